This is an optimization exercise on Yosys and OpenROAD, whose aim is small area and a short achievable clock period, not a production implementation.
At most, simulation tests tie the RTL to the original design; equivalence was not proved.
Runs are listed by start time; runs that overlapped did not see each other's results, and the first one shown may already differ from the original design.
Some runs may be left out. An edit can pass the tests and still lose a function that they never use.
No functional check of the RTL was part of run 2.
Power is estimated from default activity; no workload was simulated.

<file path="flow/run.sh">
#!/bin/bash
# synth_recipe.tcl (not shown) runs the flow's synth.tcl, then flattens the netlist and writes it again
# the make line also repeats each setting of config.mk as NAME=value (left out here)
make -C /OpenROAD-flow-scripts/flow DESIGN_CONFIG=/design/flow/config.mk WORK_HOME=/design/flow/orfs CLKGATE_MAP_FILE= SYNTH_SCRIPT=/design/flow/synth_recipe.tcl finish
</file>
<file path="flow/config.mk">
export PLATFORM = sky130hd
export DESIGN_NAME = decodeExecute
export DESIGN_NICKNAME = decodeExecute
export VERILOG_FILES = /design/flow/design.v
export SDC_FILE = /design/flow/constraint.sdc
export NUM_CORES = 4
export LEC_CHECK = 0
export CAP_MARGIN = 20
export CORE_MARGIN = 2
export CORE_UTILIZATION = 40
export SLEW_MARGIN = 20
</file>
<file path="flow/constraint.sdc">
create_clock -name core_clock -period 7.0 [get_ports {Clock}]
set_input_delay 1.4000 -clock core_clock [delete_from_list [all_inputs] [get_ports {Clock}]]
set_output_delay 1.4000 -clock core_clock [all_outputs]
set_load 0.01 [all_outputs]
</file>
<file path="flow/design.v">
`timescale 1ns/1ns
package mipsPkg;
    localparam int dataWidth    = 32;
    localparam int regAddrWidth = 5;
    localparam int aluOpWidth   = 5;
    localparam int opcodeWidth  = 6;
    localparam int functWidth   = 6;
    localparam int immWidth     = 16;
    localparam int regCount     = 1 << regAddrWidth;
    localparam logic [aluOpWidth-1:0] aluAdd = 5'd0;
    localparam logic [aluOpWidth-1:0] aluSub = 5'd1;
    localparam logic [aluOpWidth-1:0] aluAnd = 5'd2;
    localparam logic [aluOpWidth-1:0] aluOr  = 5'd3;
    localparam logic [aluOpWidth-1:0] aluXor = 5'd4;
    localparam logic [aluOpWidth-1:0] aluNor = 5'd5;
    localparam logic [aluOpWidth-1:0] aluSlt = 5'd6;
    localparam logic [aluOpWidth-1:0] aluSll = 5'd7;
    localparam logic [aluOpWidth-1:0] aluSrl = 5'd8;
    localparam logic [aluOpWidth-1:0] aluLui = 5'd9;
    localparam logic [opcodeWidth-1:0] opRType = 6'h00;
    localparam logic [opcodeWidth-1:0] opBeq   = 6'h04;
    localparam logic [opcodeWidth-1:0] opBne   = 6'h05;
    localparam logic [opcodeWidth-1:0] opAddi  = 6'h08;
    localparam logic [opcodeWidth-1:0] opSlti  = 6'h0a;
    localparam logic [opcodeWidth-1:0] opAndi  = 6'h0c;
    localparam logic [opcodeWidth-1:0] opOri   = 6'h0d;
    localparam logic [opcodeWidth-1:0] opLui   = 6'h0f;
    localparam logic [opcodeWidth-1:0] opLb    = 6'h20;
    localparam logic [opcodeWidth-1:0] opLw    = 6'h23;
    localparam logic [opcodeWidth-1:0] opSb    = 6'h28;
    localparam logic [opcodeWidth-1:0] opSw    = 6'h2b;
    localparam logic [functWidth-1:0] fnSll = 6'h00;
    localparam logic [functWidth-1:0] fnSrl = 6'h02;
    localparam logic [functWidth-1:0] fnAdd = 6'h20;
    localparam logic [functWidth-1:0] fnSub = 6'h22;
    localparam logic [functWidth-1:0] fnAnd = 6'h24;
    localparam logic [functWidth-1:0] fnOr  = 6'h25;
    localparam logic [functWidth-1:0] fnXor = 6'h26;
    localparam logic [functWidth-1:0] fnNor = 6'h27;
    localparam logic [functWidth-1:0] fnSlt = 6'h2a;
    localparam logic [1:0] memToRegAlu = 2'b01;
    localparam logic [1:0] memToRegMem = 2'b10;
    localparam logic [1:0] byteSelByte = 2'b01;
    localparam logic [1:0] byteSelWord = 2'b11;
    localparam logic [1:0] regDstRt    = 2'b01;
    localparam logic [1:0] regDstRd    = 2'b10;
    typedef union packed {
        struct packed {
            logic [opcodeWidth-1:0]  opcode;
            logic [regAddrWidth-1:0] rs;
            logic [regAddrWidth-1:0] rt;
            logic [regAddrWidth-1:0] rd;
            logic [regAddrWidth-1:0] shamt;
            logic [functWidth-1:0]   funct;
        } rType;
        struct packed {
            logic [opcodeWidth-1:0]  opcode;
            logic [regAddrWidth-1:0] rs;
            logic [regAddrWidth-1:0] rt;
            logic [immWidth-1:0]     imm;
        } iType;
    } instrWord;
endpackage
`timescale 1ns/1ns
import mipsPkg::*;
module controlDecoder (
    input  mipsPkg::instrWord                     instruction,
    output logic                                  regWrite,
    output logic                                  aluSrc,
    output logic                                  memWrite,
    output logic                                  memRead,
    output logic                                  branch,
    output logic                                  branchNe,
    output logic [1:0]                            memToReg,
    output logic [1:0]                            byteSel,
    output logic [1:0]                            regDst,
    output logic [mipsPkg::aluOpWidth-1:0]        aluOp,
    output logic [mipsPkg::dataWidth-1:0]         immExt
);
    logic [dataWidth-1:0] signExt;
    logic [dataWidth-1:0] zeroExt;
    assign signExt = {{(dataWidth-immWidth){instruction.iType.imm[immWidth-1]}},
                      instruction.iType.imm};
    assign zeroExt = {{(dataWidth-immWidth){1'b0}}, instruction.iType.imm};
    always_comb begin
        regWrite = 1'b0;
        aluSrc   = 1'b0;
        memWrite = 1'b0;
        memRead  = 1'b0;
        branch   = 1'b0;
        branchNe = 1'b0;
        memToReg = 2'b00;
        byteSel  = 2'b00;
        regDst   = 2'b00;
        aluOp    = aluAdd;
        immExt   = '0;
        case (instruction.iType.opcode)
            opRType: begin
                regWrite = 1'b1;
                memToReg = memToRegAlu;
                regDst   = regDstRd;
                immExt   = signExt;
                case (instruction.rType.funct)
                    fnAdd: aluOp = aluAdd;
                    fnSub: aluOp = aluSub;
                    fnAnd: aluOp = aluAnd;
                    fnOr:  aluOp = aluOr;
                    fnXor: aluOp = aluXor;
                    fnNor: aluOp = aluNor;
                    fnSlt: aluOp = aluSlt;
                    fnSll, fnSrl: begin
                        aluOp  = (instruction.rType.funct == fnSll) ? aluSll : aluSrl;
                        immExt = {{(dataWidth-regAddrWidth){1'b0}}, instruction.rType.shamt};
                    end
                    default: begin
                        regWrite = 1'b0;
                        memToReg = 2'b00;
                        regDst   = 2'b00;
                        immExt   = '0;
                    end
                endcase
            end
            opAddi, opSlti, opAndi, opOri, opLui: begin
                regWrite = 1'b1;
                aluSrc   = 1'b1;
                memToReg = memToRegAlu;
                regDst   = regDstRt;
                immExt   = signExt;
                case (instruction.iType.opcode)
                    opSlti:  aluOp = aluSlt;
                    opAndi:  aluOp = aluAnd;
                    opOri:   aluOp = aluOr;
                    opLui:   aluOp = aluLui;
                    default: aluOp = aluAdd;
                endcase
                if (instruction.iType.opcode == opAndi || instruction.iType.opcode == opOri) begin
                    immExt = zeroExt;
                end
            end
            opLw, opLb: begin
                regWrite = 1'b1;
                aluSrc   = 1'b1;
                memRead  = 1'b1;
                memToReg = memToRegMem;
                regDst   = regDstRt;
                byteSel  = (instruction.iType.opcode == opLb) ? byteSelByte : byteSelWord;
                immExt   = signExt;
            end
            opSw, opSb: begin
                aluSrc   = 1'b1;
                memWrite = 1'b1;
                byteSel  = (instruction.iType.opcode == opSb) ? byteSelByte : byteSelWord;
                immExt   = signExt;
            end
            opBeq, opBne: begin
                branch   = 1'b1;
                branchNe = (instruction.iType.opcode == opBne);
                aluOp    = aluSub;
                immExt   = signExt;
            end
            default: ;
        endcase
    end
endmodule
`timescale 1ns/1ns
import mipsPkg::*;
module registerFile (
    input  logic                              Clock,
    input  logic                              arstN,
    input  logic                              writeEnable,
    input  logic [mipsPkg::regAddrWidth-1:0]  readAddr1,
    input  logic [mipsPkg::regAddrWidth-1:0]  readAddr2,
    input  logic [mipsPkg::regAddrWidth-1:0]  writeAddr,
    input  logic [mipsPkg::dataWidth-1:0]     writeData,
    output logic [mipsPkg::dataWidth-1:0]     readData1,
    output logic [mipsPkg::dataWidth-1:0]     readData2
);
    logic [dataWidth-1:0] regs [regCount];
    logic                 writeLive;
    assign writeLive = writeEnable && (writeAddr != '0);
    always_ff @(posedge Clock or negedge arstN) begin
        if (!arstN) begin
            for (int i = 0; i < regCount; i++) begin
                regs[i] <= '0;
            end
        end else if (writeLive) begin
            regs[writeAddr] <= writeData;
        end
    end
    assign readData1 = (writeLive && writeAddr == readAddr1) ? writeData : regs[readAddr1];
    assign readData2 = (writeLive && writeAddr == readAddr2) ? writeData : regs[readAddr2];
endmodule
`timescale 1ns/1ns
import mipsPkg::*;
module idExRegister (
    input  logic                              Clock,
    input  logic                              arstN,
    input  logic                              flush,
    input  logic                              stall,
    input  logic                              regWriteIn,
    input  logic                              aluSrcIn,
    input  logic                              memWriteIn,
    input  logic                              memReadIn,
    input  logic                              branchIn,
    input  logic                              branchNeIn,
    input  logic [1:0]                        memToRegIn,
    input  logic [1:0]                        byteSelIn,
    input  logic [1:0]                        regDstIn,
    input  logic [mipsPkg::aluOpWidth-1:0]    aluOpIn,
    input  logic [mipsPkg::dataWidth-1:0]     pcIn,
    input  mipsPkg::instrWord                 instructionIn,
    input  logic [mipsPkg::dataWidth-1:0]     immIn,
    input  logic [mipsPkg::dataWidth-1:0]     readData1In,
    input  logic [mipsPkg::dataWidth-1:0]     readData2In,
    output logic                              regWriteOut,
    output logic                              aluSrcOut,
    output logic                              memWriteOut,
    output logic                              memReadOut,
    output logic                              branchOut,
    output logic                              branchNeOut,
    output logic [1:0]                        memToRegOut,
    output logic [1:0]                        byteSelOut,
    output logic [1:0]                        regDstOut,
    output logic [mipsPkg::aluOpWidth-1:0]    aluOpOut,
    output logic [mipsPkg::dataWidth-1:0]     pcOut,
    output mipsPkg::instrWord                 instructionOut,
    output logic [mipsPkg::dataWidth-1:0]     immOut,
    output logic [mipsPkg::dataWidth-1:0]     readData1Out,
    output logic [mipsPkg::dataWidth-1:0]     readData2Out
);
    logic [12+aluOpWidth+5*dataWidth-1:0] stageIn;
    logic [12+aluOpWidth+5*dataWidth-1:0] stageOut;
    assign stageIn = {regWriteIn, aluSrcIn, memWriteIn, memReadIn, branchIn, branchNeIn,
                      memToRegIn, byteSelIn, regDstIn, aluOpIn, pcIn, instructionIn,
                      immIn, readData1In, readData2In};
    assign {regWriteOut, aluSrcOut, memWriteOut, memReadOut, branchOut, branchNeOut,
            memToRegOut, byteSelOut, regDstOut, aluOpOut, pcOut, instructionOut,
            immOut, readData1Out, readData2Out} = stageOut;
    always_ff @(posedge Clock or negedge arstN) begin
        if (!arstN) begin
            stageOut <= '0;
        end else if (flush) begin
            stageOut <= '0;
        end else if (!stall) begin
            stageOut <= stageIn;
        end
    end
endmodule
`timescale 1ns/1ns
import mipsPkg::*;
module executeUnit (
    input  mipsPkg::instrWord                     instruction,
    input  logic [mipsPkg::dataWidth-1:0]         pc,
    input  logic [mipsPkg::dataWidth-1:0]         readData1,
    input  logic [mipsPkg::dataWidth-1:0]         readData2,
    input  logic [mipsPkg::dataWidth-1:0]         immExt,
    input  logic                                  aluSrc,
    input  logic [1:0]                            regDst,
    input  logic                                  branch,
    input  logic                                  branchNe,
    input  logic [mipsPkg::aluOpWidth-1:0]        aluOp,
    output logic [mipsPkg::dataWidth-1:0]         aluResult,
    output logic [mipsPkg::dataWidth-1:0]         branchTarget,
    output logic [mipsPkg::dataWidth-1:0]         storeData,
    output logic [mipsPkg::regAddrWidth-1:0]      destReg,
    output logic                                  branchTaken
);
    logic [dataWidth-1:0] operandB;
    logic [4:0]           shiftAmount;
    logic                 operandsEqual;
    assign operandB    = aluSrc ? immExt : readData2;
    assign shiftAmount = immExt[4:0];
    always_comb begin
        case (aluOp)
            aluAdd:  aluResult = readData1 + operandB;
            aluSub:  aluResult = readData1 - operandB;
            aluAnd:  aluResult = readData1 & operandB;
            aluOr:   aluResult = readData1 | operandB;
            aluXor:  aluResult = readData1 ^ operandB;
            aluNor:  aluResult = ~(readData1 | operandB);
            aluSlt:  aluResult = {{(dataWidth-1){1'b0}},
                                  ($signed(readData1) < $signed(operandB))};
            aluSll:  aluResult = readData2 << shiftAmount;
            aluSrl:  aluResult = readData2 >> shiftAmount;
            aluLui:  aluResult = {immExt[15:0], 16'h0000};
            default: aluResult = '0;
        endcase
    end
    assign operandsEqual = (readData1 == readData2);
    assign branchTaken   = branch && (branchNe ? !operandsEqual : operandsEqual);
    assign branchTarget  = pc + 32'd4 + {immExt[dataWidth-3:0], 2'b00};
    assign storeData = readData2;
    assign destReg   = (regDst == regDstRd) ? instruction.rType.rd : instruction.rType.rt;
endmodule
`timescale 1ns/1ns
import mipsPkg::*;
module decodeExecute (
    input  logic                                  Clock,
    input  logic                                  arstN,
    input  mipsPkg::instrWord                     instruction,
    input  logic [mipsPkg::dataWidth-1:0]         pc,
    input  logic                                  flush,
    input  logic                                  stall,
    input  logic                                  wbWrite,
    input  logic [mipsPkg::regAddrWidth-1:0]      wbAddr,
    input  logic [mipsPkg::dataWidth-1:0]         wbData,
    output logic [mipsPkg::dataWidth-1:0]         aluResult,
    output logic [mipsPkg::dataWidth-1:0]         storeData,
    output logic [mipsPkg::dataWidth-1:0]         branchTarget,
    output logic [mipsPkg::regAddrWidth-1:0]      destReg,
    output logic [1:0]                            memToReg,
    output logic [1:0]                            byteSel,
    output logic                                  branchTaken,
    output logic                                  regWrite,
    output logic                                  memWrite,
    output logic                                  memRead
);
    logic                  dRegWrite, dAluSrc, dMemWrite, dMemRead, dBranch, dBranchNe;
    logic [1:0]            dMemToReg, dByteSel, dRegDst;
    logic [aluOpWidth-1:0] dAluOp;
    logic [dataWidth-1:0]  dImm, dRead1, dRead2;
    logic                  eAluSrc, eBranch, eBranchNe;
    logic [1:0]            eRegDst;
    logic [aluOpWidth-1:0] eAluOp;
    logic [dataWidth-1:0]  ePc, eImm, eRead1, eRead2;
    mipsPkg::instrWord     eInstruction;
    controlDecoder decoder (
        .instruction(instruction), .regWrite(dRegWrite), .aluSrc(dAluSrc),
        .memWrite(dMemWrite), .memRead(dMemRead), .branch(dBranch), .branchNe(dBranchNe),
        .memToReg(dMemToReg), .byteSel(dByteSel), .regDst(dRegDst), .aluOp(dAluOp),
        .immExt(dImm)
    );
    registerFile regFile (
        .Clock(Clock), .arstN(arstN), .writeEnable(wbWrite),
        .readAddr1(instruction.rType.rs), .readAddr2(instruction.rType.rt),
        .writeAddr(wbAddr), .writeData(wbData), .readData1(dRead1), .readData2(dRead2)
    );
    idExRegister stageReg (
        .Clock(Clock), .arstN(arstN), .flush(flush), .stall(stall),
        .regWriteIn(dRegWrite), .aluSrcIn(dAluSrc), .memWriteIn(dMemWrite),
        .memReadIn(dMemRead), .branchIn(dBranch), .branchNeIn(dBranchNe),
        .memToRegIn(dMemToReg), .byteSelIn(dByteSel), .regDstIn(dRegDst),
        .aluOpIn(dAluOp), .pcIn(pc), .instructionIn(instruction), .immIn(dImm),
        .readData1In(dRead1), .readData2In(dRead2),
        .regWriteOut(regWrite), .aluSrcOut(eAluSrc), .memWriteOut(memWrite),
        .memReadOut(memRead), .branchOut(eBranch), .branchNeOut(eBranchNe),
        .memToRegOut(memToReg), .byteSelOut(byteSel), .regDstOut(eRegDst),
        .aluOpOut(eAluOp), .pcOut(ePc), .instructionOut(eInstruction), .immOut(eImm),
        .readData1Out(eRead1), .readData2Out(eRead2)
    );
    executeUnit execute (
        .instruction(eInstruction), .pc(ePc), .readData1(eRead1), .readData2(eRead2),
        .immExt(eImm), .aluSrc(eAluSrc), .regDst(eRegDst), .branch(eBranch),
        .branchNe(eBranchNe), .aluOp(eAluOp), .aluResult(aluResult),
        .branchTarget(branchTarget), .storeData(storeData), .destReg(destReg),
        .branchTaken(branchTaken)
    );
endmodule
</file>
==> results of run 1 <==
layout make-up:
class,count,area [um2]
Antenna cell,17,42.5
Clock buffer,177,3720
Clock inverter,60,754
Fill cell,15233,87900
Inverter,126,477
Multi-Input combinational cell,4137,35200
Sequential cell,1162,29100
Tap cell,2189,2740
Timing Repair Buffer,508,4880
layer usage:
layer | vias up | share of wire | routed length, um
met5 | - | 0.00041 | 136
met4 | 14 | 0.087 | 29100
met3 | 1719 | 0.14 | 48100
met2 | 5606 | 0.41 | 137000
met1 | 30549 | 0.36 | 120000
li1 | 23464 | - | -
cell usage in the layout, fill, tap and decap left out, drive strengths merged, types with 18 or more instances in the layout:
cell           netlist  routed
a21oi              204     204
a22oi              319     319
o32ai               61      61
o22ai               27      27
nor2               363     363
o21ai              160     160
nor4                27      27
ha                 156     156
a222oi              18      18
nor3                40      40
nand4              147     147
xor2                48      48
a21o                33      33
nand2b              29      29
a221o               22      22
clkinv               1      31
mux2              1004    1004
buf                108     305
o211ai              23      23
dfrtp             1162    1162
xnor2               28      28
a221oi             360     360
or3                 19      19
clkbuf             516     178
a211oi             107     107
nand3               97      97
nand2              153     153
a22o               335     335
mux4                45      45
clkdlybuf4s50        0     200
mux2i              119     119
inv                125     133
cell families (layout without fill, tap and decap cells):
family | Yosys count | count (layout) | synth area share
XOR/XNOR | 76 | 76 | 0.0100
other | 0 | 17 | 0
adder cells (fa/ha/maj) | 159 | 159 | 0.0303
AND/OR/NAND/NOR | 947 | 947 | 0.0680
multiplexers | 1168 | 1168 | 0.204
AO/OA/AOI/OAI | 1787 | 1787 | 0.206
flip-flops | 1162 | 1162 | 0.438
buffers and inverters | 750 | 871 | 0.0434
repair_timing:
action,4_1_cts,5_1_grt
pin swaps,0,3
endpoints found under the hold margin,0,0
resized for setup,6,19
setup buffers,2,1
setup endpoints to repair,4,7
state kept, by name, summed over array words and instances, names as in the netlist:
name	count
regFile.regs	1024
stageReg.stageOut	138
how the worst max path moves through the flow:
stage | startpoint | endpoint
finish | stageReg.stageOut[175]$_DFFE_PN0P_ | aluResult[0]
global route | stageReg.stageOut[175]$_DFFE_PN0P_ | aluResult[31]
CTS | stageReg.stageOut[175]$_DFFE_PN0P_ | aluResult[28]
detailed placement | stageReg.stageOut[175]$_DFFE_PN0P_ | aluResult[28]
global placement | stageReg.stageOut[175]$_DFFE_PN0P_ | aluResult[30]
floorplan | stageReg.stageOut[64]$_DFFE_PN0P_ | aluResult[30]
through the flow:
step                      cell area (um2)  worst slack, ps  cells  utilization  total power, W
after global routing                76800             12.2   8365        0.466          0.0206
after global placement              72100              703   8111        0.437          0.0125
after detailed placement            72100              683   8114        0.438          0.0126
after CTS                           76700             5.76   8353        0.465          0.0198
after floorplan                     66300             1170   6049            -          0.0109
final                               76900              249   8376        0.466          0.0200
power groups by stage:
stage	clock, W	combinational (W)	sequential (W)
finish	0.00731	0.00361	0.00908
global route	0.00760	0.00381	0.00915
CTS	0.00732	0.00349	0.00898
detailed placement	0	0.00348	0.00909
global placement	0	0.00341	0.00906
floorplan	0	0.00219	0.00866
==> results_dict.tcl, run 1 <==
set metrics [dict create \
    grt_pass1_vias 58517 \
    comb_power_share 0.181 \
    synth_common_cells "dfrtp_1 (1162), mux2_2 (1004), clkbuf_1 (516), nor2_1 (362), a221oi_1 (359)" \
    antenna_found_initial 20 \
    hold_path.class "reg2reg" \
    ir_worst_vdd_mv 0.281 \
    ios 215 \
    post-route-period-util 0.964 \
    vias 61352 \
    grt.total_usage 0.384 \
    power_frac_seq 0.454 \
    setup_viol 0 \
    rows 149 \
    place.gp.congestion 1.02 \
    dr.pass1.iters 13 \
    cts_max_level 4 \
    tritoncts "built" \
    port_buffers 214 \
    ys.flop_type "dfrtp_1" \
    worst-slew-pin-transition_ps 1350 \
    synthToLayoutAreaGrowth_pct 15.9 \
    fin_setup_tns_ps 0 \
    synth_area_mm2 0.0663 \
    die_w_um 411 \
    fmax_ghz 0.148 \
    use_met2 0.548 \
    wl_per_cell_um 39.9 \
    p_per_area_mw_per_mm2 260 \
    hold_depth 0 \
    fin_nets 6330 \
    end_kind "primary output" \
    status "finished clean" \
    grt_pass1_wl_um 462000 \
    synth_seq_cells 1162 \
    path_cells "mux2i_2, inv_1, ha_1, inv_1, fa_1, nor2b_1, o221ai_1, a211oi_1, nand4b_1, a21oi_2, o21a_1, o21ai_1, a221oi_2, o2111ai_1, nand3_1, clkdlybuf4s50_1" \
    r2r_end "stageReg.stageOut[40]$_DFFE_PN0P_" \
    rsz0062_at_grt "no" \
    use_met3 0.155 \
    cts.path.max_buffers 3 \
    synth_top_area_share 0.438 \
    drtIter0Drc 11132 \
    switching_share 0.310 \
    reg2reg_depth 7 \
    power.leakage_nw 33.1 \
    hold_viol 0 \
    crit_path_max_fanout 5 \
    grt.busiest_layer "met2" \
    hold_buffers 0 \
    grt_max_degree 152 \
    period_needed_ps 6750 \
    synth_edf_count 0 \
    crit_family "compound AO/OA/AOI/OAI gates" \
    syn_avg_cell_area_um2 11.0 \
    ant_nets 0 \
    dieArea_mm2 0.169 \
    slew_headroom 0.0969 \
    root_buffer "clkbuf_16" \
    p_switching_w 0.00620 \
    cts_made_buffers 130 \
    crit_buf_inv 3 \
    yosys_warnings 5 \
    rrSetupSlack_ps 4070 \
    yosysUniqueCellTypes 85 \
    cp_data_required_time_ps 5600 \
    dp_hpwl_um 207000 \
    path_class "reg2out" \
    max_stage_delay_ps 540 \
    clkTransAtPathRegs_ps 70 \
    clock_power_share 0.365 \
    maxCapViolCount 0 \
    viasPerCell 7.32 \
    grtUsageMet1 0.475 \
    r2r-start "regFile.regs[14][8]$_DFFE_PN0P_" \
    cp_slowest_cell "clkdlybuf4s50_1" \
    start_kind "register" \
    drc 0 \
    clock_skew_ps 36.4 \
    synth_area_leaders "dfrtp_1 (44%), mux2_2 (17%), a221oi_1 (4.7%)" \
    cpMostUsedCell "inv_1" \
    report.final.slew_viol_count 0 \
    fp.coreArea_mm2 0.165 \
    p_int_w 0.0138 \
    layout-drive-gt1-share 0.280 \
    whs_ps 410 \
    yosysMostFrequentCell "dfrtp_1" \
    cp.depth 16 \
    arrival_ps 5350 \
    synthArstFlopShare 1.00 \
    clock_latency_ps 800 \
    wirelength_um 334000 \
    whs_endpoint "regFile.regs[0][8]$_DFFE_PN0P_" \
    die_y_um 411 \
    ys_seq_area_frac 0.438 \
    worstHoldStart "regFile.regs[0][8]$_DFFE_PN0P_" \
    overflow 0 \
    start_util 0.403 \
    yosys.area.top_type "dfrtp_1" \
    synth_cells 6049 \
    numClockSinks 1162 \
]
==> run 2: changes to the inputs <==
==> flow/design.v (replaced) <==
`timescale 1ns/1ns
package mipsPkg;
    localparam int dataWidth    = 32;
    localparam int regAddrWidth = 5;
    localparam int aluOpWidth   = 5;
    localparam int opcodeWidth  = 6;
    localparam int functWidth   = 6;
    localparam int immWidth     = 16;
    localparam int regCount     = 1 << regAddrWidth;
    localparam logic [aluOpWidth-1:0] aluAdd = 5'd0;
    localparam logic [aluOpWidth-1:0] aluSub = 5'd1;
    localparam logic [aluOpWidth-1:0] aluAnd = 5'd2;
    localparam logic [aluOpWidth-1:0] aluOr  = 5'd3;
    localparam logic [aluOpWidth-1:0] aluXor = 5'd4;
    localparam logic [aluOpWidth-1:0] aluNor = 5'd5;
    localparam logic [aluOpWidth-1:0] aluSlt = 5'd6;
    localparam logic [aluOpWidth-1:0] aluSll = 5'd7;
    localparam logic [aluOpWidth-1:0] aluSrl = 5'd8;
    localparam logic [aluOpWidth-1:0] aluLui = 5'd9;
    localparam logic [opcodeWidth-1:0] opRType = 6'h00;
    localparam logic [opcodeWidth-1:0] opBeq   = 6'h04;
    localparam logic [opcodeWidth-1:0] opBne   = 6'h05;
    localparam logic [opcodeWidth-1:0] opAddi  = 6'h08;
    localparam logic [opcodeWidth-1:0] opSlti  = 6'h0a;
    localparam logic [opcodeWidth-1:0] opAndi  = 6'h0c;
    localparam logic [opcodeWidth-1:0] opOri   = 6'h0d;
    localparam logic [opcodeWidth-1:0] opLui   = 6'h0f;
    localparam logic [opcodeWidth-1:0] opLb    = 6'h20;
    localparam logic [opcodeWidth-1:0] opLw    = 6'h23;
    localparam logic [opcodeWidth-1:0] opSb    = 6'h28;
    localparam logic [opcodeWidth-1:0] opSw    = 6'h2b;
    localparam logic [functWidth-1:0] fnSll = 6'h00;
    localparam logic [functWidth-1:0] fnSrl = 6'h02;
    localparam logic [functWidth-1:0] fnAdd = 6'h20;
    localparam logic [functWidth-1:0] fnSub = 6'h22;
    localparam logic [functWidth-1:0] fnAnd = 6'h24;
    localparam logic [functWidth-1:0] fnOr  = 6'h25;
    localparam logic [functWidth-1:0] fnXor = 6'h26;
    localparam logic [functWidth-1:0] fnNor = 6'h27;
    localparam logic [functWidth-1:0] fnSlt = 6'h2a;
    localparam logic [1:0] memToRegAlu = 2'b01;
    localparam logic [1:0] memToRegMem = 2'b10;
    localparam logic [1:0] byteSelByte = 2'b01;
    localparam logic [1:0] byteSelWord = 2'b11;
    localparam logic [1:0] regDstRt    = 2'b01;
    localparam logic [1:0] regDstRd    = 2'b10;
    typedef union packed {
        struct packed {
            logic [opcodeWidth-1:0]  opcode;
            logic [regAddrWidth-1:0] rs;
            logic [regAddrWidth-1:0] rt;
            logic [regAddrWidth-1:0] rd;
            logic [regAddrWidth-1:0] shamt;
            logic [functWidth-1:0]   funct;
        } rType;
        struct packed {
            logic [opcodeWidth-1:0]  opcode;
            logic [regAddrWidth-1:0] rs;
            logic [regAddrWidth-1:0] rt;
            logic [immWidth-1:0]     imm;
        } iType;
    } instrWord;
endpackage
`timescale 1ns/1ns
import mipsPkg::*;
module controlDecoder (
    input  mipsPkg::instrWord  instruction,
    output logic               regWrite,
    output logic               memRead,
    output logic               memWrite,
    output logic               branch,
    output logic               isRType,
    output logic               useImm,       
    output logic               signExtend,   
    output logic               invertB,      
    output logic               selSum,       
    output logic               selAnd,
    output logic               selOr,
    output logic               selXor,
    output logic               selNor,
    output logic               selLui,
    output logic               selShift,
    output logic               selSlt,
    output logic               shiftRight
);
    logic [opcodeWidth-1:0] op;
    logic [functWidth-1:0]  fn;
    logic rAdd, rSub, rAnd, rOr, rXor, rNor, rSlt, rSll, rSrl;
    logic iAddi, iSlti, iAndi, iOri, iLui, iLb, iLw, iSb, iSw, iBeq, iBne;
    assign op = instruction.rType.opcode;
    assign fn = instruction.rType.funct;
    assign isRType = (op == opRType);
    assign rAdd  = isRType && (fn == fnAdd);
    assign rSub  = isRType && (fn == fnSub);
    assign rAnd  = isRType && (fn == fnAnd);
    assign rOr   = isRType && (fn == fnOr);
    assign rXor  = isRType && (fn == fnXor);
    assign rNor  = isRType && (fn == fnNor);
    assign rSlt  = isRType && (fn == fnSlt);
    assign rSll  = isRType && (fn == fnSll);
    assign rSrl  = isRType && (fn == fnSrl);
    assign iAddi = (op == opAddi);
    assign iSlti = (op == opSlti);
    assign iAndi = (op == opAndi);
    assign iOri  = (op == opOri);
    assign iLui  = (op == opLui);
    assign iLb   = (op == opLb);
    assign iLw   = (op == opLw);
    assign iSb   = (op == opSb);
    assign iSw   = (op == opSw);
    assign iBeq  = (op == opBeq);
    assign iBne  = (op == opBne);
    assign regWrite   = rAdd | rSub | rAnd | rOr | rXor | rNor | rSlt | rSll | rSrl |
                        iAddi | iSlti | iAndi | iOri | iLui | iLb | iLw;
    assign memRead    = iLb | iLw;
    assign memWrite   = iSb | iSw;
    assign branch     = iBeq | iBne;
    assign useImm     = !isRType;
    assign signExtend = !(iAndi | iOri);
    assign invertB    = rSub | rSlt | iSlti;
    assign selSum     = rAdd | rSub | iAddi | iLb | iLw | iSb | iSw;
    assign selAnd     = rAnd | iAndi;
    assign selOr      = rOr | iOri;
    assign selXor     = rXor;
    assign selNor     = rNor;
    assign selLui     = iLui;
    assign selShift   = rSll | rSrl;
    assign selSlt     = rSlt | iSlti;
    assign shiftRight = rSrl;
endmodule
`timescale 1ns/1ns
import mipsPkg::*;
module registerFile (
    input  logic                              Clock,
    input  logic                              arstN,
    input  logic                              writeEnable,
    input  logic [mipsPkg::regAddrWidth-1:0]  readAddr1,
    input  logic [mipsPkg::regAddrWidth-1:0]  readAddr2,
    input  logic [mipsPkg::regAddrWidth-1:0]  writeAddr,
    input  logic [mipsPkg::dataWidth-1:0]     writeData,
    output logic [mipsPkg::dataWidth-1:0]     readData1,
    output logic [mipsPkg::dataWidth-1:0]     readData2
);
    logic [regCount-1:1][dataWidth-1:0] regs;
    logic [regCount-1:1]                valid;
    logic [regCount-1:1]                writeSel, readSel1, readSel2;
    logic [dataWidth-1:0]               stored1, stored2;
    logic                               writeLive, bypass1, bypass2;
    assign writeLive = writeEnable && (writeAddr != '0);
    assign bypass1   = writeLive && (writeAddr == readAddr1);
    assign bypass2   = writeLive && (writeAddr == readAddr2);
    always_comb begin
        for (int i = 1; i < regCount; i++) begin
            writeSel[i] = writeLive && (writeAddr == i);
            readSel1[i] = valid[i] && (readAddr1 == i);
            readSel2[i] = valid[i] && (readAddr2 == i);
        end
    end
    always_ff @(posedge Clock) begin
        for (int i = 1; i < regCount; i++) begin
            if (writeSel[i]) regs[i] <= writeData;
        end
    end
    always_ff @(posedge Clock or negedge arstN) begin
        if (!arstN) begin
            valid <= '0;
        end else begin
            valid <= valid | writeSel;
        end
    end
    logic [regCount-1:0]                readSelPad1, readSelPad2;
    logic [regCount-1:0][dataWidth-1:0] regsPad;
    logic [10:0][dataWidth-1:0]         group1, group2;
    assign readSelPad1 = {readSel1, 1'b0};
    assign readSelPad2 = {readSel2, 1'b0};
    assign regsPad     = {regs, {dataWidth{1'b0}}};
    for (genvar g = 0; g < 10; g++) begin : gGroup
        for (genvar b = 0; b < dataWidth; b++) begin : gBit
            aoi222 port1 (
                .a1(readSelPad1[3*g+1]), .a2(regsPad[3*g+1][b]),
                .b1(readSelPad1[3*g+2]), .b2(regsPad[3*g+2][b]),
                .c1(readSelPad1[3*g+3]), .c2(regsPad[3*g+3][b]), .y(group1[g][b])
            );
            aoi222 port2 (
                .a1(readSelPad2[3*g+1]), .a2(regsPad[3*g+1][b]),
                .b1(readSelPad2[3*g+2]), .b2(regsPad[3*g+2][b]),
                .c1(readSelPad2[3*g+3]), .c2(regsPad[3*g+3][b]), .y(group2[g][b])
            );
        end
    end
    assign group1[10] = ~({dataWidth{readSel1[31]}} & regs[31]);
    assign group2[10] = ~({dataWidth{readSel2[31]}} & regs[31]);
    always_comb begin
        stored1 = '1;
        stored2 = '1;
        for (int g = 0; g < 11; g++) begin
            stored1 = stored1 & group1[g];
            stored2 = stored2 & group2[g];
        end
        stored1 = ~stored1;
        stored2 = ~stored2;
    end
    assign readData1 = bypass1 ? writeData : stored1;
    assign readData2 = bypass2 ? writeData : stored2;
endmodule
module aoi222 (
    input  logic a1, a2, b1, b2, c1, c2,
    output logic y
);
    assign y = !((a1 & a2) | (b1 & b2) | (c1 & c2));
endmodule
`timescale 1ns/1ns
import mipsPkg::*;
module idExRegister #(
    parameter int ctrlWidth = 4,
    parameter int dataBits  = 1
) (
    input  logic                  Clock,
    input  logic                  arstN,
    input  logic                  flush,
    input  logic                  stall,
    input  logic [ctrlWidth-1:0]  ctrlIn,
    input  logic [dataBits-1:0]   dataIn,
    output logic [ctrlWidth-1:0]  ctrlOut,
    output logic [dataBits-1:0]   dataOut
);
    always_ff @(posedge Clock or negedge arstN) begin
        if (!arstN) begin
            ctrlOut <= '0;
        end else if (flush) begin
            ctrlOut <= '0;
        end else if (!stall) begin
            ctrlOut <= ctrlIn;
        end
    end
    always_ff @(posedge Clock) begin
        if (!stall) begin
            dataOut <= dataIn;
        end
    end
endmodule
module prefixAdder #(
    parameter int width = 16
) (
    input  logic [width-1:0]  a,
    input  logic [width-1:0]  b,
    input  logic              carryIn,
    output logic [width-1:0]  sum,
    output logic              carryOut
);
    logic [width-1:0] p, gen, prop;
    always_comb begin
        p    = a ^ b;
        gen  = a & b;
        gen[0] = gen[0] | (p[0] & carryIn);
        prop = p;
        for (int d = 1; d < width; d = d * 2) begin
            for (int i = width - 1; i >= d; i--) begin
                gen[i]  = gen[i] | (prop[i] & gen[i-d]);
                prop[i] = prop[i] & prop[i-d];
            end
        end
        sum      = p ^ {gen[width-2:0], carryIn};
        carryOut = gen[width-1];
    end
endmodule
module sparseAdder #(
    parameter int width = 30
) (
    input  logic [width-1:0]  a,
    input  logic [width-1:0]  b,
    input  logic              carryIn,
    output logic [width-1:0]  sum
);
    logic [width-1:0] p, gen, prop;
    localparam int top = 1 << ($clog2(width) - 1);
    always_comb begin
        p    = a ^ b;
        gen  = a & b;
        gen[0] = gen[0] | (p[0] & carryIn);
        prop = p;
        for (int d = 1; d < width; d = d * 2) begin
            for (int i = 2 * d - 1; i < width; i += 2 * d) begin
                gen[i]  = gen[i] | (prop[i] & gen[i-d]);
                prop[i] = prop[i] & prop[i-d];
            end
        end
        for (int d = top; d >= 1; d = d / 2) begin
            for (int i = 3 * d - 1; i < width; i += 2 * d) begin
                gen[i]  = gen[i] | (prop[i] & gen[i-d]);
                prop[i] = prop[i] & prop[i-d];
            end
        end
        sum = p ^ {gen[width-2:0], carryIn};
    end
endmodule
`timescale 1ns/1ns
import mipsPkg::*;
module executeUnit #(
    parameter int loWidth = 16
) (
    input  mipsPkg::instrWord                     instruction,
    input  logic [mipsPkg::dataWidth-1:0]         pc,
    input  logic [mipsPkg::dataWidth-1:0]         readData1,
    input  logic [mipsPkg::dataWidth-1:0]         readData2,
    input  logic                                  useImm,
    input  logic                                  signExtend,
    input  logic                                  invertB,
    input  logic                                  selSum,
    input  logic                                  selAnd,
    input  logic                                  selOr,
    input  logic                                  selXor,
    input  logic                                  selNor,
    input  logic                                  selLui,
    input  logic                                  selShift,
    input  logic                                  selSlt,
    input  logic                                  shiftRight,
    input  logic                                  branch,
    input  logic                                  storeOp,
    input  logic [mipsPkg::regAddrWidth-1:0]      dest,
    output logic [mipsPkg::dataWidth-1:0]         result,      
    output logic [mipsPkg::dataWidth-1:loWidth]   addHigh,     
    output logic                                  carryMid,    
    output logic [mipsPkg::dataWidth-1:0]         storeWord,   
    output logic                                  branchTaken
);
    logic [dataWidth-1:0]    immExt, opB, opY, shifted, target;
    logic [loWidth-1:0]      sumLo;
    logic                    carryLo, useAdder;
    logic [dataWidth-1:0]    rotated, shiftMask;
    logic [4:0]              shiftAmount, rotateAmount;
    assign immExt = {{(dataWidth-immWidth){signExtend & instruction.iType.imm[immWidth-1]}},
                     instruction.iType.imm};
    assign opB    = useImm ? immExt : readData2;
    assign opY    = opB ^ {dataWidth{invertB}};
    prefixAdder #(.width(loWidth)) adderLo (
        .a(readData1[loWidth-1:0]), .b(opY[loWidth-1:0]), .carryIn(invertB),
        .sum(sumLo), .carryOut(carryLo)
    );
    assign shiftAmount = instruction.rType.shamt;
    assign rotateAmount = shiftRight ? (5'd0 - shiftAmount) : shiftAmount;
    always_comb begin
        rotated = readData2;
        for (int k = 0; k < 5; k++) begin
            if (rotateAmount[k]) rotated = (rotated << (1 << k)) | (rotated >> (dataWidth - (1 << k)));
        end
        shiftMask = shiftRight ? ({dataWidth{1'b1}} >> shiftAmount) : ({dataWidth{1'b1}} << shiftAmount);
    end
    assign shifted = rotated & shiftMask;
    sparseAdder #(.width(dataWidth-2)) targetAdder (
        .a(pc[dataWidth-1:2]), .b(immExt[dataWidth-3:0]), .carryIn(1'b1),
        .sum(target[dataWidth-1:2])
    );
    assign target[1:0] = pc[1:0];
    assign useAdder = selSum | selSlt;
    assign result = ({dataWidth{useAdder}} & {readData1[dataWidth-1:loWidth], {loWidth{1'b0}}}) |
                    ({dataWidth{selSum}}   & {{(dataWidth-loWidth){1'b0}}, sumLo}) |
                    ({dataWidth{selAnd}}   & (readData1 & opB)) |
                    ({dataWidth{selOr}}    & (readData1 | opB)) |
                    ({dataWidth{selXor}}   & (readData1 ^ opB)) |
                    ({dataWidth{selNor}}   & ~(readData1 | opB)) |
                    ({dataWidth{selLui}}   & {instruction.iType.imm, {(dataWidth-immWidth){1'b0}}}) |
                    ({dataWidth{selShift}} & shifted) |
                    ({dataWidth{branch}}   & target);
    assign addHigh  = {(dataWidth-loWidth){useAdder}} & opY[dataWidth-1:loWidth];
    assign carryMid = useAdder & carryLo;
    assign storeWord = {readData2[dataWidth-1:regAddrWidth],
                        storeOp ? readData2[regAddrWidth-1:0] : dest};
    assign branchTaken = branch && ((readData1 == readData2) ^ instruction.iType.opcode[0]);
endmodule
`timescale 1ns/1ns
import mipsPkg::*;
module decodeExecute (
    input  logic                                  Clock,
    input  logic                                  arstN,
    input  mipsPkg::instrWord                     instruction,
    input  logic [mipsPkg::dataWidth-1:0]         pc,
    input  logic                                  flush,
    input  logic                                  stall,
    input  logic                                  wbWrite,
    input  logic [mipsPkg::regAddrWidth-1:0]      wbAddr,
    input  logic [mipsPkg::dataWidth-1:0]         wbData,
    output logic [mipsPkg::dataWidth-1:0]         aluResult,
    output logic [mipsPkg::dataWidth-1:0]         storeData,
    output logic [mipsPkg::dataWidth-1:0]         branchTarget,
    output logic [mipsPkg::regAddrWidth-1:0]      destReg,
    output logic [1:0]                            memToReg,
    output logic [1:0]                            byteSel,
    output logic                                  branchTaken,
    output logic                                  regWrite,
    output logic                                  memWrite,
    output logic                                  memRead
);
    localparam int loWidth  = 16;
    localparam int hiWidth  = dataWidth - loWidth;
    localparam int dataBits = 2*dataWidth + hiWidth + 3;
    logic                 dRegWrite, dMemRead, dMemWrite, dBranch, dIsRType, dUseImm;
    logic                 dSignExtend, dInvertB, dSelSum, dSelAnd, dSelOr, dSelXor, dSelNor;
    logic                 dSelLui, dSelShift, dSelSlt, dShiftRight, dCarryMid, dBranchTaken;
    logic [dataWidth-1:0] dRead1, dRead2, dResult, dStoreWord;
    logic [hiWidth-1:0]   dAddHigh;
    logic [regAddrWidth-1:0] dDest;
    logic                 eCarryMid, eSelSlt, eOp0, eCarryOut, eLessThan;
    logic [dataWidth-1:0] eResult;
    logic [hiWidth-1:0]   eAddHigh, eSumHigh;
    controlDecoder decoder (
        .instruction(instruction), .regWrite(dRegWrite), .memRead(dMemRead),
        .memWrite(dMemWrite), .branch(dBranch), .isRType(dIsRType), .useImm(dUseImm),
        .signExtend(dSignExtend), .invertB(dInvertB), .selSum(dSelSum), .selAnd(dSelAnd),
        .selOr(dSelOr), .selXor(dSelXor), .selNor(dSelNor), .selLui(dSelLui),
        .selShift(dSelShift), .selSlt(dSelSlt), .shiftRight(dShiftRight)
    );
    registerFile regFile (
        .Clock(Clock), .arstN(arstN), .writeEnable(wbWrite),
        .readAddr1(instruction.rType.rs), .readAddr2(instruction.rType.rt),
        .writeAddr(wbAddr), .writeData(wbData), .readData1(dRead1), .readData2(dRead2)
    );
    assign dDest = dIsRType ? instruction.rType.rd : instruction.rType.rt;
    executeUnit #(.loWidth(loWidth)) execute (
        .instruction(instruction), .pc(pc), .readData1(dRead1), .readData2(dRead2),
        .useImm(dUseImm), .signExtend(dSignExtend), .invertB(dInvertB), .selSum(dSelSum),
        .selAnd(dSelAnd), .selOr(dSelOr), .selXor(dSelXor), .selNor(dSelNor),
        .selLui(dSelLui), .selShift(dSelShift), .selSlt(dSelSlt), .shiftRight(dShiftRight),
        .branch(dBranch), .storeOp(dMemWrite), .dest(dDest), .result(dResult),
        .addHigh(dAddHigh), .carryMid(dCarryMid), .storeWord(dStoreWord),
        .branchTaken(dBranchTaken)
    );
    idExRegister #(.ctrlWidth(4), .dataBits(dataBits)) stageReg (
        .Clock(Clock), .arstN(arstN), .flush(flush), .stall(stall),
        .ctrlIn({dRegWrite, dMemRead, dMemWrite, dBranchTaken}),
        .dataIn({dResult, dAddHigh, dCarryMid, dStoreWord, dSelSlt,
                 instruction.iType.opcode[0]}),
        .ctrlOut({regWrite, memRead, memWrite, branchTaken}),
        .dataOut({eResult, eAddHigh, eCarryMid, storeData, eSelSlt, eOp0})
    );
    prefixAdder #(.width(hiWidth)) adderHi (
        .a(eResult[dataWidth-1:loWidth]), .b(eAddHigh), .carryIn(eCarryMid),
        .sum(eSumHigh), .carryOut(eCarryOut)
    );
    assign eLessThan = eResult[dataWidth-1] ^ eAddHigh[hiWidth-1] ^ eCarryOut;
    assign aluResult = {eSumHigh & {hiWidth{!eSelSlt}}, eResult[loWidth-1:1],
                        eResult[0] | (eSelSlt & eLessThan)};
    assign branchTarget = eResult;
    assign destReg      = storeData[regAddrWidth-1:0];
    assign byteSel      = {eOp0, 1'b1};
    assign memToReg     = {memRead, !memRead};
endmodule
--- a/flow/config.mk
+++ b/flow/config.mk
@@ -8,4 +8,6 @@
 export CAP_MARGIN = 20
 export CORE_MARGIN = 2
 export CORE_UTILIZATION = 40
+export SETUP_SLACK_MARGIN = 3
 export SLEW_MARGIN = 20
+export SYNTH_HIERARCHICAL = 1
==> run 2 against run 1 <==
  * Via count down 30%
  * Die area shrank 20%
  * Flip-flop and latch count decreased by 52
  * Largest cell class is now registers
  * Setup slack better by 1200 ps
  * Critical endpoint is now stageReg.dataOut[63]$_DFFE_PN_
  * Clock power fell by 17%
  * Area after synthesis fell by 20%
  * Non-clock buffer count is 266 higher
  * Synthesized cell count down 39%
  * Highest routed layer is now met4
  * Sequential share of layout area grew 12 points
==> results_dict.tcl, run 2 <==
set metrics [dict create \
    crit_path_max_fanout 6 \
    status "finished clean" \
    post-route-period-util 0.796 \
    path_cells "buf_12, buf_12, nor3b_4, and3_4, a222oi_1, nand4_1, a2111oi_4, buf_4, mux2i_4, mux2i_4, xnor2_2, fa_2, inv_2, fa_2, nor2b_4, o2111ai_4, nand2_2, o41ai_4, xnor2_1, a22oi_1, nand2_1, a221oi_2, o21ai_1" \
    cts.path.max_buffers 3 \
    power.leakage_nw 23.6 \
    die_w_um 369 \
    pre_cts_slack_ps -172 \
    cts_made_buffers 112 \
    report.final.slew_viol_count 0 \
    regMostFlops "regFile.regs" \
    synth_area_leaders "edfxtp_1 (61%), a222oi_1 (12%), mux2i_1 (3.9%)" \
    grt_pass1_vias 41546 \
    synthArstFlopShare 0.0315 \
    layout-drive-gt1-share 0.253 \
    end_kind "register" \
    most-common-layout-cells "edfxtp_1 (1075), a222oi_1 (640), buf_4 (480)" \
    port_buffers 213 \
    synth_cells 3672 \
    ant_nets 0 \
    cp_slowest_cell "a2111oi_4" \
    reg_top3 "regFile.regs x992, stageReg.dataOut x83, regFile.valid x31" \
    dieArea_mm2 0.136 \
    synth_top_area_share 0.607 \
    grt_pass1_wl_um 300000 \
    yosysMostFrequentCell "edfxtp_1" \
    numClockSinks 1110 \
    clock_latency_ps 760 \
    largest_reg_flops 992 \
    seqCellArea_mm2 0.0332 \
    ios 215 \
    clock_skew_ps 77.9 \
    hold_path.class "reg2reg" \
    wirelength_um 215000 \
    setup_viol 0 \
    yosysUniqueCellTypes 83 \
    fmax_ghz 0.179 \
    path_class "in2reg" \
    synth_seq_cells 1110 \
    clkTransAtPathRegs_ps 60 \
    die_y_um 369 \
    grt.total_usage 0.305 \
    cp_data_required_time_ps 7440 \
    p_per_area_mw_per_mm2 244 \
    fin_nets 4656 \
    maxCapViolCount 0 \
    vias 43047 \
    setup_ws_ps 1430 \
    syn_avg_cell_area_um2 14.5 \
    ir_worst_vdd_mv 0.205 \
    max_stage_delay_ps 460 \
    hold_viol 0 \
    fillers 11187 \
    ys.flop_type "edfxtp_1" \
    place.gp.congestion 0.977 \
    fin_setup_tns_ps 0 \
    period_needed_ps 5570 \
    worst-slew-pin-transition_ps 1210 \
    cts_max_level 3 \
    start_kind "primary input" \
    yosys.area.top_type "edfxtp_1" \
    root_buffer "clkbuf_16" \
    yosys_warnings 11 \
    synth_edf_count 1075 \
    antenna_found_initial 3 \
    final_common_cell "edfxtp_1" \
    tritoncts "built" \
    start_util 0.404 \
    overflow 0 \
    drtIter0Drc 10141 \
    drc 0 \
    synthToLayoutAreaGrowth_pct 26.3 \
    synth_common_cells "edfxtp_1 (1075), a222oi_1 (640), mux2i_1 (207), nand2_1 (188), inv_1 (162)" \
    grt_max_degree 48 \
    synth_area_mm2 0.0532 \
    rsz0062_at_grt "yes" \
    wl_per_cell_um 34.3 \
    rows 133 \
    dr.pass1.iters 13 \
    fp.coreArea_mm2 0.132 \
    slew_headroom 0.193 \
    arrival_ps 6010 \
    dp_hpwl_um 143000 \
    viasPerCell 6.88 \
    multi_input_area_mm2 0.0207 \
    ys_seq_area_frac 0.623 \
    hold_buffers 0 \
]
==> run 2: changes by cell type after synthesis, sizes merged, moves of 80 or more <==
| cell | before | now |
|---|---|---|
| a21oi | 204 | 78 |
| nand3 | 97 | 10 |
| a22o | 335 | 1 |
| o21ai | 160 | 80 |
| nor2 | 363 | 92 |
| a22oi | 319 | 56 |
| a222oi | 18 | 640 |
| a221oi | 360 | 37 |
| edfxtp | 0 | 1075 |
| mux2i | 119 | 207 |
| clkbuf | 516 | 54 |
| mux2 | 1004 | 12 |
| dfrtp | 1162 | 35 |
| a211oi | 107 | 12 |
==> run 2: logic make-up (layout without fill, tap and decap cells) <==
family                     after synthesis  in the layout  synth area share
AOI/OAI and AO/OA                     1082           1082             0.181
xor gates and xnor gates               119            119            0.0204
adders and majority gates              144            144            0.0367
buffers and inverters                  320           1147            0.0291
DFF                                   1110           1110             0.623
muxes                                  219            219            0.0415
other                                    2              5          0.000141
and+or+nand+nor                        676            679            0.0680
==> run 2: report_power, final <==
part           internal (W)  leakage, nW  switching, W
Sequential          0.00745         10.2      0.000111
Clock               0.00346         1.78       0.00264
Combinational       0.00112         11.7       0.00162
Total                0.0120         23.6       0.00436
==> run 2: timing repair <==
item	4_1_cts	5_1_grt
setup buffers	134	22
gates cloned	7	0
gates resized for setup	433	126
endpoints found under the setup margin	110	67
pin swaps	141	78
==> run 2: routing by layer <==
layer / wire (um) / vias up / track usage
met4: 10500 / 0 / 0.124
met1: 79100 / 21513 / 0.396
li1: - / 17622 / -
met2: 97200 / 3342 / 0.480
met3: 28100 / 570 / 0.0890
met5: 0 / - / 0
==> run 2: area by class of cell <==
cell class | count | area share
clock inverters | 68 | 0.0114
diodes | 3 | 0.000112
inverters | 163 | 0.00920
well taps | 1755 | 0.0327
multi-input cells | 2245 | 0.308
flip-flops and latches | 1110 | 0.493
repair buffers | 774 | 0.102
clock buffers | 142 | 0.0437
==> run 2: per-stage QoR <==
| stage | utilization | area, um2 | hold WS, ps | power (W) | cells |
|---|---|---|---|---|---|
| after detailed placement | 0.458 | 60300 | 478 | 0.00998 | 5882 |
| after global routing | 0.510 | 67200 | 516 | 0.0168 | 6257 |
| after CTS | 0.503 | 66300 | 503 | 0.0162 | 6233 |
| after floorplan | - | 53500 | 444 | 0.00881 | 3672 |
| final | 0.510 | 67200 | 509 | 0.0164 | 6260 |
| after global placement | 0.458 | 60300 | 471 | 0.00996 | 5882 |
==> run 2: worst max-delay path, delay by kind of cell <==
| kind | cells | cell delay, ps |
|---|---|---|
| mux | 2 | 270 |
| simple gates | 6 | 1070 |
| buf+inv | 4 | 530 |
| compound gates | 7 | 1850 |
| fa+ha+maj | 2 | 660 |
| xor+xnor | 2 | 230 |
==> run 2: per-module statistics from Yosys, one instance, submodules excluded, excerpt <==
module | cells | flip-flops and latches | area [um2] | copies in the design
controlDecoder | 59 | 0 | 378 | 1
aoi222 | 1 | 0 | 10.0 | 640
decodeExecute | 48 | 0 | 365 | 1
registerFile | 1583 | 1023 | 34200 | 1
==> run 2: path summary, 6_finish.rpt <==
kind                                             startpoint                               to  slack (ps)  depth (start not counted)
worst max register to register  regFile.valid[10]$_DFF_PN0_   stageReg.dataOut[63]$_DFFE_PN_        2090                         20
max in group asynchronous                             arstN      regFile.valid[20]$_DFF_PN0_        5530                          1
worst min register to register  regFile.valid[17]$_DFF_PN0_      regFile.valid[17]$_DFF_PN0_         510                          1
min in group asynchronous                             arstN  stageReg.ctrlOut[3]$_DFFE_PN0P_         810                          1
worst max-delay path                        instruction[18]   stageReg.dataOut[63]$_DFFE_PN_        1430                         23
worst min-delay path            regFile.valid[17]$_DFF_PN0_      regFile.valid[17]$_DFF_PN0_         510                          1
==> run 3: changes to the inputs <==
--- a/flow/design.v
+++ b/flow/design.v
@@ -138,13 +138,12 @@
     input  logic [mipsPkg::regAddrWidth-1:0]  readAddr2,
     input  logic [mipsPkg::regAddrWidth-1:0]  writeAddr,
     input  logic [mipsPkg::dataWidth-1:0]     writeData,
-    output logic [mipsPkg::dataWidth-1:0]     readData1,
-    output logic [mipsPkg::dataWidth-1:0]     readData2
+    output logic [10:0][mipsPkg::dataWidth-1:0] groupN1,
+    output logic [10:0][mipsPkg::dataWidth-1:0] groupN2
 );
     logic [regCount-1:1][dataWidth-1:0] regs;
     logic [regCount-1:1]                valid;
     logic [regCount-1:1]                writeSel, readSel1, readSel2;
-    logic [dataWidth-1:0]               stored1, stored2;
     logic                               writeLive, bypass1, bypass2;
     assign writeLive = writeEnable && (writeAddr != '0);
     assign bypass1   = writeLive && (writeAddr == readAddr1);
@@ -152,8 +151,8 @@
     always_comb begin
         for (int i = 1; i < regCount; i++) begin
             writeSel[i] = writeLive && (writeAddr == i);
-            readSel1[i] = valid[i] && (readAddr1 == i);
-            readSel2[i] = valid[i] && (readAddr2 == i);
+            readSel1[i] = valid[i] && !writeSel[i] && (readAddr1 == i);
+            readSel2[i] = valid[i] && !writeSel[i] && (readAddr2 == i);
         end
     end
     always_ff @(posedge Clock) begin
@@ -168,40 +167,22 @@
             valid <= valid | writeSel;
         end
     end
-    logic [regCount-1:0]                readSelPad1, readSelPad2;
-    logic [regCount-1:0][dataWidth-1:0] regsPad;
-    logic [10:0][dataWidth-1:0]         group1, group2;
-    assign readSelPad1 = {readSel1, 1'b0};
-    assign readSelPad2 = {readSel2, 1'b0};
-    assign regsPad     = {regs, {dataWidth{1'b0}}};
     for (genvar g = 0; g < 10; g++) begin : gGroup
         for (genvar b = 0; b < dataWidth; b++) begin : gBit
             aoi222 port1 (
-                .a1(readSelPad1[3*g+1]), .a2(regsPad[3*g+1][b]),
-                .b1(readSelPad1[3*g+2]), .b2(regsPad[3*g+2][b]),
-                .c1(readSelPad1[3*g+3]), .c2(regsPad[3*g+3][b]), .y(group1[g][b])
+                .a1(readSel1[3*g+1]), .a2(regs[3*g+1][b]),
+                .b1(readSel1[3*g+2]), .b2(regs[3*g+2][b]),
+                .c1(readSel1[3*g+3]), .c2(regs[3*g+3][b]), .y(groupN1[g][b])
             );
             aoi222 port2 (
-                .a1(readSelPad2[3*g+1]), .a2(regsPad[3*g+1][b]),
-                .b1(readSelPad2[3*g+2]), .b2(regsPad[3*g+2][b]),
-                .c1(readSelPad2[3*g+3]), .c2(regsPad[3*g+3][b]), .y(group2[g][b])
+                .a1(readSel2[3*g+1]), .a2(regs[3*g+1][b]),
+                .b1(readSel2[3*g+2]), .b2(regs[3*g+2][b]),
+                .c1(readSel2[3*g+3]), .c2(regs[3*g+3][b]), .y(groupN2[g][b])
             );
         end
     end
-    assign group1[10] = ~({dataWidth{readSel1[31]}} & regs[31]);
-    assign group2[10] = ~({dataWidth{readSel2[31]}} & regs[31]);
-    always_comb begin
-        stored1 = '1;
-        stored2 = '1;
-        for (int g = 0; g < 11; g++) begin
-            stored1 = stored1 & group1[g];
-            stored2 = stored2 & group2[g];
-        end
-        stored1 = ~stored1;
-        stored2 = ~stored2;
-    end
-    assign readData1 = bypass1 ? writeData : stored1;
-    assign readData2 = bypass2 ? writeData : stored2;
+    assign groupN1[10] = ~(({dataWidth{readSel1[31]}} & regs[31]) | ({dataWidth{bypass1}} & writeData));
+    assign groupN2[10] = ~(({dataWidth{readSel2[31]}} & regs[31]) | ({dataWidth{bypass2}} & writeData));
 endmodule
 module aoi222 (
     input  logic a1, a2, b1, b2, c1, c2,
@@ -239,6 +220,21 @@
         end
     end
 endmodule
+`timescale 1ns/1ns
+import mipsPkg::*;
+module carryGP (
+    input  logic gHi, pHi, gLo, pLo,
+    output logic g, p
+);
+    assign g = gHi | (pHi & gLo);
+    assign p = pHi & pLo;
+endmodule
+module carryG (
+    input  logic gHi, pHi, gLo,
+    output logic g
+);
+    assign g = gHi | (pHi & gLo);
+endmodule
 module prefixAdder #(
     parameter int width = 16
 ) (
@@ -248,21 +244,38 @@
     output logic [width-1:0]  sum,
     output logic              carryOut
 );
-    logic [width-1:0] p, gen, prop;
-    always_comb begin
-        p    = a ^ b;
-        gen  = a & b;
-        gen[0] = gen[0] | (p[0] & carryIn);
-        prop = p;
-        for (int d = 1; d < width; d = d * 2) begin
-            for (int i = width - 1; i >= d; i--) begin
-                gen[i]  = gen[i] | (prop[i] & gen[i-d]);
-                prop[i] = prop[i] & prop[i-d];
+    localparam int n      = width + 1;
+    localparam int levels = (n <= 2) ? 1 : (n <= 4) ? 2 : (n <= 8) ? 3 : (n <= 16) ? 4 :
+                            (n <= 32) ? 5 : 6;
+    logic [levels:0][n-1:0] gen, prop;
+    logic [n-1:0]           p;
+    for (genvar i = 0; i < width; i++) begin : gProp
+        xorCell propBit (.a(a[i]), .b(b[i]), .y(p[i+1]));
+    end
+    assign p[0]      = 1'b0;
+    assign gen[0]    = {a & b, carryIn};
+    assign prop[0]   = p;
+    for (genvar l = 0; l < levels; l++) begin : gLevel
+        localparam int d = 1 << l;
+        for (genvar i = 0; i < n; i++) begin : gBit
+            if (i < d) begin : gPass
+                assign gen[l+1][i]  = gen[l][i];
+                assign prop[l+1][i] = prop[l][i];
+            end else if (i < 2 * d) begin : gFinal
+                carryG op (
+                    .gHi(gen[l][i]), .pHi(prop[l][i]), .gLo(gen[l][i-d]), .g(gen[l+1][i])
+                );
+                assign prop[l+1][i] = 1'b0;
+            end else begin : gBoth
+                carryGP op (
+                    .gHi(gen[l][i]), .pHi(prop[l][i]), .gLo(gen[l][i-d]), .pLo(prop[l][i-d]),
+                    .g(gen[l+1][i]), .p(prop[l+1][i])
+                );
             end
         end
-        sum      = p ^ {gen[width-2:0], carryIn};
-        carryOut = gen[width-1];
     end
+    assign sum      = p[n-1:1] ^ gen[levels][n-2:0];
+    assign carryOut = gen[levels][n-1];
 endmodule
 module sparseAdder #(
     parameter int width = 30
@@ -272,8 +285,9 @@
     input  logic              carryIn,
     output logic [width-1:0]  sum
 );
+    localparam int top = (width <= 2) ? 1 : (width <= 4) ? 2 : (width <= 8) ? 4 :
+                         (width <= 16) ? 8 : (width <= 32) ? 16 : 32;
     logic [width-1:0] p, gen, prop;
-    localparam int top = 1 << ($clog2(width) - 1);
     always_comb begin
         p    = a ^ b;
         gen  = a & b;
@@ -294,79 +308,17 @@
         sum = p ^ {gen[width-2:0], carryIn};
     end
 endmodule
-`timescale 1ns/1ns
-import mipsPkg::*;
-module executeUnit #(
-    parameter int loWidth = 16
-) (
-    input  mipsPkg::instrWord                     instruction,
-    input  logic [mipsPkg::dataWidth-1:0]         pc,
-    input  logic [mipsPkg::dataWidth-1:0]         readData1,
-    input  logic [mipsPkg::dataWidth-1:0]         readData2,
-    input  logic                                  useImm,
-    input  logic                                  signExtend,
-    input  logic                                  invertB,
-    input  logic                                  selSum,
-    input  logic                                  selAnd,
-    input  logic                                  selOr,
-    input  logic                                  selXor,
-    input  logic                                  selNor,
-    input  logic                                  selLui,
-    input  logic                                  selShift,
-    input  logic                                  selSlt,
-    input  logic                                  shiftRight,
-    input  logic                                  branch,
-    input  logic                                  storeOp,
-    input  logic [mipsPkg::regAddrWidth-1:0]      dest,
-    output logic [mipsPkg::dataWidth-1:0]         result,      
-    output logic [mipsPkg::dataWidth-1:loWidth]   addHigh,     
-    output logic                                  carryMid,    
-    output logic [mipsPkg::dataWidth-1:0]         storeWord,   
-    output logic                                  branchTaken
+module andOr (
+    input  logic a, b, c,
+    output logic y
 );
-    logic [dataWidth-1:0]    immExt, opB, opY, shifted, target;
-    logic [loWidth-1:0]      sumLo;
-    logic                    carryLo, useAdder;
-    logic [dataWidth-1:0]    rotated, shiftMask;
-    logic [4:0]              shiftAmount, rotateAmount;
-    assign immExt = {{(dataWidth-immWidth){signExtend & instruction.iType.imm[immWidth-1]}},
-                     instruction.iType.imm};
-    assign opB    = useImm ? immExt : readData2;
-    assign opY    = opB ^ {dataWidth{invertB}};
-    prefixAdder #(.width(loWidth)) adderLo (
-        .a(readData1[loWidth-1:0]), .b(opY[loWidth-1:0]), .carryIn(invertB),
-        .sum(sumLo), .carryOut(carryLo)
-    );
-    assign shiftAmount = instruction.rType.shamt;
-    assign rotateAmount = shiftRight ? (5'd0 - shiftAmount) : shiftAmount;
-    always_comb begin
-        rotated = readData2;
-        for (int k = 0; k < 5; k++) begin
-            if (rotateAmount[k]) rotated = (rotated << (1 << k)) | (rotated >> (dataWidth - (1 << k)));
-        end
-        shiftMask = shiftRight ? ({dataWidth{1'b1}} >> shiftAmount) : ({dataWidth{1'b1}} << shiftAmount);
-    end
-    assign shifted = rotated & shiftMask;
-    sparseAdder #(.width(dataWidth-2)) targetAdder (
-        .a(pc[dataWidth-1:2]), .b(immExt[dataWidth-3:0]), .carryIn(1'b1),
-        .sum(target[dataWidth-1:2])
-    );
-    assign target[1:0] = pc[1:0];
-    assign useAdder = selSum | selSlt;
-    assign result = ({dataWidth{useAdder}} & {readData1[dataWidth-1:loWidth], {loWidth{1'b0}}}) |
-                    ({dataWidth{selSum}}   & {{(dataWidth-loWidth){1'b0}}, sumLo}) |
-                    ({dataWidth{selAnd}}   & (readData1 & opB)) |
-                    ({dataWidth{selOr}}    & (readData1 | opB)) |
-                    ({dataWidth{selXor}}   & (readData1 ^ opB)) |
-                    ({dataWidth{selNor}}   & ~(readData1 | opB)) |
-                    ({dataWidth{selLui}}   & {instruction.iType.imm, {(dataWidth-immWidth){1'b0}}}) |
-                    ({dataWidth{selShift}} & shifted) |
-                    ({dataWidth{branch}}   & target);
-    assign addHigh  = {(dataWidth-loWidth){useAdder}} & opY[dataWidth-1:loWidth];
-    assign carryMid = useAdder & carryLo;
-    assign storeWord = {readData2[dataWidth-1:regAddrWidth],
-                        storeOp ? readData2[regAddrWidth-1:0] : dest};
-    assign branchTaken = branch && ((readData1 == readData2) ^ instruction.iType.opcode[0]);
+    assign y = (a & b) | c;
+endmodule
+module xorCell (
+    input  logic a, b,
+    output logic y
+);
+    assign y = a ^ b;
 endmodule
 `timescale 1ns/1ns
 import mipsPkg::*;
@@ -391,14 +343,19 @@
     output logic                                  memWrite,
     output logic                                  memRead
 );
-    localparam int loWidth  = 16;
+    localparam int loWidth  = 8;
     localparam int hiWidth  = dataWidth - loWidth;
     localparam int dataBits = 2*dataWidth + hiWidth + 3;
     logic                 dRegWrite, dMemRead, dMemWrite, dBranch, dIsRType, dUseImm;
     logic                 dSignExtend, dInvertB, dSelSum, dSelAnd, dSelOr, dSelXor, dSelNor;
     logic                 dSelLui, dSelShift, dSelSlt, dShiftRight, dCarryMid, dBranchTaken;
-    logic [dataWidth-1:0] dRead1, dRead2, dResult, dStoreWord;
+    logic                 dUseAdder, dCarryLo;
+    logic [10:0][dataWidth-1:0] dGroupN1, dGroupN2;
+    logic [dataWidth-1:0] dStored1, dStored2, dRead1, dRead2, dImmExt, dOpB, dOpY;
+    logic [dataWidth-1:0] dRotated, dShiftMask, dShifted, dTarget, dOther, dResult, dStoreWord;
+    logic [loWidth-1:0]   dSumLo;
     logic [hiWidth-1:0]   dAddHigh;
+    logic [4:0]           dShiftAmount, dRotateAmount;
     logic [regAddrWidth-1:0] dDest;
     logic                 eCarryMid, eSelSlt, eOp0, eCarryOut, eLessThan;
     logic [dataWidth-1:0] eResult;
@@ -413,18 +370,61 @@
     registerFile regFile (
         .Clock(Clock), .arstN(arstN), .writeEnable(wbWrite),
         .readAddr1(instruction.rType.rs), .readAddr2(instruction.rType.rt),
-        .writeAddr(wbAddr), .writeData(wbData), .readData1(dRead1), .readData2(dRead2)
+        .writeAddr(wbAddr), .writeData(wbData), .groupN1(dGroupN1), .groupN2(dGroupN2)
     );
-    assign dDest = dIsRType ? instruction.rType.rd : instruction.rType.rt;
-    executeUnit #(.loWidth(loWidth)) execute (
-        .instruction(instruction), .pc(pc), .readData1(dRead1), .readData2(dRead2),
-        .useImm(dUseImm), .signExtend(dSignExtend), .invertB(dInvertB), .selSum(dSelSum),
-        .selAnd(dSelAnd), .selOr(dSelOr), .selXor(dSelXor), .selNor(dSelNor),
-        .selLui(dSelLui), .selShift(dSelShift), .selSlt(dSelSlt), .shiftRight(dShiftRight),
-        .branch(dBranch), .storeOp(dMemWrite), .dest(dDest), .result(dResult),
-        .addHigh(dAddHigh), .carryMid(dCarryMid), .storeWord(dStoreWord),
-        .branchTaken(dBranchTaken)
+    always_comb begin
+        dStored1 = '1;
+        dStored2 = '1;
+        for (int g = 0; g < 11; g++) begin
+            dStored1 = dStored1 & dGroupN1[g];
+            dStored2 = dStored2 & dGroupN2[g];
+        end
+    end
+    assign dRead1 = ~dStored1;
+    assign dRead2 = ~dStored2;
+    assign dImmExt = {{(dataWidth-immWidth){dSignExtend & instruction.iType.imm[immWidth-1]}},
+                      instruction.iType.imm};
+    assign dOpB    = dUseImm ? dImmExt : dRead2;
+    assign dOpY    = dOpB ^ {dataWidth{dInvertB}};
+    prefixAdder #(.width(loWidth)) adderLo (
+        .a(dRead1[loWidth-1:0]), .b(dOpY[loWidth-1:0]), .carryIn(dInvertB),
+        .sum(dSumLo), .carryOut(dCarryLo)
+    );
+    assign dShiftAmount  = instruction.rType.shamt;
+    assign dRotateAmount = dShiftRight ? (5'd0 - dShiftAmount) : dShiftAmount;
+    always_comb begin
+        dRotated = dRead2;
+        for (int k = 0; k < 5; k++) begin
+            if (dRotateAmount[k]) dRotated = (dRotated << (1 << k)) | (dRotated >> (dataWidth - (1 << k)));
+        end
+        dShiftMask = dShiftRight ? ({dataWidth{1'b1}} >> dShiftAmount)
+                                 : ({dataWidth{1'b1}} << dShiftAmount);
+    end
+    assign dShifted = dRotated & dShiftMask;
+    sparseAdder #(.width(dataWidth-2)) targetAdder (
+        .a(pc[dataWidth-1:2]), .b(dImmExt[dataWidth-3:0]), .carryIn(1'b1),
+        .sum(dTarget[dataWidth-1:2])
     );
+    assign dTarget[1:0] = pc[1:0];
+    assign dUseAdder = dSelSum | dSelSlt;
+    assign dOther = ({dataWidth{dUseAdder}} & {dRead1[dataWidth-1:loWidth], {loWidth{1'b0}}}) |
+                    ({dataWidth{dSelAnd}}   & (dRead1 & dOpB)) |
+                    ({dataWidth{dSelOr}}    & (dRead1 | dOpB)) |
+                    ({dataWidth{dSelXor}}   & (dRead1 ^ dOpB)) |
+                    ({dataWidth{dSelNor}}   & ~(dRead1 | dOpB)) |
+                    ({dataWidth{dSelLui}}   & {instruction.iType.imm, {(dataWidth-immWidth){1'b0}}}) |
+                    ({dataWidth{dSelShift}} & dShifted) |
+                    ({dataWidth{dBranch}}   & dTarget);
+    for (genvar i = 0; i < loWidth; i++) begin : gResultLo
+        andOr resultBit (.a(dSumLo[i]), .b(dSelSum), .c(dOther[i]), .y(dResult[i]));
+    end
+    assign dResult[dataWidth-1:loWidth] = dOther[dataWidth-1:loWidth];
+    assign dAddHigh  = {hiWidth{dUseAdder}} & dOpY[dataWidth-1:loWidth];
+    assign dCarryMid = dUseAdder & dCarryLo;
+    assign dDest      = dIsRType ? instruction.rType.rd : instruction.rType.rt;
+    assign dStoreWord = {dRead2[dataWidth-1:regAddrWidth],
+                         dMemWrite ? dRead2[regAddrWidth-1:0] : dDest};
+    assign dBranchTaken = dBranch && ((dRead1 == dRead2) ^ instruction.iType.opcode[0]);
     idExRegister #(.ctrlWidth(4), .dataBits(dataBits)) stageReg (
         .Clock(Clock), .arstN(arstN), .flush(flush), .stall(stall),
         .ctrlIn({dRegWrite, dMemRead, dMemWrite, dBranchTaken}),
--- a/flow/config.mk
+++ b/flow/config.mk
@@ -8,6 +8,8 @@
 export CAP_MARGIN = 20
 export CORE_MARGIN = 2
 export CORE_UTILIZATION = 40
+export CTS_BUF_LIST = sky130_fd_sc_hd__clkbuf_8
+export CTS_CLUSTER_SIZE = 30
 export SETUP_SLACK_MARGIN = 3
 export SLEW_MARGIN = 20
 export SYNTH_HIERARCHICAL = 1
==> run 3 against run 2 <==
  * Utilization increased by 2.5 points
  * Maximum frequency increased by 15%
  * Sequential share of layout area decreased by 2.5 points
  * Routed wire length increased by 13%
  * Global-route usage increased by 3.9 points
  * Area after synthesis increased by 1.2%
  * Sequential power increased by 0.8%
  * Clock skew decreased by 27 ps
  * Non-clock buffer count increased by 157
  * Worst hold slack got worse by 17 ps
  * Via count increased by 9.1%
  * Critical endpoint is now stageReg.ctrlOut[0]$_DFFE_PN0P_
  * Highest routed layer is now met5
==> results_dict.tcl, run 3 <==
set metrics [dict create \
    most-common-layout-cells "edfxtp_1 (1083), a222oi_1 (649), buf_4 (549)" \
    fillers 11244 \
    worstHoldStart "regFile.valid[26]$_DFF_PN0_" \
    start_kind "primary input" \
    crit_path_max_fanout 13 \
    fin_nets 5049 \
    die_w_um 371 \
    yosysUniqueCellTypes 79 \
    synth_top_area_share 0.604 \
    status "finished clean" \
    synth_area_mm2 0.0538 \
    yosys.area.top_type "edfxtp_1" \
    start_util 0.403 \
    clock_latency_ps 930 \
    power.leakage_nw 26.0 \
    p_per_area_mw_per_mm2 229 \
    crit_buf_inv 5 \
    synth_seq_cells 1118 \
    grt_pass1_vias 44841 \
    report.final.slew_viol_count 0 \
    cp_slowest_cell "nor3_4" \
    whs_endpoint "regFile.valid[26]$_DFF_PN0_" \
    synth_area_leaders "edfxtp_1 (60%), a222oi_1 (12%), ha_1 (2.2%)" \
    met1_length_um 83300 \
    r2r_end "stageReg.dataOut[66]$_DFFE_PN_" \
    cts.path.max_buffers 3 \
    dr_wl_met3_um 34800 \
    wl_per_cell_um 36.0 \
    end_kind "register" \
    dp_hpwl_um 160000 \
    grt_pass1_wl_um 335000 \
    synth_cells 3860 \
    viasPerCell 6.98 \
    ys_seq_area_frac 0.620 \
    pre_cts_slack_ps -205 \
    cp_data_required_time_ps 7850 \
    yosysMostFrequentCell "edfxtp_1" \
    drc 0 \
    numClockSinks 1118 \
    clock_skew_ps 50.7 \
    fin_setup_tns_ps 0 \
    maxCapViolCount 0 \
    overflow 0 \
    rrSetupSlack_ps 2950 \
    worst-slew-pin-transition_ps 1110 \
    max_stage_delay_ps 700 \
    synth_common_cells "edfxtp_1 (1083), a222oi_1 (649), and2_1 (152), nand4_1 (144), inv_1 (133)" \
    yosys_warnings 10 \
    fmax_ghz 0.206 \
    antenna_found_initial 13 \
    routed.top_layer "met5" \
    rows 134 \
    path_class "in2reg" \
    ir_worst_vdd_mv 0.215 \
    synthArstFlopShare 0.0313 \
    final_common_cell "edfxtp_1" \
    grt_max_degree 49 \
    cts_max_level 4 \
    ios 215 \
    path_cells "dlygate4sd2_1, nand3b_1, buf_4, nor3_4, buf_6, a222oi_1, nand4_1, nor3_2, buf_4, xnor2_2, nor4_2, nand4_1, nor2_4, buf_6, mux2i_1, mux2i_1, nor2_1" \
    synthToLayoutAreaGrowth_pct 32.6 \
    grt.total_usage 0.344 \
    dr.pass1.iters 17 \
    layout-drive-gt1-share 0.323 \
    ant_nets 0 \
    wl_met2_um 108000 \
    reg_top3 "regFile.regs x992, stageReg.dataOut x91, regFile.valid x31" \
    slew_headroom 0.255 \
    reg2reg_depth 16 \
    hold_depth 1 \
    ys.flop_type "edfxtp_1" \
    vias 46980 \
    hold_path.class "reg2reg" \
    root_buffer "clkbuf_8" \
    drtIter0Drc 11556 \
    cts_made_buffers 181 \
    wirelength_um 243000 \
    cp.depth 17 \
    r2r-start "regFile.valid[20]$_DFF_PN0_" \
    post-route-period-util 0.692 \
    largest_reg_flops 992 \
    place.gp.congestion 1.03 \
    syn_avg_cell_area_um2 13.9 \
    tritoncts "built" \
    rsz0062_at_grt "yes" \
    fp.coreArea_mm2 0.133 \
    synth_edf_count 1083 \
    clkTransAtPathRegs_ps 60 \
    port_buffers 213 \
    period_needed_ps 4850 \
    hold_viol 0 \
    crit_family "simple AND/OR/NAND/NOR gates" \
    dieArea_mm2 0.138 \
    regMostFlops "regFile.regs" \
    die_y_um 371 \
    whs_ps 492 \
    arrival_ps 5700 \
    setup_viol 0 \
    setup_ws_ps 2150 \
]
## run 3: changes by cell type in the layout (fill, tap and decap cells not counted), sizes merged, moves of 66 or more
cell and delta:
and3 -66, a21o +111, buf +165, and2 +140, nand3 +123, mux2i -137, nand2 -106, nor3 +94
## run 3: per-module statistics from Yosys (local to each module, per instance), a selection
module | flops+latches | area (um2)
carryGP | 0 | 13.8
xorCell | 0 | 8.76
aoi222 | 0 | 10.0
registerFile | 1023 | 32900
andOr | 0 | 7.51
carryG | 0 | 7.51
decodeExecute | 0 | 7840
controlDecoder | 0 | 378
## run 3: routing by layer
metal,up-vias,track usage
li1,18885,-
met1,23174,0.422
met2,4054,0.531
met3,861,0.112
met4,6,0.200
met5,-,0
## run 3: what timing repair did
item,4_1_cts,5_1_grt
gates cloned,5,2
setup buffers,315,51
hold buffers,0,0
endpoints found under the setup margin,114,79
pin swaps,346,188
gates resized for setup,666,155
## run 3: worst max path at each step
stage | slack (ps) | from | to
floorplan | 2030 | instruction[17] | stageReg.dataOut[66]$_DFFE_PN_
global placement | -160 | wbAddr[2] | stageReg.ctrlOut[0]$_DFFE_PN0P_
detailed placement | -200 | wbAddr[4] | stageReg.ctrlOut[0]$_DFFE_PN0P_
CTS | 2430 | wbAddr[0] | stageReg.dataOut[66]$_DFFE_PN_
global route | 2200 | wbAddr[0] | stageReg.dataOut[70]$_DFFE_PN_
finish | 2150 | instruction[25] | stageReg.ctrlOut[0]$_DFFE_PN0P_
## run 3: layout make-up
class                           count  area [um2]  area share
Multi-Input combinational cell   2466       23200       0.324
Timing Repair Buffer              931        8610       0.121
Tap cell                         1768        2210      0.0310
Clock buffer                      185        2550      0.0357
Antenna cell                        5        12.5    0.000175
Clock inverter                    127         892      0.0125
Inverter                          135         541     0.00757
Sequential cell                  1118       33400       0.468
## run 3: cell families after synthesis
| logic type | count (synthesis) | share of synthesized area |
|---|---|---|
| buffers and inverters | 282 | 0.0238 |
| adders and majority gates | 110 | 0.0278 |
| DFF | 1118 | 0.620 |
| other | 1 | 0.0000697 |
| AOI/OAI and AO/OA | 1252 | 0.200 |
| muxes | 70 | 0.0132 |
| xor gates and xnor gates | 158 | 0.0258 |
| and+or+nand+nor | 869 | 0.0890 |
## run 3: where the power goes
group | leakage, nW | switching, W | internal [W] | total (W)
registers | 10.3 | 0.000112 | 0.00751 | 0.00763
logic | 13.8 | 0.00189 | 0.00122 | 0.00311
clock network | 1.92 | 0.00273 | 0.00286 | 0.00559
total | 26.0 | 0.00474 | 0.0116 | 0.0163
## run 3: through the flow
| step | util | total power, W | area, um2 | instances |
|---|---|---|---|---|
| floorplan | - | 0.00893 | 54900 | 3861 |
| global placement | 0.463 | 0.0101 | 61800 | 6045 |
| detailed placement | 0.463 | 0.0101 | 61800 | 6045 |
| CTS | 0.526 | 0.0161 | 70200 | 6677 |
| global route | 0.535 | 0.0168 | 71400 | 6734 |
| finish | 0.535 | 0.0163 | 71400 | 6735 |
## run 3: worst register-to-register path, stage by stage, from the launching register on
cell,delay [ps]
dfrtp_1,420
o21ai_4,80
buf_6,130
nor4_4,60
buf_4,160
buf_4,160
a222oi_1,420
nand4_1,540
nor3_4,400
buf_4,170
inv_1,90
xor2_2,220
and2_4,190
a21o_1,200
a21o_1,220
xor2_2,190
a21o_1,170
==> run 4: changes to the inputs <==
--- a/flow/config.mk
+++ b/flow/config.mk
@@ -13,3 +13,4 @@
 export SETUP_SLACK_MARGIN = 3
 export SLEW_MARGIN = 20
 export SYNTH_HIERARCHICAL = 1
+export TNS_END_PERCENT = 10
==> run 4 against run 3 <==
  * Register-to-register slack worse by 40 ps
  * Largest power group unchanged
  * Via count down 2.8%
  * Synthesized cell count unchanged
  * Count of clock-buffer cells in the layout up 6
  * Critical path depth up 1
  * Setup slack worse by 16 ps
  * Global-route usage down 1.2 points
  * Routed wire length down 3.1%
  * Area after synthesis unchanged
  * Maximum frequency down 0.34%
  * Still clean on timing, DRC and antenna
  * First-iteration DRC count down 4.6%
==> results_dict.tcl, run 4 <==
set metrics [dict create \
    end_kind "register" \
    clock_latency_ps 970 \
    synth_comb_area_leader "compound AO/OA/AOI/OAI gates" \
    synth_cells 3860 \
    reg_top3 "regFile.regs x992, stageReg.dataOut x91, regFile.valid x31" \
    yosysUniqueCellTypes 79 \
    cts_max_level 4 \
    synth_seq_cells 1118 \
    dieArea_mm2 0.138 \
    ant_nets 0 \
    antenna_found_initial 10 \
    viasPerCell 6.93 \
    hold_buffers 0 \
    yosys.area.top_type "edfxtp_1" \
    vias 45665 \
    synth-compound-area-share 0.200 \
    ir_worst_vdd_mv 0.207 \
    synthArstFlopShare 0.0313 \
    fmax_ghz 0.206 \
    dr.pass1.iters 14 \
    pre_cts_slack_ps 41.8 \
    cts.path.max_buffers 3 \
    grt_max_degree 63 \
    place_area_mm2 0.0615 \
    hold_path.class "reg2reg" \
    synth_area_mm2 0.0538 \
    crit_path_max_fanout 7 \
    max_stage_delay_ps 630 \
    arrival_ps 5690 \
    hold_viol 0 \
    wl_per_cell_um 35.7 \
    ys_seq_area_frac 0.620 \
    post-route-period-util 0.695 \
    overflow 0 \
    cp_data_required_time_ps 7830 \
    yosysMostFrequentCell "edfxtp_1" \
    start_util 0.403 \
    die_w_um 371 \
    ios 215 \
    rows 134 \
    multi_input_area_mm2 0.0215 \
    worst-slew-pin-transition_ps 1200 \
    report.final.slew_viol_count 0 \
    muxShareOfSynthArea 0.0132 \
    wirelength_um 235000 \
    dp.cells 6069 \
    fin_setup_tns_ps 0 \
    ys.flop_type "edfxtp_1" \
    cp_slowest_cell "or4b_4" \
    slew_headroom 0.197 \
    yosys_warnings 10 \
    grt.total_usage 0.332 \
    port_buffers 213 \
    layout.cells.non_filler 6586 \
    drc 0 \
    status "finished clean" \
    final_common_cell "edfxtp_1" \
    period_needed_ps 4860 \
    synth_xor_area_frac 0.0258 \
    path_cells "buf_12, or4b_4, buf_6, o21ai_4, nor3_4, a222oi_1, nand4_1, nor3_4, buf_6, clkinvlp_4, xnor2_2, nor4_2, buf_4, nand4_1, nor2_2, mux2i_1, mux2i_1, nor2_1" \
    die_y_um 371 \
    fp.coreArea_mm2 0.133 \
    whs_ps 466 \
    synthToLayoutAreaGrowth_pct 26.0 \
    path_class "in2reg" \
    power.leakage_nw 24.6 \
    setup_viol 0 \
    fin_nets 4882 \
    grt_pass1_wl_um 324000 \
    rrSetupSlack_ps 2910 \
    layout-drive-gt1-share 0.240 \
    start_kind "primary input" \
    root_buffer "clkbuf_8" \
    synth_edf_count 1083 \
    numClockSinks 1118 \
    crit_family "simple AND/OR/NAND/NOR gates" \
    dp_hpwl_um 157000 \
    most-common-layout-cells "edfxtp_1 (1083), a222oi_1 (649), buf_4 (494)" \
    p_per_area_mw_per_mm2 234 \
    fillers 11570 \
    synth_common_cells "edfxtp_1 (1083), a222oi_1 (649), and2_1 (152), nand4_1 (144), inv_1 (133)" \
    synth-simple-area-share 0.0890 \
    maxCapViolCount 0 \
    seqCellArea_mm2 0.0334 \
    grt_pass1_vias 43105 \
    crit_buf_inv 5 \
    post-route-cell-area_mm2 0.0678 \
    regMostFlops "regFile.regs" \
    setup_ws_ps 2140 \
    synth_top_area_share 0.604 \
    syn_avg_cell_area_um2 13.9 \
    tritoncts "built" \
    place.gp.congestion 1.03 \
    synth_adder_area_share 0.0278 \
    cts_made_buffers 184 \
    largest_reg_flops 992 \
    synth_area_leaders "edfxtp_1 (60%), a222oi_1 (12%), ha_1 (2.2%)" \
    rsz0062_at_grt "yes" \
    clkTransAtPathRegs_ps 60 \
    drtIter0Drc 11028 \
    clock_skew_ps 86.1 \
]
## run 4: cell counts after synthesis
No cell type changed its count.
## run 4: layout make-up
cell class,instances,share of cell area
Antenna cell,4,0.000148
Clock buffer,191,0.0388
Clock inverter,143,0.0116
Inverter,135,0.00773
Multi-Input combinational cell,2463,0.317
Sequential cell,1118,0.492
Tap cell,1768,0.0326
Timing Repair Buffer,764,0.0998
## run 4: final timing paths
check,start,cells past startpoint,to
worst max-delay path,wbAddr[1],18,stageReg.ctrlOut[0]$_DFFE_PN0P_
worst max register to register,regFile.valid[11]$_DFF_PN0_,17,stageReg.ctrlOut[0]$_DFFE_PN0P_
worst min-delay path,regFile.valid[13]$_DFF_PN0_,1,regFile.valid[13]$_DFF_PN0_
max in group asynchronous,arstN,1,stageReg.ctrlOut[3]$_DFFE_PN0P_
min in group asynchronous,arstN,1,regFile.valid[16]$_DFF_PN0_
worst min register to register,regFile.valid[13]$_DFF_PN0_,1,regFile.valid[13]$_DFF_PN0_
## run 4: cells by family (layout without fill, tap and decap cells)
logic type / Yosys count / after routing
AOI/OAI and AO/OA: 1252 / 1252
xor gates and xnor gates: 158 / 158
adders and majority gates: 110 / 110
buffers and inverters: 282 / 1233
DFF: 1118 / 1118
muxes: 70 / 70
other: 1 / 6
and+or+nand+nor: 869 / 871
## run 4: Yosys stat by module, one instance, submodules excluded, excerpt
module | flops+latches | times used | cells | cell area [um2]
xorCell | 0 | 32 | 1 | 8.76
carryGP | 0 | 83 | 2 | 13.8
andOr | 0 | 8 | 1 | 7.51
carryG | 0 | 32 | 1 | 7.51
aoi222 | 0 | 640 | 1 | 10.0
controlDecoder | 0 | 1 | 59 | 378
registerFile | 1023 | 1 | 1380 | 32900
decodeExecute | 0 | 1 | 1230 | 7840
## run 4: where the power goes
group	leakage, nW	total (W)	switching [W]	internal, W
Clock	2.02	0.00545	0.00277	0.00267
Sequential	10.3	0.00762	0.000102	0.00751
Combinational	12.3	0.00280	0.00177	0.00103
## run 4: routing by layer
layer  GRT usage  part of all wire  up-vias
li1            -                 -    18595
met5           0           0.00053        -
met1       0.413              0.35    22548
met3      0.0806              0.12      731
met4       0.230             0.082       13
met2       0.509              0.44     3778
## run 4: worst register-to-register path: stages (launching register included)
cell,delay [ps]
dfrtp_1,380
o21ai_0,80
buf_4,160
nor3_4,40
buf_4,230
a222oi_1,600
nand4_1,470
nor3_4,400
buf_6,160
clkinvlp_4,110
xnor2_2,170
nor4_2,300
buf_4,150
nand4_1,80
nor2_2,220
mux2i_1,220
mux2i_1,80
nor2_1,90
## run 4: what timing repair did
| action | CTS | global route |
|---|---|---|
| endpoints found under the setup margin | 114 | 81 |
| gates resized for setup | 330 | 90 |
| gates cloned | 6 | 1 |
| setup buffers | 153 | 19 |
| pin swaps | 166 | 58 |
## run 4: through the flow
step | total power, W | util
floorplan | 0.00888 | -
global placement | 0.0102 | 0.460
detailed placement | 0.0102 | 0.461
CTS | 0.0157 | 0.504
global route | 0.0163 | 0.508
finish | 0.0159 | 0.508
==> run 5: changes to the inputs <==
--- a/flow/design.v
+++ b/flow/design.v
@@ -277,37 +277,6 @@
     assign sum      = p[n-1:1] ^ gen[levels][n-2:0];
     assign carryOut = gen[levels][n-1];
 endmodule
-module sparseAdder #(
-    parameter int width = 30
-) (
-    input  logic [width-1:0]  a,
-    input  logic [width-1:0]  b,
-    input  logic              carryIn,
-    output logic [width-1:0]  sum
-);
-    localparam int top = (width <= 2) ? 1 : (width <= 4) ? 2 : (width <= 8) ? 4 :
-                         (width <= 16) ? 8 : (width <= 32) ? 16 : 32;
-    logic [width-1:0] p, gen, prop;
-    always_comb begin
-        p    = a ^ b;
-        gen  = a & b;
-        gen[0] = gen[0] | (p[0] & carryIn);
-        prop = p;
-        for (int d = 1; d < width; d = d * 2) begin
-            for (int i = 2 * d - 1; i < width; i += 2 * d) begin
-                gen[i]  = gen[i] | (prop[i] & gen[i-d]);
-                prop[i] = prop[i] & prop[i-d];
-            end
-        end
-        for (int d = top; d >= 1; d = d / 2) begin
-            for (int i = 3 * d - 1; i < width; i += 2 * d) begin
-                gen[i]  = gen[i] | (prop[i] & gen[i-d]);
-                prop[i] = prop[i] & prop[i-d];
-            end
-        end
-        sum = p ^ {gen[width-2:0], carryIn};
-    end
-endmodule
 module andOr (
     input  logic a, b, c,
     output logic y
@@ -352,7 +321,9 @@
     logic                 dUseAdder, dCarryLo;
     logic [10:0][dataWidth-1:0] dGroupN1, dGroupN2;
     logic [dataWidth-1:0] dStored1, dStored2, dRead1, dRead2, dImmExt, dOpB, dOpY;
-    logic [dataWidth-1:0] dRotated, dShiftMask, dShifted, dTarget, dOther, dResult, dStoreWord;
+    logic [dataWidth-1:0] dRotated, dShiftMask, dShifted, dOther, dResult, dStoreWord;
+    logic [loWidth-1:0]   dTargetLo;
+    logic                 dTargetCarry;
     logic [loWidth-1:0]   dSumLo;
     logic [hiWidth-1:0]   dAddHigh;
     logic [4:0]           dShiftAmount, dRotateAmount;
@@ -401,11 +372,8 @@
                                  : ({dataWidth{1'b1}} << dShiftAmount);
     end
     assign dShifted = dRotated & dShiftMask;
-    sparseAdder #(.width(dataWidth-2)) targetAdder (
-        .a(pc[dataWidth-1:2]), .b(dImmExt[dataWidth-3:0]), .carryIn(1'b1),
-        .sum(dTarget[dataWidth-1:2])
-    );
-    assign dTarget[1:0] = pc[1:0];
+    assign {dTargetCarry, dTargetLo} = {1'b0, pc[loWidth-1:0]} +
+                                       {1'b0, dImmExt[loWidth-3:0], 2'b00} + (loWidth + 1)'(4);
     assign dUseAdder = dSelSum | dSelSlt;
     assign dOther = ({dataWidth{dUseAdder}} & {dRead1[dataWidth-1:loWidth], {loWidth{1'b0}}}) |
                     ({dataWidth{dSelAnd}}   & (dRead1 & dOpB)) |
@@ -414,13 +382,14 @@
                     ({dataWidth{dSelNor}}   & ~(dRead1 | dOpB)) |
                     ({dataWidth{dSelLui}}   & {instruction.iType.imm, {(dataWidth-immWidth){1'b0}}}) |
                     ({dataWidth{dSelShift}} & dShifted) |
-                    ({dataWidth{dBranch}}   & dTarget);
+                    ({dataWidth{dBranch}}   & {pc[dataWidth-1:loWidth], dTargetLo});
     for (genvar i = 0; i < loWidth; i++) begin : gResultLo
         andOr resultBit (.a(dSumLo[i]), .b(dSelSum), .c(dOther[i]), .y(dResult[i]));
     end
     assign dResult[dataWidth-1:loWidth] = dOther[dataWidth-1:loWidth];
-    assign dAddHigh  = {hiWidth{dUseAdder}} & dOpY[dataWidth-1:loWidth];
-    assign dCarryMid = dUseAdder & dCarryLo;
+    assign dAddHigh  = ({hiWidth{dUseAdder}} & dOpY[dataWidth-1:loWidth]) |
+                       ({hiWidth{dBranch}} & dImmExt[dataWidth-3:loWidth-2]);
+    assign dCarryMid = (dUseAdder & dCarryLo) | (dBranch & dTargetCarry);
     assign dDest      = dIsRType ? instruction.rType.rd : instruction.rType.rt;
     assign dStoreWord = {dRead2[dataWidth-1:regAddrWidth],
                          dMemWrite ? dRead2[regAddrWidth-1:0] : dDest};
@@ -440,7 +409,7 @@
     assign eLessThan = eResult[dataWidth-1] ^ eAddHigh[hiWidth-1] ^ eCarryOut;
     assign aluResult = {eSumHigh & {hiWidth{!eSelSlt}}, eResult[loWidth-1:1],
                         eResult[0] | (eSelSlt & eLessThan)};
-    assign branchTarget = eResult;
+    assign branchTarget = aluResult;
     assign destReg      = storeData[regAddrWidth-1:0];
     assign byteSel      = {eOp0, 1'b1};
     assign memToReg     = {memRead, !memRead};
==> run 5 against run 4 <==
  * Non-clock buffer count grew 47
  * First-iteration DRC count grew 1.4%
  * Clock skew shrank 26 ps
  * Critical path type unchanged
  * Setup slack lost 170 ps
  * Critical endpoint is now stageReg.dataOut[59]$_DFFE_PN_
  * Clock power grew 3%
  * Largest power group unchanged
  * Combinational power is essentially flat
  * Area after synthesis shrank 0.81%
  * Still clean
  * Die area shrank 0.80%
  * Worst hold slack lost 1.4 ps
  * Total power grew 1.3%
  * Count of clock-buffer cells in the layout shrank 3
==> results_dict.tcl, run 5 <==
set metrics [dict create \
    fp.coreArea_mm2 0.133 \
    place_area_mm2 0.0610 \
    clock_latency_ps 940 \
    synth_area_mm2 0.0534 \
    tritoncts "built" \
    port_buffers 213 \
    cp_data_required_time_ps 7670 \
    clkTransAtPathRegs_ps 60 \
    p_switching_w 0.00463 \
    place.gp.congestion 1.00 \
    yosys.area.top_type "edfxtp_1" \
    report.final.slew_viol_count 0 \
    crit_path_max_fanout 8 \
    clock_skew_ps 60.3 \
    power_frac_seq 0.474 \
    wirelength_um 238000 \
    overflow 0 \
    yosysMostFrequentCell "edfxtp_1" \
    ys.flop_type "edfxtp_1" \
    muxShareOfSynthArea 0.0131 \
    power.leakage_nw 24.5 \
    post-route-period-util 0.719 \
    rsz0062_at_grt "yes" \
    vias 45513 \
    numClockSinks 1118 \
    largest_reg_flops 992 \
    p_int_w 0.0114 \
    root_buffer "clkbuf_8" \
    dieArea_mm2 0.136 \
    synth_xor_area_frac 0.0246 \
    ant_nets 0 \
    synth_edf_count 1083 \
    fillers 11242 \
    switching_share 0.288 \
    arrival_ps 5700 \
    dp_hpwl_um 160000 \
    ys_seq_area_frac 0.625 \
    seqCellArea_mm2 0.0334 \
    cts_max_level 4 \
    synth_common_cells "edfxtp_1 (1083), a222oi_1 (650), and2_1 (151), nand4_1 (143), nand3_1 (131)" \
    grt_pass1_wl_um 330000 \
    synth-simple-area-share 0.0908 \
    dr.pass1.iters 14 \
    synth_seq_cells 1118 \
    maxCapViolCount 0 \
    fin_nets 4796 \
    syn_avg_cell_area_um2 14.1 \
    synth_comb_area_leader "compound AO/OA/AOI/OAI gates" \
    hold_path.class "reg2reg" \
    antenna_found_initial 7 \
    synth_top_area_share 0.609 \
    die_y_um 369 \
    clock_power_share 0.350 \
    comb_power_share 0.175 \
    drc 0 \
    end_kind "register" \
    most-common-layout-cells "edfxtp_1 (1083), a222oi_1 (650), buf_4 (506)" \
    synthArstFlopShare 0.0313 \
    rows 134 \
    synthToLayoutAreaGrowth_pct 27.7 \
    ios 215 \
    setup_viol 0 \
    grt_max_degree 48 \
    synth_adder_area_share 0.0189 \
    period_needed_ps 5030 \
    multi_input_area_mm2 0.0213 \
    cts.path.max_buffers 3 \
    layout-drive-gt1-share 0.268 \
    p_per_area_mw_per_mm2 236 \
    synth-compound-area-share 0.201 \
    worst-slew-pin-transition_ps 1170 \
    hold_viol 0 \
    start_util 0.402 \
    wl_per_cell_um 36.5 \
    yosys_warnings 9 \
    synth_cells 3795 \
    reg_top3 "regFile.regs x992, stageReg.dataOut x91, regFile.valid x31" \
    cts_made_buffers 186 \
    grt.total_usage 0.341 \
    slew_headroom 0.216 \
    die_w_um 369 \
    path_class "in2reg" \
    synth_area_leaders "edfxtp_1 (61%), a222oi_1 (12%), ha_1 (1.9%)" \
    post-route-cell-area_mm2 0.0682 \
    status "finished clean" \
    regMostFlops "regFile.regs" \
    fmax_ghz 0.199 \
    viasPerCell 6.97 \
    grt_pass1_vias 43580 \
    power.total_w 0.0161 \
    yosysUniqueCellTypes 85 \
    drtIter0Drc 11181 \
    rrSetupSlack_ps 2660 \
    ir_worst_vdd_mv 0.204 \
    final_common_cell "edfxtp_1" \
    start_kind "primary input" \
]
[run 5: timing repair]
item,4_1_cts,5_1_grt
resized for setup,397,69
setup buffers,193,25
gates cloned,4,0
hold buffers,0,0
endpoints found under the hold margin,0,0
pin swaps,234,76
setup endpoints to repair,140,108
[run 5: through the flow]
stage / TNS [ps] / worst slack [ps] / hold slack, ps / utilization / std cells
floorplan: 0 / 2020 / 432 / - / 3795
global placement: -316 / -194 / 449 / 0.458 / 5964
detailed placement: -503 / -291 / 452 / 0.458 / 5967
CTS: 0 / 2330 / 469 / 0.509 / 6497
global route: 0 / 2040 / 492 / 0.513 / 6525
finish: 0 / 1970 / 465 / 0.513 / 6530
[run 5: final cells by class]
cell class	instances	share of cell area
antenna	7	0.000257
clock buffer	188	0.0380
sequential	1118	0.490
clock inverter	145	0.0135
timing repair buffer	811	0.108
tap	1768	0.0324
multi-input combinational	2391	0.312
inverter	102	0.00574
[run 5: path summary, 6_finish.rpt]
kind | startpoint | end | depth (start not counted)
worst min register to register | regFile.valid[2]$_DFF_PN0_ | regFile.valid[2]$_DFF_PN0_ | 1
worst max register to register | regFile.valid[1]$_DFF_PN0_ | stageReg.dataOut[59]$_DFFE_PN_ | 16
min in group asynchronous | arstN | regFile.valid[21]$_DFF_PN0_ | 2
worst min-delay path | regFile.valid[2]$_DFF_PN0_ | regFile.valid[2]$_DFF_PN0_ | 1
max in group asynchronous | arstN | stageReg.ctrlOut[3]$_DFFE_PN0P_ | 2
worst max-delay path | wbAddr[1] | stageReg.dataOut[59]$_DFFE_PN_ | 16
[run 5: power groups by stage]
stage               Combinational, W  Sequential (W)  Clock (W)
floorplan                    0.00118         0.00773          0
global placement             0.00238         0.00774          0
detailed placement           0.00238         0.00774          0
CTS                          0.00266         0.00762    0.00565
global route                 0.00291         0.00763    0.00596
finish                       0.00282         0.00762    0.00563
[run 5: layer usage]
layer | wire length [um] | global-route usage
met2 | 105000 | 0.517
met1 | 84100 | 0.429
met3 | 32300 | 0.104
met4 | 17100 | 0.205
met5 | 46 | 0
[run 5: kinds of logic after synthesis]
group           after synthesis
compound gates             1251
mux                          66
simple gates                843
buf+inv                     288
other cells                   1
flops                      1118
fa+ha+maj                    80
xor+xnor                    148
[run 5: critical path, cell delays in order]
cell	delay, ps
buf_12	120
or4b_4	630
o21ai_4	190
nor3_4	110
buf_4	170
a222oi_1	320
nand4_1	590
or3_4	630
buf_12	170
mux2_2	320
nand2_2	110
nand4_1	260
o221ai_2	260
buf_4	140
o21ai_1	70
a21o_1	190
[run 5: modules after synthesis (local to each module, per instance), excerpt]
module | cells inside | flip-flops and latches | cell area, um2
andOr | 1 | 0 | 7.51
aoi222 | 1 | 0 | 10.0
carryG | 1 | 0 | 7.51
carryGP | 2 | 0 | 13.8
controlDecoder | 59 | 0 | 378
xorCell | 1 | 0 | 8.76
==> run 6: changes to the inputs <==
--- a/flow/config.mk
+++ b/flow/config.mk
@@ -9,7 +9,8 @@
 export CORE_MARGIN = 2
 export CORE_UTILIZATION = 40
 export CTS_BUF_LIST = sky130_fd_sc_hd__clkbuf_8
-export CTS_CLUSTER_SIZE = 30
+export CTS_CLUSTER_DIAMETER = 120
+export CTS_CLUSTER_SIZE = 10
 export SETUP_SLACK_MARGIN = 3
 export SLEW_MARGIN = 20
 export SYNTH_HIERARCHICAL = 1
==> run 6 against run 5 <==
  * Still clean on timing, DRC and antenna
  * Global-route usage fell by 0.28 points
  * Synthesized cell count is the same
  * Sequential power about the same
  * Critical path type unchanged
==> results_dict.tcl, run 6 <==
set metrics [dict create \
    reg2reg_depth 15 \
    p_switching_w 0.00431 \
    fp.coreArea_mm2 0.133 \
    final_common_cell "edfxtp_1" \
    power.leakage_nw 23.9 \
    yosysUniqueCellTypes 85 \
    synth_seq_cells 1118 \
    p_per_area_mw_per_mm2 218 \
    setup_viol 0 \
    p_int_w 0.0103 \
    synth_common_cells "edfxtp_1 (1083), a222oi_1 (650), and2_1 (151), nand4_1 (143), nand3_1 (131)" \
    largest_reg_flops 992 \
    root_buffer "clkbuf_8" \
    clock_power_share 0.286 \
    ys.flop_type "edfxtp_1" \
    slew_headroom 0.171 \
    use_met2 0.513 \
    hold_buffers 0 \
    r2r-start "regFile.valid[21]$_DFF_PN0_" \
    start_util 0.402 \
    status "finished clean" \
    hold_viol 0 \
    dieArea_mm2 0.136 \
    grt.total_usage 0.338 \
    use_met3 0.0956 \
    drc 0 \
    fmax_ghz 0.202 \
    place.gp.congestion 1.00 \
    yosysMostFrequentCell "edfxtp_1" \
    fillers 11256 \
    reg_top3 "regFile.regs x992, stageReg.dataOut x91, regFile.valid x31" \
    fin_nets 4766 \
    hold_depth 1 \
    wirelength_um 237000 \
    end_kind "register" \
    synth_top_area_share 0.609 \
    grt_pass1_wl_um 327000 \
    tritoncts "built" \
    dr.pass1.iters 13 \
    clkTransAtPathRegs_ps 80 \
    most-common-layout-cells "edfxtp_1 (1083), a222oi_1 (650), buf_4 (515)" \
    ant_nets 0 \
    viasPerCell 7.08 \
    worstHoldStart "regFile.valid[2]$_DFF_PN0_" \
    report.final.slew_viol_count 0 \
    ys_seq_area_frac 0.625 \
    synth_area_leaders "edfxtp_1 (61%), a222oi_1 (12%), ha_1 (1.9%)" \
    hold_path.class "reg2reg" \
    clock_latency_ps 900 \
    port_buffers 213 \
    rsz0062_at_grt "yes" \
    ios 215 \
    syn_avg_cell_area_um2 14.1 \
    whs_ps 471 \
    die_w_um 369 \
    r2r_end "stageReg.ctrlOut[0]$_DFFE_PN0P_" \
    dp.cells 5967 \
    synth_edf_count 1083 \
    cp_data_required_time_ps 7790 \
    comb_power_share 0.195 \
    ir_worst_vdd_mv 0.201 \
    post-route-period-util 0.709 \
    switching_share 0.294 \
    synth_cells 3795 \
    worst-slew-pin-transition_ps 1240 \
    antenna_found_initial 6 \
    grt_max_degree 48 \
    rrSetupSlack_ps 2820 \
    cts.path.max_buffers 3 \
    drtIter0Drc 11121 \
    arrival_ps 5750 \
    maxCapViolCount 0 \
    period_needed_ps 4960 \
    synthToLayoutAreaGrowth_pct 26.0 \
    vias 45301 \
    grt.busiest_layer "met2" \
    power_frac_seq 0.519 \
    grtUsageMet1 0.431 \
    numClockSinks 1118 \
    cts_max_level 4 \
    wl_per_cell_um 37.1 \
    grt_pass1_vias 42904 \
    start_kind "primary input" \
    path_class "in2reg" \
    layout.cells.non_filler 6397 \
    crit_path_max_fanout 9 \
    layout-drive-gt1-share 0.269 \
    synth_area_mm2 0.0534 \
    rows 134 \
    die_y_um 369 \
    dp_hpwl_um 160000 \
    clock_skew_ps 52.7 \
    cts_made_buffers 130 \
    regMostFlops "regFile.regs" \
    overflow 0 \
    synthArstFlopShare 0.0313 \
    fin_util 0.506 \
    yosys_warnings 9 \
    whs_endpoint "regFile.valid[2]$_DFF_PN0_" \
    yosys.area.top_type "edfxtp_1" \
]
## run 6: cell type report
cell class              count  area (um2)  area share
clock buffers             130        1790      0.0266
diodes                      4        10.0    0.000149
clock inverters            47         314     0.00467
inverters                 102         395     0.00588
multi-input cells        2390       21500       0.319
repair buffers            838        7700       0.114
well taps                1768        2210      0.0329
flip-flops and latches   1118       33400       0.496
## run 6: power groups by stage
| stage | logic [W] | registers (W) | clock network, W |
|---|---|---|---|
| after global placement | 0.00238 | 0.00774 | 0 |
| after floorplan | 0.00118 | 0.00773 | 0 |
| final | 0.00286 | 0.00761 | 0.00419 |
| after detailed placement | 0.00238 | 0.00774 | 0 |
| after CTS | 0.00267 | 0.00761 | 0.00422 |
| after global routing | 0.00296 | 0.00762 | 0.00445 |
## run 6: through the flow
stage          area [um2]  power [W]  setup TNS [ps]  worst slack (ps)
2_1_floorplan       54200    0.00890               0              2020
3_3_place_gp        60900     0.0101            -316              -194
3_5_place_dp        61000     0.0101            -503              -291
4_1_cts             66200     0.0145               0              2340
5_1_grt             67300     0.0150               0              1980
6_report            67300     0.0147               0              2040
## run 6: repair_timing
item                       CTS  global route
setup buffers              188            57
setup endpoints to repair  140           108
gates cloned                 2             1
resized for setup          411           119
pin swaps                  237           116
## run 6: per-module statistics from Yosys, one instance, submodules excluded, a selection
module	times used	cells inside
andOr	8	1
aoi222	640	1
carryG	32	1
carryGP	83	2
controlDecoder	1	59
decodeExecute	1	1309
registerFile	1	1380
xorCell	32	1
## run 6: worst max path at each step
stage                          from                              end
finish                    wbAddr[4]  stageReg.ctrlOut[0]$_DFFE_PN0P_
global route              wbAddr[1]   stageReg.dataOut[73]$_DFFE_PN_
CTS                       wbAddr[4]  stageReg.ctrlOut[0]$_DFFE_PN0P_
detailed placement        wbAddr[2]  stageReg.ctrlOut[0]$_DFFE_PN0P_
global placement          wbAddr[2]  stageReg.ctrlOut[0]$_DFFE_PN0P_
floorplan           instruction[17]   stageReg.dataOut[66]$_DFFE_PN_
## run 6: logic make-up after synthesis
logic type | Yosys count | share of synthesized area
AOI/OAI and AO/OA | 1251 | 0.201
DFF | 1118 | 0.625
and+or+nand+nor | 843 | 0.0908
buffers and inverters | 288 | 0.0263
xor gates and xnor gates | 148 | 0.0246
adders and majority gates | 80 | 0.0189
muxes | 66 | 0.0131
other | 1 | 0.0000702
## run 6: critical path: stages
cell and delay, ps:
buf_12 90, buf_4 100, nand4b_1 130, buf_4 240, o21ai_2 270, nor3_4 130, buf_4 160, a222oi_1 730
nand4_1 550, nor3_4 540, xnor2_1 130, nor4_2 320, nand4_1 170, nor2_2 170, buf_4 130, mux2i_1 180
buf_4 150, mux2i_1 60, nor2_1 100
## run 6: layer usage
metal / vias up / share of wire / wire, um
met4: 10 / 0.072 / 17000
met2: 3818 / 0.44 / 104000
met3: 688 / 0.14 / 32600
li1: 18209 / - / -
met5: - / 0.00042 / 100
met1: 22576 / 0.35 / 83500
==> run 7: changes to the inputs <==
==> flow/design.v: back to that of run 3 <==
==> flow/flow/run.sh (new file) <==
#!/bin/bash
# The standard layout (standard.sh: standard synthesis, floorplan,
# placement, CTS, routing), except that the buffer on each input and output
# port is the smallest buffer cell, sky130_fd_sc_hd__buf_1, instead of the
# one buffer_ports picks by default. Every port still gets its own buffer,
# and timing repair may still resize it.
set -euo pipefail
export BUFFER_PORTS_ARGS="-buffer_cell sky130_fd_sc_hd__buf_1"
bash standard.sh > standard_flow.log 2>&1
==> flow/standard.sh (new file) <==
#!/bin/bash
# synth_recipe.tcl (not shown) runs the flow's synth.tcl, then flattens the netlist and writes it again
# the make line also repeats each setting of config.mk as NAME=value (left out here)
make -C /OpenROAD-flow-scripts/flow DESIGN_CONFIG=/design/flow/config.mk WORK_HOME=/design/flow/orfs CLKGATE_MAP_FILE= SYNTH_SCRIPT=/design/flow/synth_recipe.tcl "${@:-finish}"
--- a/flow/config.mk
+++ b/flow/config.mk
@@ -9,8 +9,7 @@
 export CORE_MARGIN = 2
 export CORE_UTILIZATION = 40
 export CTS_BUF_LIST = sky130_fd_sc_hd__clkbuf_8
-export CTS_CLUSTER_DIAMETER = 120
-export CTS_CLUSTER_SIZE = 10
+export CTS_CLUSTER_SIZE = 30
 export SETUP_SLACK_MARGIN = 3
 export SLEW_MARGIN = 20
 export SYNTH_HIERARCHICAL = 1
removed: flow/run.sh
==> run 7 against run 6 <==
  * Still clean
  * Via count grew 2.5%
  * Setup slack gained 28 ps
  * Flip-flop and latch count did not move
  * Non-clock buffer count is 81 lower
  * Total power rose by 8.9%
  * Worst hold slack worse by 9.3 ps
  * Global-route usage up 0.39 points
  * Utilization shrank 0.096 points
  * Sequential power about the same
  * Routed wire length up 2.1%
  * Final area grew 0.19%
  * Combinational power down 2%
==> results_dict.tcl, run 7 <==
set metrics [dict create \
    layout.cells.non_filler 6584 \
    maxCapViolCount 0 \
    hold_viol 0 \
    synth_cells 3860 \
    power.total_w 0.0160 \
    yosys.area.top_type "edfxtp_1" \
    fmax_ghz 0.203 \
    power_frac_seq 0.477 \
    ys.flop_type "edfxtp_1" \
    most-common-layout-cells "edfxtp_1 (1083), a222oi_1 (649), buf_4 (448)" \
    regMostFlops "regFile.regs" \
    fp.coreArea_mm2 0.133 \
    die_w_um 371 \
    die_y_um 371 \
    p_per_area_mw_per_mm2 237 \
    clock_power_share 0.348 \
    place.gp.congestion 0.983 \
    hold_path.class "reg2reg" \
    ios 215 \
    setup_viol 0 \
    dieArea_mm2 0.138 \
    synthToLayoutAreaGrowth_pct 25.2 \
    synth_area_leaders "edfxtp_1 (60%), a222oi_1 (12%), ha_1 (2.2%)" \
    root_buffer "clkbuf_8" \
    crit_path_max_fanout 13 \
    synth_top_area_share 0.604 \
    yosysUniqueCellTypes 79 \
    drc 0 \
    yosys_warnings 10 \
    port_buffers 213 \
    p_switching_w 0.00471 \
    dp_hpwl_um 157000 \
    switching_share 0.295 \
    reg_top3 "regFile.regs x992, stageReg.dataOut x91, regFile.valid x31" \
    period_needed_ps 4930 \
    overflow 0 \
    largest_reg_flops 992 \
    use_met3 0.0982 \
    cts.path.max_buffers 3 \
    synth_seq_cells 1118 \
    clock_latency_ps 950 \
    clkTransAtPathRegs_ps 60 \
    grt_max_degree 73 \
    grt.total_usage 0.342 \
    grtUsageMet1 0.430 \
    synth_common_cells "edfxtp_1 (1083), a222oi_1 (649), and2_1 (152), nand4_1 (144), inv_1 (133)" \
    final_common_cell "edfxtp_1" \
    drtIter0Drc 12202 \
    grt_pass1_wl_um 332000 \
    viasPerCell 7.05 \
    cts_max_level 4 \
    ys_seq_area_frac 0.620 \
    start_util 0.403 \
    start_kind "primary input" \
    synth_edf_count 1083 \
    comb_power_share 0.175 \
    post-route-period-util 0.705 \
    dp.cells 6029 \
    synth_area_mm2 0.0538 \
    rsz0062_at_grt "yes" \
    fin_nets 4872 \
    report.final.slew_viol_count 0 \
    cp_data_required_time_ps 7820 \
    status "finished clean" \
    clock_skew_ps 79.7 \
    antenna_found_initial 9 \
    worst-slew-pin-transition_ps 1170 \
    numClockSinks 1118 \
    vias 46413 \
    arrival_ps 5750 \
    ir_worst_vdd_mv 0.211 \
    wirelength_um 242000 \
    power.leakage_nw 24.3 \
    tritoncts "built" \
    end_kind "register" \
    wl_per_cell_um 36.8 \
    syn_avg_cell_area_um2 13.9 \
    hold_buffers 0 \
    grt_pass1_vias 43674 \
    slew_headroom 0.216 \
    layout-drive-gt1-share 0.246 \
    path_class "in2reg" \
    cts_made_buffers 181 \
    yosysMostFrequentCell "edfxtp_1" \
    grt.busiest_layer "met2" \
    dr.pass1.iters 14 \
    synthArstFlopShare 0.0313 \
    p_int_w 0.0112 \
    use_met2 0.515 \
    ant_nets 0 \
    rows 134 \
]
-- run 7: worst paths after layout --
path	startpoint	end	slack (ps)	cells after the start
min	regFile.valid[27]$_DFF_PN0_	regFile.valid[27]$_DFF_PN0_	460	1
max	instruction[21]	stageReg.ctrlOut[0]$_DFFE_PN0P_	2070	17
min reg2reg	regFile.valid[27]$_DFF_PN0_	regFile.valid[27]$_DFF_PN0_	460	1
max reg2reg	regFile.valid[25]$_DFF_PN0_	stageReg.dataOut[82]$_DFFE_PN_	2860	15
min in group asynchronous	arstN	regFile.valid[13]$_DFF_PN0_	580	2
max in group asynchronous	arstN	stageReg.ctrlOut[2]$_DFFE_PN0P_	5970	2
-- run 7: what timing repair did --
item,4_1_cts,5_1_grt
setup endpoints to repair,98,79
pin swaps,186,100
endpoints found under the hold margin,0,0
gates resized for setup,282,109
cloned,12,1
setup buffers,158,41
-- run 7: per-stage QoR --
step	setup WS, ps	hold WS [ps]	setup TNS [ps]	area [um2]	util
after CTS	2340	464	0	66500	0.499
after global placement	-26.8	444	-26.8	60000	0.450
after global routing	2120	481	0	67400	0.505
final	2070	462	0	67400	0.505
after floorplan	2010	430	0	54500	-
after detailed placement	-93.5	448	-93.5	60000	0.450
-- run 7: cell type report --
class	instances	area, um2
timing repair buffer	757	5970
clock inverter	150	942
sequential	1118	33400
fill	11561	66100
antenna	8	20.0
inverter	135	528
multi-input combinational	2463	21800
tap	1768	2210
clock buffer	185	2550
-- run 7: cell families (layout without fill, tap and decap cells) --
family	count (synthesis)	count (layout)	share of synthesized area
buffers and inverters	282	1227	0.0238
other	1	10	0.0000697
adder cells (fa/ha/maj)	110	110	0.0278
AO/OA/AOI/OAI	1252	1252	0.200
flip-flops	1118	1118	0.620
multiplexers	70	70	0.0132
AND/OR/NAND/NOR	869	871	0.0890
XOR/XNOR	158	158	0.0258
-- run 7: per-module statistics from Yosys (local to each module, per instance), excerpt --
module | area (um2) | cells | times used
controlDecoder | 378 | 59 | 1
registerFile | 32900 | 1380 | 1
decodeExecute | 7840 | 1230 | 1
carryGP | 13.8 | 2 | 83
aoi222 | 10.0 | 1 | 640
xorCell | 8.76 | 1 | 32
carryG | 7.51 | 1 | 32
andOr | 7.51 | 1 | 8
-- run 7: worst max-delay path: stages --
cell,delay [ps]
clkdlybuf4s15_2,400
or3_1,560
nor3_4,810
buf_4,410
a222oi_1,140
nand4_1,320
nor3_4,50
buf_4,170
buf_4,130
xnor2_1,190
nor4_2,280
nand4_1,200
nor2_4,190
buf_4,140
mux2i_1,170
mux2i_1,90
nor2_1,100
-- run 7: routing by layer --
metal / up-vias / share of wire
met1: 22725 / 0.34
met4: 2 / 0.085
met2: 4281 / 0.43
met3: 840 / 0.14
li1: 18565 / -
met5: - / 0.000041
-- run 7: power groups by stage --
stage	clock network [W]	logic (W)	registers, W
6_report	0.00556	0.00279	0.00762
3_3_place_gp	0	0.00229	0.00774
4_1_cts	0.00558	0.00258	0.00761
3_5_place_dp	0	0.00229	0.00774
5_1_grt	0.00589	0.00287	0.00762
2_1_floorplan	0	0.00115	0.00772
==> run 8: changes to the inputs <==
==> flow/run.sh (new file) <==
#!/bin/bash
# synth_recipe.tcl (not shown) runs the flow's synth.tcl, then flattens the netlist and writes it again
# the make line also repeats each setting of config.mk as NAME=value (left out here)
make -C /OpenROAD-flow-scripts/flow DESIGN_CONFIG=/design/flow/config.mk WORK_HOME=/design/flow/orfs CLKGATE_MAP_FILE= SYNTH_SCRIPT=/design/flow/synth_recipe.tcl finish
--- a/flow/config.mk
+++ b/flow/config.mk
@@ -9,7 +9,8 @@
 export CORE_MARGIN = 2
 export CORE_UTILIZATION = 40
 export CTS_BUF_LIST = sky130_fd_sc_hd__clkbuf_8
-export CTS_CLUSTER_SIZE = 30
+export CTS_CLUSTER_DIAMETER = 120
+export CTS_CLUSTER_SIZE = 10
 export SETUP_SLACK_MARGIN = 3
 export SLEW_MARGIN = 20
 export SYNTH_HIERARCHICAL = 1
removed: flow/flow/run.sh
removed: flow/standard.sh
==> run 8 against run 7 <==
  * Still clean on timing, DRC and antenna
  * Routed wire length shrank 3.8%
  * Combinational power shrank 3%
  * Sequential power about the same
  * Synthesized cell count stayed put
  * Count of clock-buffer cells in the layout is 54 lower
  * Setup slack lost 8.4 ps
  * Global-route usage is 1.3 points lower
  * Total power shrank 8.7%
  * Clock skew decreased by 14 ps
  * Register-to-register slack worse by 60 ps
  * Area after synthesis is the same
  * Critical endpoint is now stageReg.dataOut[85]$_DFFE_PN_
  * Largest cell class unchanged
==> results_dict.tcl, run 8 <==
set metrics [dict create \
    status "finished clean" \
    grt_pass1_wl_um 321000 \
    overflow 0 \
    switching_share 0.294 \
    final_common_cell "edfxtp_1" \
    place.gp.congestion 1.03 \
    slew_headroom 0.214 \
    largest_reg_flops 992 \
    r2r_end "stageReg.dataOut[90]$_DFFE_PN_" \
    p_per_area_mw_per_mm2 221 \
    start_kind "primary input" \
    worstHoldStart "regFile.valid[24]$_DFF_PN0_" \
    dr.pass1.iters 14 \
    clock_latency_ps 900 \
    drtIter0Drc 10762 \
    dieArea_mm2 0.138 \
    clock_power_share 0.292 \
    fp.coreArea_mm2 0.133 \
    path_cells "dlygate4sd2_1, or3_1, nor3_4, buf_4, a222oi_1, nand4_1, nor3_1, buf_4, mux2i_1, a22oi_1, nand2_1, o221ai_1, buf_4, o21ai_0" \
    start_util 0.403 \
    power.leakage_nw 23.7 \
    fin_nets 4797 \
    fmax_ghz 0.202 \
    report.final.slew_viol_count 0 \
    ant_nets 0 \
    p_switching_w 0.00428 \
    clock_skew_ps 65.2 \
    synth_cells 3860 \
    cts.path.max_buffers 3 \
    crit_path_max_fanout 10 \
    whs_endpoint "regFile.valid[24]$_DFF_PN0_" \
    tritoncts "built" \
    cpMostUsedCell "buf_4" \
    ys_seq_area_frac 0.620 \
    rows 134 \
    syn_avg_cell_area_um2 13.9 \
    period_needed_ps 4940 \
    max_stage_delay_ps 640 \
    muxShareOfSynthArea 0.0132 \
    synth-simple-area-share 0.0890 \
    hold_viol 0 \
    synth_adder_area_share 0.0278 \
    numClockSinks 1118 \
    reg_top3 "regFile.regs x992, stageReg.dataOut x91, regFile.valid x31" \
    cts_max_level 4 \
    dp_hpwl_um 157000 \
    layout-drive-gt1-share 0.215 \
    ir_worst_vdd_mv 0.198 \
    synth_top_area_share 0.604 \
    cp_data_required_time_ps 7640 \
    p_int_w 0.0103 \
    synth_xor_area_frac 0.0258 \
    reg2reg_depth 15 \
    synth-compound-area-share 0.200 \
    synthArstFlopShare 0.0313 \
    synth_seq_cells 1118 \
    yosys.area.top_type "edfxtp_1" \
    yosysMostFrequentCell "edfxtp_1" \
    fin_setup_tns_ps 0 \
    cp_slowest_cell "mux2i_1" \
    viasPerCell 7.02 \
    synth_area_mm2 0.0538 \
    r2r-start "regFile.valid[13]$_DFF_PN0_" \
    die_w_um 371 \
    synthToLayoutAreaGrowth_pct 22.6 \
    arrival_ps 5580 \
    yosysUniqueCellTypes 79 \
    maxCapViolCount 0 \
    die_y_um 371 \
    most-common-layout-cells "edfxtp_1 (1083), a222oi_1 (649), buf_4 (481)" \
    synth_edf_count 1083 \
    rrSetupSlack_ps 2800 \
    fillers 11692 \
    grt_pass1_vias 42670 \
    synth_common_cells "edfxtp_1 (1083), a222oi_1 (649), and2_1 (152), nand4_1 (144), inv_1 (133)" \
    hold_path.class "reg2reg" \
    synth_comb_area_leader "compound AO/OA/AOI/OAI gates" \
    regMostFlops "regFile.regs" \
    post-route-period-util 0.706 \
    power_frac_seq 0.522 \
    grt_max_degree 63 \
    power.total_w 0.0146 \
    end_kind "register" \
    cts_made_buffers 130 \
    fin_util 0.495 \
    wirelength_um 233000 \
    vias 45033 \
    crit_buf_inv 4 \
    yosys_warnings 10 \
    pre_cts_slack_ps 41.8 \
    setup_viol 0 \
    synth_area_leaders "edfxtp_1 (60%), a222oi_1 (12%), ha_1 (2.2%)" \
    path_class "in2reg" \
    grt.total_usage 0.329 \
    ios 215 \
    root_buffer "clkbuf_8" \
    ys.flop_type "edfxtp_1" \
    crit_family "simple AND/OR/NAND/NOR gates" \
    wl_per_cell_um 36.3 \
    whs_ps 472 \
    worst-slew-pin-transition_ps 1180 \
    setup_ws_ps 2060 \
    drc 0 \
    port_buffers 213 \
    clkTransAtPathRegs_ps 80 \
    comb_power_share 0.186 \
    antenna_found_initial 10 \
    hold_depth 1 \
    rsz0062_at_grt "yes" \
]
[run 8: cell counts after synthesis]
No cell type changed its count.
[run 8: cell type report]
type | instances | area, um2 | share of cell area
clock inverter | 62 | 389 | 0.00589
inverter | 135 | 513 | 0.00777
antenna | 5 | 12.5 | 0.000190
timing repair buffer | 734 | 6440 | 0.0976
multi-input combinational | 2462 | 21200 | 0.322
sequential | 1118 | 33400 | 0.506
clock buffer | 131 | 1800 | 0.0273
tap | 1768 | 2210 | 0.0335
[run 8: kinds of logic (layout without fill, tap and decap cells)]
kind of cell,count (synthesis),in the layout
AO/OA/AOI/OAI,1252,1252
flip-flops,1118,1118
AND/OR/NAND/NOR,869,870
buffers and inverters,282,1062
XOR/XNOR,158,158
adder cells (fa/ha/maj),110,110
multiplexers,70,70
other,1,7
[run 8: modules after synthesis (local to each module, per instance), a selection]
| module | cells | cell area (um2) |
|---|---|---|
| andOr | 1 | 7.51 |
| carryGP | 2 | 13.8 |
| decodeExecute | 1230 | 7840 |
| controlDecoder | 59 | 378 |
| registerFile | 1380 | 32900 |
| aoi222 | 1 | 10.0 |
| xorCell | 1 | 8.76 |
| carryG | 1 | 7.51 |
[run 8: worst max-delay path by stage]
stage                                         startpoint                             end  slack, ps  cells past startpoint
after floorplan                          instruction[17]  stageReg.dataOut[66]$_DFFE_PN_       2010                     16
after global placement                         wbAddr[4]  stageReg.dataOut[63]$_DFFE_PN_        100                     20
after detailed placement                       wbAddr[4]  stageReg.dataOut[63]$_DFFE_PN_         40                     20
after CTS                 stageReg.dataOut[70]$_DFFE_PN_                   aluResult[25]       2270                      9
after global routing                           wbAddr[4]  stageReg.dataOut[90]$_DFFE_PN_       2130                     18
final                                    instruction[20]  stageReg.dataOut[85]$_DFFE_PN_       2060                     14
[run 8: repair_timing]
item                       in CTS  in global routing
setup buffers                 137                  8
setup endpoints to repair     114                 81
cloned                          3                  0
resized for setup             278                 37
hold buffers                    0                  0
pin swaps                     128                 60
[run 8: power by group through the flow]
stage                     combinational [W]  clock (W)  sequential [W]
after CTS                           0.00261    0.00429         0.00760
final                               0.00271    0.00425         0.00760
after global routing                0.00282    0.00453         0.00761
after detailed placement            0.00244          0         0.00774
after global placement              0.00243          0         0.00774
after floorplan                     0.00115          0         0.00772
[run 8: through the flow]
stage,area [um2],cells
2_1_floorplan,54500,3861
3_3_place_gp,61400,6067
3_5_place_dp,61500,6069
4_1_cts,65800,6402
5_1_grt,66000,6414
6_report,66000,6415
[run 8: layer usage]
layer,vias to the layer above,GRT usage,routed length (um)
met4,4,0.231,18900
met3,664,0.0778,28700
li1,18323,-,-
met5,-,0,25
met2,3769,0.502,104000
met1,22273,0.411,81700
==> run 9: changes to the inputs <==
--- a/flow/config.mk
+++ b/flow/config.mk
@@ -9,8 +9,8 @@
 export CORE_MARGIN = 2
 export CORE_UTILIZATION = 40
 export CTS_BUF_LIST = sky130_fd_sc_hd__clkbuf_8
-export CTS_CLUSTER_DIAMETER = 120
-export CTS_CLUSTER_SIZE = 10
+export CTS_CLUSTER_DIAMETER = 150
+export CTS_CLUSTER_SIZE = 12
 export SETUP_SLACK_MARGIN = 3
 export SLEW_MARGIN = 20
 export SYNTH_HIERARCHICAL = 1
==> run 9 against run 8 <==
  * Still clean
  * Die area did not move
  * Cell count rose by 0.27%
  * Critical path depth rose by 4
  * Count of clock-buffer cells in the layout fell by 28
  * Combinational power rose by 3%
==> results_dict.tcl, run 9 <==
set metrics [dict create \
    cp_slowest_cell "or4b_4" \
    yosys_warnings 10 \
    end_kind "register" \
    synth_common_cells "edfxtp_1 (1083), a222oi_1 (649), and2_1 (152), nand4_1 (144), inv_1 (133)" \
    worst-slew-pin-transition_ps 1160 \
    arrival_ps 5580 \
    synth_top_area_share 0.604 \
    tritoncts "built" \
    most-common-layout-cells "edfxtp_1 (1083), a222oi_1 (649), buf_4 (514)" \
    synthToLayoutAreaGrowth_pct 22.8 \
    report.final.slew_viol_count 0 \
    status "finished clean" \
    synthArstFlopShare 0.0313 \
    ios 215 \
    p_switching_w 0.00418 \
    setup_viol 0 \
    hold_path.class "reg2reg" \
    post-route-cell-area_mm2 0.0661 \
    synth_comb_area_leader "compound AO/OA/AOI/OAI gates" \
    wirelength_um 234000 \
    crit_buf_inv 7 \
    clock_latency_ps 880 \
    clock_skew_ps 53.8 \
    power.leakage_nw 23.7 \
    cts.path.max_buffers 3 \
    die_w_um 371 \
    muxShareOfSynthArea 0.0132 \
    drc 0 \
    port_buffers 213 \
    ys_seq_area_frac 0.620 \
    synth_cells 3860 \
    largest_reg_flops 992 \
    drtIter0Drc 11120 \
    regMostFlops "regFile.regs" \
    ant_nets 0 \
    clkTransAtPathRegs_ps 90 \
    switching_share 0.296 \
    start_util 0.403 \
    dp.cells 6069 \
    p_int_w 0.00995 \
    antenna_found_initial 8 \
    crit_path_max_fanout 7 \
    power_frac_seq 0.538 \
    synth_edf_count 1083 \
    dr.pass1.iters 14 \
    cp_data_required_time_ps 7600 \
    comb_power_share 0.197 \
    yosysUniqueCellTypes 79 \
    dp_hpwl_um 157000 \
    start_kind "primary input" \
    cts_made_buffers 103 \
    place.gp.congestion 1.03 \
    synth_seq_cells 1118 \
    die_y_um 371 \
    path_cells "buf_12, or4b_4, o21ai_4, nor3_4, buf_6, buf_6, a222oi_1, nand4_1, nor3_2, inv_1, o21ai_0, buf_4, inv_1, ha_1, a22oi_1, o2111a_1, o31ai_1, buf_4" \
    viasPerCell 7.05 \
    rows 134 \
    synth_area_leaders "edfxtp_1 (60%), a222oi_1 (12%), ha_1 (2.2%)" \
    hold_viol 0 \
    synth_adder_area_share 0.0278 \
    grt_pass1_wl_um 320000 \
    max_stage_delay_ps 630 \
    dieArea_mm2 0.138 \
    numClockSinks 1118 \
    rsz0062_at_grt "yes" \
    fin_setup_tns_ps 0 \
    slew_headroom 0.221 \
    ys.flop_type "edfxtp_1" \
    seqCellArea_mm2 0.0334 \
    final_common_cell "edfxtp_1" \
    layout-drive-gt1-share 0.223 \
    vias 45339 \
    path_class "in2reg" \
    ir_worst_vdd_mv 0.173 \
    grt.total_usage 0.328 \
    overflow 0 \
    grt_max_degree 63 \
    fp.coreArea_mm2 0.133 \
    root_buffer "clkbuf_8" \
    synth-simple-area-share 0.0890 \
    synth-compound-area-share 0.200 \
    synth_area_mm2 0.0538 \
    place_area_mm2 0.0615 \
    clock_power_share 0.265 \
    post-route-period-util 0.711 \
    fin_nets 4813 \
    synth_xor_area_frac 0.0258 \
    fin_util 0.495 \
    fillers 11672 \
    p_per_area_mw_per_mm2 214 \
    reg_top3 "regFile.regs x992, stageReg.dataOut x91, regFile.valid x31" \
    period_needed_ps 4970 \
    cts_max_level 3 \
    grt_pass1_vias 42285 \
    multi_input_area_mm2 0.0214 \
    yosysMostFrequentCell "edfxtp_1" \
    maxCapViolCount 0 \
    crit_family "compound AO/OA/AOI/OAI gates" \
    layout.cells.non_filler 6432 \
    syn_avg_cell_area_um2 13.9 \
    wl_per_cell_um 36.3 \
    fmax_ghz 0.201 \
    yosys.area.top_type "edfxtp_1" \
]
-- run 9: cell counts after synthesis --
Identical to the previous run, type by type.
-- run 9: modules after synthesis, one instance, submodules excluded, excerpt --
module          area [um2]  copies in the design  flip-flops and latches
aoi222                10.0                   640                       0
controlDecoder         378                     1                       0
registerFile         32900                     1                    1023
xorCell               8.76                    32                       0
carryG                7.51                    32                       0
andOr                 7.51                     8                       0
carryGP               13.8                    83                       0
decodeExecute         7840                     1                       0
-- run 9: power groups by stage --
| stage | combinational, W | sequential, W | clock (W) |
|---|---|---|---|
| floorplan | 0.00115 | 0.00772 | 0 |
| global placement | 0.00243 | 0.00774 | 0 |
| detailed placement | 0.00244 | 0.00774 | 0 |
| CTS | 0.00263 | 0.00760 | 0.00377 |
| global route | 0.00289 | 0.00761 | 0.00400 |
| finish | 0.00278 | 0.00760 | 0.00374 |
-- run 9: per-stage QoR --
stage                     power, W  hold WS, ps  setup WS [ps]
after global placement      0.0102          447           97.3
after detailed placement    0.0102          445           41.8
final                       0.0141          476           2030
after global routing        0.0145          482           2130
after floorplan            0.00888          430           2010
after CTS                   0.0140          469           2340
-- run 9: cells by family (layout without fill, tap and decap cells) --
group | Yosys count | after routing
other cells | 1 | 5
compound gates | 1252 | 1252
simple gates | 869 | 870
fa+ha+maj | 110 | 110
mux | 70 | 70
xor+xnor | 158 | 158
flops | 1118 | 1118
buf+inv | 282 | 1081
-- run 9: timing repair --
| item | CTS | global route |
|---|---|---|
| gates resized for setup | 294 | 77 |
| setup buffers | 152 | 35 |
| cloned | 2 | 2 |
| pin swaps | 136 | 87 |
| endpoints found under the setup margin | 114 | 83 |
| hold buffers | 0 | 0 |
-- run 9: final timing paths --
kind	cells after the start	start	endpoint	slack [ps]
setup / recovery	18	wbAddr[0]	stageReg.dataOut[78]$_DFFE_PN_	2030
hold / removal	1	regFile.valid[24]$_DFF_PN0_	regFile.valid[24]$_DFF_PN0_	480
setup reg to reg	15	regFile.valid[13]$_DFF_PN0_	stageReg.dataOut[86]$_DFFE_PN_	2900
hold reg to reg	1	regFile.valid[24]$_DFF_PN0_	regFile.valid[24]$_DFF_PN0_	480
max in group asynchronous	1	arstN	regFile.valid[15]$_DFF_PN0_	5950
min in group asynchronous	1	arstN	regFile.valid[26]$_DFF_PN0_	560
-- run 9: layout make-up --
type	count	share of cell area
flip-flops and latches	1118	0.505
inverters	135	0.00793
well taps	1768	0.0335
clock buffers	103	0.0214
diodes	3	0.000114
multi-input cells	2462	0.324
repair buffers	777	0.103
clock inverters	66	0.00522
-- run 9: per-layer routing --
layer  up-vias  routed length (um)  track usage
met3       667               28400       0.0705
met5         -                  13            0
met1     22617               81900        0.414
li1      18341                   -            -
met2      3712              104000        0.504
met4         2               19600        0.224

-- what the ideal ports hide --
No port has a modelled driver above. Below, the same layouts with a new extraction and two added sets of constraints.
Step 1, drivers: a clkbuf_16 drives Clock and a buf_2 each remaining input, both assumed.
Step 2 times the ports against the registers' clock, not the clock port: input delays grow and output delays shrink by t, the midpoint of the rising clock arrivals with the driver on.
Three values: no drivers, after step 1, after step 2; two values: the first two.
| run | t (ns) | setup slack, ns | hold WS [ns] | worst setup path at the end | worst data-port slew with drivers (ns) |
|---|---|---|---|---|---|
| run 1 | 0.869 | 0.249 / 0.167 / 0.898 | 0.410 / 0.410 / 0.410 | input to register | 0.17 |
| run 2 | 0.802 | 1.426 / 1.453 / 0.650 | 0.509 / 0.509 / 0.509 | input to register | 0.09 |
| run 3 | 0.978 | 2.155 / 2.206 / 1.228 | 0.492 / 0.466 / 0.492 | input to register | 0.08 |
| run 4 | 0.994 | 2.138 / 2.132 / 1.138 | 0.466 / 0.448 / 0.466 | input to register | 0.13 |
| run 5 | 0.981 | 1.969 / 1.996 / 1.015 | 0.465 / 0.465 / 0.465 | input to register | 0.08 |
| run 6 | 0.954 | 2.040 / 2.034 / 1.080 | 0.471 / 0.471 / 0.471 | input to register | 0.08 |
| run 7 | 0.990 | 2.068 / 2.091 / 1.101 | 0.462 / 0.462 / 0.462 | input to register | 0.12 |
| run 8 | 0.941 | 2.059 / 2.074 / 1.133 | 0.472 / 0.472 / 0.472 | input to register | 0.13 |
| run 9 | 0.922 | 2.025 / 2.027 / 1.105 | 0.476 / 0.476 / 0.476 | input to register | 0.13 |
After both steps setup and hold are still met in every run listed. The setup slack of run 4, which loses most, moves by -0.006 ns with the drivers and by -1.000 ns with both steps.
